Source: an optimization exercise on an open RTL-to-GDS flow (aim: small area, a short achievable clock period and few clock cycles per item). Production flows keep margins and buffers that such runs may drop. RTL that was checked went through simulation tests only; none was proved equivalent to the original. Order is by start time. A run may have started before the one above it ended, and the first run may already hold edits. The series may have gaps, and a smaller design here may also do less where the tests do not look. For runs 3, 5 and 6, only the layout was checked, not whether the RTL still works. No activity file was given, so power comes from the tool's default toggle rates.

==> design.v <==
package ppid_pkg;
  localparam int DATA_WIDTH_DEF     = 16;
  localparam int GAIN_FRAC_BITS_DEF = 8;
  localparam int GAIN_W             = 16;
  localparam int OUT_W              = 32;
  localparam int INTEG_W            = 32;
  localparam int REG_IDX_W          = 2;
  typedef enum logic [REG_IDX_W-1:0] {
    REG_PROP    = 2'd0,
    REG_INTEG   = 2'd1,
    REG_DERIV   = 2'd2,
    REG_FEEDFWD = 2'd3
  } ppid_reg_t;
  function automatic int ppid_sum_w(input int dw);
    ppid_sum_w = ((dw + 1 > INTEG_W) ? (dw + 1 + GAIN_W) : (INTEG_W + GAIN_W)) + 2;
  endfunction
endpackage
import ppid_pkg::*;
module ppid_front
#(
  parameter int DATA_WIDTH = DATA_WIDTH_DEF,
  localparam int SUM_W = ((DATA_WIDTH + 1 > INTEG_W) ? (DATA_WIDTH + 1 + GAIN_W) : (INTEG_W + GAIN_W)) + 2
) (
  input  logic                         clk,
  input  logic                         rst_n,
  input  logic                         in_valid,
  output logic                         in_ready,
  input  logic signed [DATA_WIDTH-1:0] error_in,
  input  logic signed [DATA_WIDTH-1:0] target_in,
  input  logic signed [DATA_WIDTH-1:0] out_limit,
  input  logic signed [GAIN_W-1:0]     prop_gain,
  input  logic signed [GAIN_W-1:0]     deriv_gain,
  input  logic signed [GAIN_W-1:0]     feedfwd_gain,
  output logic                         s1_valid,
  input  logic                         s1_ready,
  output logic signed [SUM_W-1:0]      s1_psum,
  output logic signed [DATA_WIDTH-1:0] s1_err,
  output logic        [DATA_WIDTH-1:0] s1_lim
);
  localparam int DW = DATA_WIDTH;
  localparam logic [DW-1:0] LIM_MAX = {1'b0, {(DW-1){1'b1}}};
  logic                 s0_v_r;
  logic signed [DW-1:0] s0_err_r;
  logic        [DW-1:0] s0_lim_r;
  logic signed [DW:0]   s0_de_r;
  logic signed [DW:0]   s0_dt_r;
  logic signed [DW-1:0] prev_err_r;
  logic signed [DW-1:0] older_err_r;
  logic signed [DW-1:0] prev_tgt_r;
  logic                 s1_v_r;
  logic signed [SUM_W-1:0] psum_r;
  logic signed [DW-1:0] err1_r;
  logic        [DW-1:0] lim1_r;
  logic en0;
  logic en1;
  logic signed [DW-1:0] lim_neg;
  logic        [DW-1:0] lim_mag;
  logic signed [DW:0]   de_nxt;
  logic signed [DW:0]   dt_nxt;
  logic signed [GAIN_W+DW-1:0] prod_p;
  logic signed [GAIN_W+DW:0]   prod_d;
  logic signed [GAIN_W+DW:0]   prod_f;
  logic signed [SUM_W-1:0]     psum_nxt;
  assign en1 = !s1_v_r || s1_ready;
  assign en0 = !s0_v_r || en1;
  assign in_ready = en0;
  always_comb begin
    lim_neg = -out_limit;
    if (out_limit[DW-1]) begin
      lim_mag = lim_neg[DW-1] ? LIM_MAX : lim_neg;
    end else begin
      lim_mag = out_limit;
    end
    de_nxt = (DW+1)'(prev_err_r) - (DW+1)'(older_err_r);
    dt_nxt = (DW+1)'(target_in) - (DW+1)'(prev_tgt_r);
  end
  always_comb begin
    prod_p   = prop_gain * s0_err_r;
    prod_d   = deriv_gain * s0_de_r;
    prod_f   = feedfwd_gain * s0_dt_r;
    psum_nxt = SUM_W'(prod_p) + SUM_W'(prod_d) + SUM_W'(prod_f);
  end
  always_ff @(posedge clk) begin
    if (!rst_n) begin
      s0_v_r      <= 1'b0;
      s1_v_r      <= 1'b0;
      prev_err_r  <= '0;
      older_err_r <= '0;
      prev_tgt_r  <= '0;
    end else begin
      if (en0) begin
        s0_v_r <= in_valid;
        if (in_valid) begin
          older_err_r <= prev_err_r;
          prev_err_r  <= error_in;
          prev_tgt_r  <= target_in;
        end
      end
      if (en1) begin
        s1_v_r <= s0_v_r;
      end
    end
  end
  always_ff @(posedge clk) begin
    if (en0 && in_valid) begin
      s0_err_r <= error_in;
      s0_lim_r <= lim_mag;
      s0_de_r  <= de_nxt;
      s0_dt_r  <= dt_nxt;
    end
    if (en1 && s0_v_r) begin
      psum_r <= psum_nxt;
      err1_r <= s0_err_r;
      lim1_r <= s0_lim_r;
    end
  end
  assign s1_valid = s1_v_r;
  assign s1_psum  = psum_r;
  assign s1_err   = err1_r;
  assign s1_lim   = lim1_r;
endmodule
import ppid_pkg::*;
module ppid_core
#(
  parameter int DATA_WIDTH     = DATA_WIDTH_DEF,
  parameter int GAIN_FRAC_BITS = GAIN_FRAC_BITS_DEF,
  localparam int SUM_W = ((DATA_WIDTH + 1 > INTEG_W) ? (DATA_WIDTH + 1 + GAIN_W) : (INTEG_W + GAIN_W)) + 2
) (
  input  logic                         clk,
  input  logic                         rst_n,
  input  logic signed [GAIN_W-1:0]     integ_gain,
  input  logic                         s1_valid,
  output logic                         s1_ready,
  input  logic signed [SUM_W-1:0]      s1_psum,
  input  logic signed [DATA_WIDTH-1:0] s1_err,
  input  logic        [DATA_WIDTH-1:0] s1_lim,
  output logic                         out_valid,
  input  logic                         out_ready,
  output logic signed [OUT_W-1:0]      control_out
);
  localparam int DW = DATA_WIDTH;
  localparam logic signed [OUT_W-1:0] S32_MAX = {1'b0, {(OUT_W-1){1'b1}}};
  localparam logic signed [OUT_W-1:0] S32_MIN = {1'b1, {(OUT_W-1){1'b0}}};
  logic                      out_v_r;
  logic signed [OUT_W-1:0]   ctrl_r;
  logic signed [INTEG_W-1:0] integ_r;
  logic                      en_o;
  logic                      take;
  logic signed [GAIN_W+INTEG_W-1:0] prod_i;
  logic signed [SUM_W-1:0]   acc;
  logic signed [SUM_W-1:0]   acc_sh;
  logic signed [OUT_W-1:0]   ctrl_nxt;
  logic signed [OUT_W:0]     ctrl_x;
  logic signed [OUT_W:0]     lim_x;
  logic                      err_pos;
  logic                      hold;
  logic signed [INTEG_W:0]   isum;
  logic signed [INTEG_W-1:0] integ_sat;
  assign en_o     = !out_v_r || out_ready;
  assign take     = s1_valid && en_o;
  assign s1_ready = en_o;
  always_comb begin
    prod_i = integ_gain * integ_r;
    acc    = SUM_W'(prod_i) + s1_psum;
    acc_sh = acc >>> GAIN_FRAC_BITS;
    if (!acc_sh[SUM_W-1] && (|acc_sh[SUM_W-2:OUT_W-1])) begin
      ctrl_nxt = S32_MAX;
    end else if (acc_sh[SUM_W-1] && !(&acc_sh[SUM_W-2:OUT_W-1])) begin
      ctrl_nxt = S32_MIN;
    end else begin
      ctrl_nxt = acc_sh[OUT_W-1:0];
    end
    ctrl_x  = (OUT_W+1)'(ctrl_nxt);
    lim_x   = $signed((OUT_W+1)'(s1_lim));
    err_pos = !s1_err[DW-1] && (s1_err != '0);
    hold    = ((ctrl_x > lim_x) && err_pos) || ((ctrl_x < -lim_x) && !err_pos);
    isum = (INTEG_W+1)'(integ_r) + (INTEG_W+1)'(s1_err);
    if (isum[INTEG_W] != isum[INTEG_W-1]) begin
      integ_sat = isum[INTEG_W] ? S32_MIN : S32_MAX;
    end else begin
      integ_sat = isum[INTEG_W-1:0];
    end
  end
  always_ff @(posedge clk) begin
    if (!rst_n) begin
      out_v_r <= 1'b0;
      integ_r <= '0;
    end else begin
      if (en_o) begin
        out_v_r <= s1_valid;
      end
      if (take && !hold) begin
        integ_r <= integ_sat;
      end
    end
  end
  always_ff @(posedge clk) begin
    if (take) begin
      ctrl_r <= ctrl_nxt;
    end
  end
  assign out_valid   = out_v_r;
  assign control_out = ctrl_r;
endmodule
import ppid_pkg::*;
module positional_pid_antiwindup
#(
  parameter int DATA_WIDTH     = DATA_WIDTH_DEF,
  parameter int GAIN_FRAC_BITS = GAIN_FRAC_BITS_DEF
) (
  input  logic                  clk,
  input  logic                  rst_n,
  input  logic                  cfg_we,
  input  logic [REG_IDX_W-1:0]  cfg_idx,
  input  logic [GAIN_W-1:0]     cfg_wdata,
  input  logic                  in_valid,
  output logic                  in_ready,
  input  logic [DATA_WIDTH-1:0] error_in,
  input  logic [DATA_WIDTH-1:0] target_in,
  input  logic [DATA_WIDTH-1:0] out_limit,
  output logic                  out_valid,
  input  logic                  out_ready,
  output logic [OUT_W-1:0]      control_out
);
  localparam int SUM_W = ((DATA_WIDTH + 1 > INTEG_W) ? (DATA_WIDTH + 1 + GAIN_W) : (INTEG_W + GAIN_W)) + 2;
  logic signed [GAIN_W-1:0] kp_r;
  logic signed [GAIN_W-1:0] ki_r;
  logic signed [GAIN_W-1:0] kd_r;
  logic signed [GAIN_W-1:0] kf_r;
  logic                         s1_valid;
  logic                         s1_ready;
  logic signed [SUM_W-1:0]      s1_psum;
  logic signed [DATA_WIDTH-1:0] s1_err;
  logic        [DATA_WIDTH-1:0] s1_lim;
  always_ff @(posedge clk) begin
    if (!rst_n) begin
      kp_r <= '0;
      ki_r <= '0;
      kd_r <= '0;
      kf_r <= '0;
    end else if (cfg_we) begin
      unique case (cfg_idx)
        REG_PROP:    kp_r <= cfg_wdata;
        REG_INTEG:   ki_r <= cfg_wdata;
        REG_DERIV:   kd_r <= cfg_wdata;
        REG_FEEDFWD: kf_r <= cfg_wdata;
        default: ;
      endcase
    end
  end
  ppid_front #(
    .DATA_WIDTH (DATA_WIDTH)
  ) u_front (
    .clk          (clk),
    .rst_n        (rst_n),
    .in_valid     (in_valid),
    .in_ready     (in_ready),
    .error_in     (error_in),
    .target_in    (target_in),
    .out_limit    (out_limit),
    .prop_gain    (kp_r),
    .deriv_gain   (kd_r),
    .feedfwd_gain (kf_r),
    .s1_valid     (s1_valid),
    .s1_ready     (s1_ready),
    .s1_psum      (s1_psum),
    .s1_err       (s1_err),
    .s1_lim       (s1_lim)
  );
  ppid_core #(
    .DATA_WIDTH     (DATA_WIDTH),
    .GAIN_FRAC_BITS (GAIN_FRAC_BITS)
  ) u_core (
    .clk        (clk),
    .rst_n      (rst_n),
    .integ_gain (ki_r),
    .s1_valid   (s1_valid),
    .s1_ready   (s1_ready),
    .s1_psum    (s1_psum),
    .s1_err     (s1_err),
    .s1_lim     (s1_lim),
    .out_valid   (out_valid),
    .out_ready   (out_ready),
    .control_out (control_out)
  );
endmodule
==> run.sh <==
#!/bin/bash
# synth_recipe.tcl (not shown) runs the flow's synth.tcl, then flattens the netlist and writes it again
# the make line also repeats each setting of config.mk as NAME=value (left out here)
make -C /OpenROAD-flow-scripts/flow DESIGN_CONFIG=/design/flow/config.mk WORK_HOME=/design/flow/orfs CLKGATE_MAP_FILE= SYNTH_SCRIPT=/design/flow/synth_recipe.tcl finish
==> config.mk <==
export PLATFORM = sky130hd
export DESIGN_NAME = positional_pid_antiwindup
export DESIGN_NICKNAME = positional_pid_antiwindup
export VERILOG_FILES = /design/flow/design.v
export SDC_FILE = /design/flow/constraint.sdc
export NUM_CORES = 4
export LEC_CHECK = 0
export CAP_MARGIN = 20
export CORE_MARGIN = 2
export CORE_UTILIZATION = 40
export SLEW_MARGIN = 20
==> constraint.sdc <==
create_clock -name core_clock -period 12.0 [get_ports {clk}]
set_input_delay 2.4000 -clock core_clock [delete_from_list [all_inputs] [get_ports {clk}]]
set_output_delay 2.4000 -clock core_clock [all_outputs]
set_load 0.01 [all_outputs]
==> results of run 1 <==
-- layer usage --
metal  track usage  wire, um  vias to the layer above
met5             0        54                        -
met2         0.348     80100                     1169
met1         0.279     75200                    23692
met4        0.0456      3520                        8
li1              -         -                    20861
met3        0.0310      9680                      260
-- power by group --
part	total (mW)	switching [mW]	internal, mW
clock network	1.28	0.538	0.740
logic	7.31	4.40	2.91
registers	1.84	0.327	1.51
total	10.4	5.27	5.16
-- sequential cells by signal, indices dropped and copies added (netlist names) --
signal and count:
u_front.older_err_r 16, kp_r 16, u_front.s0_lim_r 15, kf_r 16, u_front.psum_r 35, u_front.s0_dt_r 17
u_front.s0_de_r 17, u_front.prev_err_r 16, u_core.ctrl_r 32, u_front.s0_v_r 1, u_core.out_v_r 1, u_core.integ_r 32
u_front.lim1_r 15, ki_r 16, u_front.s1_v_r 1, u_front.err1_r 16, u_front.s0_err_r 16, u_front.prev_tgt_r 16
kd_r 16
-- how the worst max path moves through the flow --
stage	to	slack (ns)	depth (start not counted)
global route	u_core.integ_r[29]$_SDFFE_PN0P_	0.1	38
global placement	u_core.integ_r[27]$_SDFFE_PN0P_	0.88	35
CTS	u_core.integ_r[29]$_SDFFE_PN0P_	0.66	34
finish	u_core.integ_r[29]$_SDFFE_PN0P_	0.69	35
floorplan	u_core.integ_r[20]$_SDFFE_PN0P_	2.53	36
detailed placement	u_core.integ_r[29]$_SDFFE_PN0P_	0.64	34
-- cells in the mapped netlist (38+ instances only) --
cell type,instances,share of area
o21ai_0,118,0.0090
dfxtp_1,147,0.045
nand3_1,38,0.0029
clkbuf_1,253,0.014
a21o_1,55,0.0063
nand2b_1,54,0.0051
xor2_1,48,0.0064
and2_1,439,0.042
nor3_1,47,0.0036
a211oi_1,47,0.0054
xnor2_1,100,0.013
nand2_1,1161,0.066
inv_1,1656,0.094
ha_1,432,0.082
edfxtp_1,163,0.074
nor2_1,149,0.0085
a21oi_1,230,0.017
fa_1,1496,0.45
-- layout make-up --
type | count | area, um2
Clock inverter | 19 | 248
Timing Repair Buffer | 166 | 1510
Tap cell | 2175 | 2720
Sequential cell | 310 | 7840
Fill cell | 15949 | 92900
Clock buffer | 55 | 1110
Multi-Input combinational cell | 4776 | 50600
Inverter | 1658 | 6230
-- logic make-up after synthesis --
kind of cell	count (synthesis)	synth area share
AOI/OAI and AO/OA	669	0.0677
xor gates and xnor gates	148	0.0197
adders and majority gates	1930	0.537
buffers and inverters	1946	0.113
DFF	310	0.119
muxes	5	0.000760
and+or+nand+nor	2024	0.142
-- worst reg2reg max path: cells and delay by family, from the launching register on --
family	cells	cell delay, ns
AO/OA/AOI/OAI	16	4.88
adder cells (fa/ha/maj)	8	3.59
AND/OR/NAND/NOR	6	1.03
flip-flops	1	0.94
buffers and inverters	5	0.72
==> notes.md, run 1 <==
CTS tree built; final non-filler cell area ~70000 um2; commonest non-fill, non-tap cell in the layout inv_1; Final setup viols 0; delay-heaviest family, CP compound AO/OA/AOI/OAI gates; Critical Path Slowest Stage Cell dfxtp_1; sequential area share after synthesis 0.119; DP Cell Count just over 9000; hold path cells 0; number of global-route vias before repair slightly above 50000; RR Endpoint u_core.integ_r[29]$_SDFFE_PN0P_; worst r2r src ki_r[9]$_SDFFE_PN0P_; Worst EP required roughly 12 ns; Reg clk slew, reported paths 0.06 ns; Slew HR 0.259; die area 168000 um2; Nets approximately 9000; synthesized net count about 9000; ys flop type edfxtp_1; DR pass1 iterations 5; Pwr Total between 10 and 15 mW; LEAKAGE 32.8 nW; total negative setup slack 0 ns; die width 410 um; die span in y 410 um; f_max between 0.08 and 0.09 GHz; routed len/inst ~18 um; r2r setup slk between 0.6 and 0.7 ns; final hold violation count 0; CP dominant cell by count fa_1; Pwr per Cell Area ~150 nW/um2; setup ws final 0.691 ns; worst slack at placement between 0.6 and 0.7 ns; share of cells above drive strength 1 0.0279; largest net degree at the start of global routing 95; Layout Cells excl Fill 9159; htree depth 2; Area Growth Syn to Fin 6.76%; Async SR Flop Fraction 0; CP Data Arrival Time about 12 ns; most frequent cells in the layout inv_1, fa_1, nand2_1; CP Buf/Inv Count 5; clk_skew 0.0390 ns; fin crit period between 10 and 15 ns; Worst Setup Start Kind register; clk latency of the worst-skew pair around 0.64 ns; max incr delay on CP between 0.9 and 1 ns; drt drc 0; Final Cycle Share 0.942; reported max-cap violation count 0; outcome complete, no violations; post-route ant nets 0; Synth Instances between 7000 and 8000; TritonCTS Buffers 40; Core ar. 163000 um2; io pins between 100 and 150; R2R cell count 35; worst slew pin tran around 1.1 ns; clock root cell clkbuf_16; Hold Crit Class reg2reg; Antenna Cells 0; clk sink count 310; PostCTS Resize Cnt 0; first-pass GRT wire length 275000 um; Vias/cell roughly 5.0; GR Util All Layers 0.206; number of synthesized flops with an enable pin 163; CP Capture Type register; postcts setup bufs 0; Netlist Area Pre-Place around 66000 um2; CP startpoint ki_r[9]$_SDFFE_PN0P_; Final Slew Violations 0; Syn Area/Cell ~9.4 um2; initial antenna violation count 8; Max Root-Sink Buffers 3; #FFs+latches synth 310; Min-Delay Endpoint u_front.lim1_r[13]$_DFFE_PP_; CP Max Fanout 30; grt total ovfl 0; initial core utilization 0.404; Crit Path Category reg2reg; RSZ-0062 raised after global routing no; Yosys cell types between 80 and 90; WL final between 150000 and 200000 um; Final HPWL DP ~150000 um; cts hold-fix bufs 0; dpl cell area between 60000 and 70000 um2; Port Buffers ~100; HP Start u_front.s0_lim_r[13]$_DFFE_PP_; Synthesis Warnings 3; cell row count about 150; VDD IR max roughly 0.18 mV; vias around 46000; Hold Slack about 0.42 ns; GPL Wtd Cong approximately 0.87; DR iter-0 viols 2332; fin util 0.431
Testbench counts, summed over its fixed seeds: cycles 8,024, items 8,000.
--- run 2: outline of the changes from run 1 ---
design.v: 286 -> 1997 lines; modules unchanged: 0
  ppid_ytree: new, 1304 lines, shown in part
  ppid_ktree: new, 393 lines, not shown
  ppid_core: edited, 82 -> 55 lines
  positional_pid_antiwindup: edited, 81 -> 226 lines
  removed: ppid_front
  code outside the modules changed too, not shown
==> module ppid_ytree as of run 2, first 35 of 1304 lines <==
module ppid_ytree (
  input  logic [7:0] kp_one,
  input  logic [7:0] kp_two,
  input  logic [7:0] kp_neg,
  input  logic [7:0] kd_one,
  input  logic [7:0] kd_two,
  input  logic [7:0] kd_neg,
  input  logic [7:0] kf_one,
  input  logic [7:0] kf_two,
  input  logic [7:0] kf_neg,
  input  logic [15:0] e,
  input  logic [16:0] de,
  input  logic [16:0] dt,
  input  logic [15:0] offh,
  output logic [47:0] s,
  output logic [47:0] c
);
  wire w0 = (((kp_one[0]) & e[0]) | ((kp_two[0]) & 1'b0)) ^ kp_neg[0];
  wire w1 = (((kp_one[0]) & e[1]) | ((kp_two[0]) & e[0])) ^ kp_neg[0];
  wire w2 = (((kp_one[0]) & e[2]) | ((kp_two[0]) & e[1])) ^ kp_neg[0];
  wire w3 = (((kp_one[0]) & e[3]) | ((kp_two[0]) & e[2])) ^ kp_neg[0];
  wire w4 = (((kp_one[0]) & e[4]) | ((kp_two[0]) & e[3])) ^ kp_neg[0];
  wire w5 = (((kp_one[0]) & e[5]) | ((kp_two[0]) & e[4])) ^ kp_neg[0];
  wire w6 = (((kp_one[0]) & e[6]) | ((kp_two[0]) & e[5])) ^ kp_neg[0];
  wire w7 = (((kp_one[0]) & e[7]) | ((kp_two[0]) & e[6])) ^ kp_neg[0];
  wire w8 = (((kp_one[0]) & e[8]) | ((kp_two[0]) & e[7])) ^ kp_neg[0];
  wire w9 = (((kp_one[0]) & e[9]) | ((kp_two[0]) & e[8])) ^ kp_neg[0];
  wire w10 = (((kp_one[0]) & e[10]) | ((kp_two[0]) & e[9])) ^ kp_neg[0];
  wire w11 = (((kp_one[0]) & e[11]) | ((kp_two[0]) & e[10])) ^ kp_neg[0];
  wire w12 = (((kp_one[0]) & e[12]) | ((kp_two[0]) & e[11])) ^ kp_neg[0];
  wire w13 = (((kp_one[0]) & e[13]) | ((kp_two[0]) & e[12])) ^ kp_neg[0];
  wire w14 = (((kp_one[0]) & e[14]) | ((kp_two[0]) & e[13])) ^ kp_neg[0];
  wire w15 = (((kp_one[0]) & e[15]) | ((kp_two[0]) & e[14])) ^ kp_neg[0];
  wire w16 = (((kp_one[0]) & e[15]) | ((kp_two[0]) & e[15])) ^ kp_neg[0];
  wire w17 = (((kp_one[1]) & e[0]) | ((kp_two[1]) & 1'b0)) ^ kp_neg[1];
==> module ppid_core as of run 2 <==
module ppid_core (
  input  logic        clk,
  input  logic        rst_n,
  input  logic [15:0] ki,
  input  logic        ki_wr,
  input  logic        take,
  input  logic [1:0]  kind,
  input  logic [47:0] ys,
  input  logic [47:0] yc,
  input  logic [47:0] ks,
  input  logic [47:0] kc,
  input  logic [15:0] e,
  input  logic        pos,
  output logic [31:0] integ,
  output logic [47:0] sy
);
  logic [47:0] KI_r;
  logic [31:0] I_r;
  logic [47:0] kis;
  logic        hold;
  logic [32:0] isum;
  logic        satp, satn;
  logic [47:0] ki_pos, ki_neg;
  logic [16:0] ki_n;
  always_comb begin
    sy   = KI_r + ys + yc;
    hold = pos ? !sy[47] : sy[47];
    kis  = KI_r + ks + kc;
    isum = {I_r[31], I_r} + {{17{e[15]}}, e};
    satp = !isum[32] && isum[31];
    satn = isum[32] && !isum[31];
    ki_n   = -{ki[15], ki};
    ki_neg = {ki_n, 31'd0};
    ki_pos = {{1{ki[15]}}, ki, 31'd0} - {{32{ki[15]}}, ki};
  end
  always_ff @(posedge clk) begin
    if (!rst_n || ki_wr) begin
      KI_r <= '0;
    end else if (take) begin
      case (kind)
        2'd2: KI_r <= {kis[31:0], 16'd0};
        2'd1: KI_r <= kis;
        default: if (!hold) KI_r <= satp ? ki_pos : (satn ? ki_neg : kis);
      endcase
    end
  end
  always_ff @(posedge clk) begin
    if (!rst_n) begin
      I_r <= '0;
    end else if (take && kind == 2'd0 && !hold) begin
      I_r <= satp ? 32'h7fffffff : (satn ? 32'h80000000 : isum[31:0]);
    end
  end
  assign integ = I_r;
endmodule
==> module positional_pid_antiwindup as of run 2 <==
module positional_pid_antiwindup
#(
  parameter int DATA_WIDTH     = DATA_WIDTH_DEF,
  parameter int GAIN_FRAC_BITS = GAIN_FRAC_BITS_DEF
) (
  input  logic                  clk,
  input  logic                  rst_n,
  input  logic                  cfg_we,
  input  logic [REG_IDX_W-1:0]  cfg_idx,
  input  logic [GAIN_W-1:0]     cfg_wdata,
  input  logic                  in_valid,
  output logic                  in_ready,
  input  logic [DATA_WIDTH-1:0] error_in,
  input  logic [DATA_WIDTH-1:0] target_in,
  input  logic [DATA_WIDTH-1:0] out_limit,
  output logic                  out_valid,
  input  logic                  out_ready,
  output logic [OUT_W-1:0]      control_out
);
  function automatic logic [23:0] booth_enc(input logic [15:0] g);
    logic [16:0] gx;
    logic [7:0]  one, two, neg;
    gx = {g, 1'b0};
    for (int i = 0; i < 8; i++) begin
      one[i] = gx[2*i+1] ^ gx[2*i];
      two[i] = (gx[2*i+2] & ~gx[2*i+1] & ~gx[2*i]) | (~gx[2*i+2] & gx[2*i+1] & gx[2*i]);
      neg[i] = gx[2*i+2];
    end
    booth_enc = {neg, two, one};
  endfunction
  logic [23:0] kp_e, kd_e, kf_e, ki_e;
  logic [15:0] ki_r;
  logic [23:0] wenc;
  logic        ki_wr;
  assign ki_wr = cfg_we && (cfg_idx == 2'd1);
  assign wenc  = booth_enc(cfg_wdata);
  always_ff @(posedge clk) begin
    if (!rst_n) begin
      kp_e <= '0;
      kd_e <= '0;
      kf_e <= '0;
      ki_e <= '0;
      ki_r <= '0;
    end else if (cfg_we) begin
      case (cfg_idx)
        2'd0: kp_e <= wenc;
        2'd1: begin ki_e <= wenc; ki_r <= cfg_wdata; end
        2'd2: kd_e <= wenc;
        default: kf_e <= wenc;
      endcase
    end
  end
  logic        go_r;        
  logic        in_rdy_r;
  logic [1:0]  inj_r;       
  logic        acc;
  logic        s0_v;
  logic [1:0]  s0_k;        
  logic [16:0] s0_x;
  logic [16:0] s0_dt;
  logic [15:0] s0_l;
  logic [15:0] e1_r, t1_r;
  logic [16:0] de_r;
  logic        s1_v;
  logic [1:0]  s1_k;
  logic [47:0] s1_ys, s1_yc, s1_ks, s1_kc;
  logic [15:0] s1_e;
  logic [15:0] s1_off;
  logic        s2_v;
  logic [39:0] s2_sy;
  logic [15:0] s2_noff;
  logic [31:0] integ_r;
  logic [47:0] sy;
  logic        push;
  logic        out_v, sk_v;
  logic [31:0] out_d, sk_d;
  logic [31:0] ctrl;
  logic        head_free;
  logic        out_v_n, sk_v_n, full_n;
  logic [1:0]  inj_n;
  assign acc      = in_valid && in_rdy_r;
  assign in_ready = in_rdy_r;
  always_ff @(posedge clk) begin
    if (go_r) begin
      s0_dt <= {target_in[15], target_in} - {t1_r[15], t1_r};
      s0_l  <= out_limit;
      case (inj_r)
        2'd2:    s0_x <= {integ_r[31], integ_r[31:16]};
        2'd1:    s0_x <= {1'b0, integ_r[15:0]};
        default: s0_x <= {error_in[15], error_in};
      endcase
    end
  end
  always_ff @(posedge clk) begin
    if (!rst_n) begin
      s0_v <= 1'b0;
      s0_k <= 2'd0;
      e1_r <= '0;
      t1_r <= '0;
      de_r <= '0;
    end else begin
      if (acc) t1_r <= target_in;
      if (go_r) begin
        s0_v <= acc || (inj_r != 2'd0);
        s0_k <= inj_r;
        if (s0_v && s0_k == 2'd0) begin
          e1_r <= s0_x[15:0];
          de_r <= {s0_x[15], s0_x[15:0]} - {e1_r[15], e1_r};
        end
      end
      if (ki_wr) s0_v <= 1'b0;
    end
  end
  logic [15:0] lneg, mag;
  logic        pos;
  logic [15:0] off;
  logic [47:0] ys, yc, ks, kc;
  always_comb begin
    lneg = -s0_l;
    if (s0_l[15]) mag = lneg[15] ? 16'h7fff : lneg;
    else          mag = s0_l;
    pos  = !s0_x[16] && (s0_x != 17'd0);
    off  = {pos, mag[14:0] ^ {15{pos}}};
  end
  ppid_ytree u_ytree (
    .kp_one(kp_e[7:0]), .kp_two(kp_e[15:8]), .kp_neg(kp_e[23:16]),
    .kd_one(kd_e[7:0]), .kd_two(kd_e[15:8]), .kd_neg(kd_e[23:16]),
    .kf_one(kf_e[7:0]), .kf_two(kf_e[15:8]), .kf_neg(kf_e[23:16]),
    .e(s0_x[15:0]), .de(de_r), .dt(s0_dt), .offh(off),
    .s(ys), .c(yc)
  );
  ppid_ktree u_ktree (
    .ki_one(ki_e[7:0]), .ki_two(ki_e[15:8]), .ki_neg(ki_e[23:16]),
    .x(s0_x),
    .s(ks), .c(kc)
  );
  always_ff @(posedge clk) begin
    if (go_r) begin
      s1_ys  <= ys;
      s1_yc  <= yc;
      s1_ks  <= ks;
      s1_kc  <= kc;
      s1_e   <= s0_x[15:0];
      s1_off <= off;
      s1_k   <= s0_k;
    end
  end
  always_ff @(posedge clk) begin
    if (!rst_n) s1_v <= 1'b0;
    else if (ki_wr) s1_v <= 1'b0;
    else if (go_r) s1_v <= s0_v;
  end
  ppid_core u_core (
    .clk     (clk),
    .rst_n   (rst_n),
    .ki      (ki_r),
    .ki_wr   (ki_wr),
    .take    (go_r && s1_v),
    .kind    (s1_k),
    .ys      (s1_ys),
    .yc      (s1_yc),
    .ks      (s1_ks),
    .kc      (s1_kc),
    .e       (s1_e),
    .pos     (s1_off[15]),
    .integ   (integ_r),
    .sy      (sy)
  );
  always_ff @(posedge clk) begin
    if (go_r) begin
      s2_sy   <= sy[47:8];
      s2_noff <= ~s1_off;
    end
  end
  always_ff @(posedge clk) begin
    if (!rst_n) s2_v <= 1'b0;
    else if (go_r) s2_v <= s1_v && (s1_k == 2'd0);
  end
  logic [39:0] c40;
  always_comb begin
    c40 = s2_sy + {{24{s2_noff[15]}}, s2_noff} + 40'd1;
    if (!c40[39] && (|c40[38:31]))      ctrl = 32'h7fffffff;
    else if (c40[39] && !(&c40[38:31])) ctrl = 32'h80000000;
    else                                ctrl = c40[31:0];
  end
  assign push      = go_r && s2_v;
  assign head_free = !out_v || out_ready;
  always_comb begin
    if (head_free) begin
      out_v_n = sk_v || push;
      sk_v_n  = sk_v && push;
      full_n  = sk_v && push;
    end else begin
      out_v_n = 1'b1;
      sk_v_n  = sk_v || push;
      full_n  = sk_v || push;
    end
    if (ki_wr)                      inj_n = 2'd2;
    else if (go_r && inj_r != 2'd0) inj_n = inj_r - 2'd1;
    else                            inj_n = inj_r;
  end
  always_ff @(posedge clk) begin
    if (head_free) begin
      if (sk_v) out_d <= sk_d;
      else if (push) out_d <= ctrl;
    end
    if (push) sk_d <= ctrl;
  end
  always_ff @(posedge clk) begin
    if (!rst_n) begin
      out_v    <= 1'b0;
      sk_v     <= 1'b0;
      go_r     <= 1'b1;
      in_rdy_r <= 1'b1;
      inj_r    <= 2'd0;
    end else begin
      out_v    <= out_v_n;
      sk_v     <= sk_v_n;
      go_r     <= !full_n;
      in_rdy_r <= !full_n && (inj_n == 2'd0);
      inj_r    <= inj_n;
    end
  end
  assign out_valid   = out_v;
  assign control_out = out_d;
endmodule
removed: run.sh
==> flow/run.sh (new file) <==
#!/bin/bash
# The standard layout, with the full-adder mapping step turned off so ABC
# maps the adder trees itself (the platform's fa/ha cells are slow).
set -euo pipefail
bash standard.sh ADDER_MAP_FILE= finish > standard_flow.log 2>&1
==> standard.sh (new file) <==
#!/bin/bash
# synth_recipe.tcl (not shown) runs the flow's synth.tcl, then flattens the netlist and writes it again
# the make line also repeats each setting of config.mk as NAME=value (left out here)
make -C /OpenROAD-flow-scripts/flow DESIGN_CONFIG=/design/flow/config.mk WORK_HOME=/design/flow/orfs CLKGATE_MAP_FILE= SYNTH_SCRIPT=/design/flow/synth_recipe.tcl "${@:-finish}"
--- a/config.mk
+++ b/config.mk
@@ -5,6 +5,8 @@
 export SDC_FILE = /design/flow/constraint.sdc
 export NUM_CORES = 4
 export LEC_CHECK = 0
+export ABC_AREA = 1
+export ABC_CLOCK_PERIOD_IN_PS = 3500
 export CAP_MARGIN = 20
 export CORE_MARGIN = 2
 export CORE_UTILIZATION = 40
==> notes.md, run 2 <==
outcome complete, no violations; number of synthesized flops with an enable pin 333; grt total ovfl 0; first-pass GRT wire length between 400000 and 500000 um; htree depth 3; Comb pwr share 0.639; sequential area share after synthesis 0.220; power share of the clock group 0.154; Reg area 14900 um2; final non-filler cell area between 70000 and 80000 um2; routed len/inst about 22 um; CP Capture Type register; setup ws final 6.98 ns; initial antenna violation count 9; fin util 0.434; largest registers u_core.KI_r x48, s2_sy x40; worst slack at placement 6.69 ns; Pwr per Cell Area between 200 and 250 nW/um2; cell row count 150; Port Buffers approximately 100; Final Slew Violations 0; Reg clk slew, reported paths 0.06 ns; CP Max Fanout 19; area of the multi-input gates ~45000 um2; synth cell count leaders nand2_1, inv_1, nand3_1; Crit Path Category reg2reg; VDD IR max roughly 0.15 mV; clock root cell clkbuf_16; most flop-heavy register u_core.KI_r; Hold Crit Class reg2reg; LEAKAGE 38.7 nW; Net Sw Power roughly 8.4 mW; switching share of total power 0.546; filler instances ~18000; Worst EP required approximately 12 ns; post-route ant nets 0; Vias/cell ~5.4; vias 74784; Reg power frac 0.207; Nets about 12000; Syn Area/Cell 5.78 um2; total negative setup slack 0 ns; #FFs+latches synth 576; Pwr Total 15.3 mW; Final setup viols 0; Synth Instances 11680; reported max-cap violation count 0; share of cells above drive strength 1 0.0388; drt drc 0; fin crit period around 5.0 ns; cts hold-fix bufs 0; ys flop type edfxtp_1; final hold violation count 0; P_int about 7.0 mW; GPL Wtd Cong roughly 1.0; initial core utilization 0.403; clk latency of the worst-skew pair between 0.7 and 0.8 ns; most common cell in the netlist nand2_1; Synthesis Warnings 2; clk_skew 0.0337 ns; Final Cycle Share 0.418; WL final roughly 300000 um; Area Growth Syn to Fin 7.61%; PostCTS Resize Cnt 0; area fraction of the dominant cell type after synthesis 0.253; die width between 400 and 500 um; CTS tree built; clk sink count 576; RSZ-0062 raised after global routing no; die span in y ~410 um; Async SR Flop Fraction 0; die area between 150000 and 200000 um2; Worst Setup Start Kind register; Slew HR 0.215; TritonCTS Buffers 75; Core ar. roughly 170000 um2; DR iter-0 viols between 7000 and 8000; postcts setup bufs 0; number of global-route vias before repair just under 70000; commonest non-fill, non-tap cell in the layout nand2_1; DP Cell Count 13703; Hold Slack 0.479 ns; Final HPWL DP approximately 240000 um; f_max between 0.15 and 0.2 GHz; most frequent cells in the layout nand2_1, inv_1, nand3_1; dpl cell area about 70000 um2; synthesized net count ~12000; Area contributors post-synth nand2_1, edfxtp_1, xor2_1, inv_1, dfxtp_1; worst slew pin tran 1.18 ns; DR pass1 iterations 8; max FFs per register 48; largest net degree at the start of global routing around 120; Netlist Area Pre-Place ~67000 um2; post-synth top area cell nand2_1; io pins about 110; Layout Cells excl Fill roughly 14000; Max Root-Sink Buffers 3; CP Data Arrival Time 5.50 ns; GR Util All Layers 0.342; Yosys cell types roughly 60
## run 2: changes by cell type in the layout (fill, tap and decap cells not counted), sizes merged, moves of 361 or more
cell | previous run | this run
o21ai | 139 | 500
nand3 | 38 | 932
fa | 1496 | 0
ha | 432 | 0
nor2 | 149 | 806
xor2 | 48 | 847
nand2 | 1161 | 4578
and2 | 439 | 8
## run 2: layout make-up
cell class / instances / share of cell area
Clock buffer: 92 / 0.0279
Clock inverter: 44 / 0.00651
Multi-Input combinational cell: 9247 / 0.623
Timing Repair Buffer: 180 / 0.0226
Tap cell: 2204 / 0.0380
Sequential cell: 576 / 0.205
Inverter: 1496 / 0.0773
Antenna cell: 3 / 0.000103
## run 2: layer usage
layer,track usage,vias up,part of all wire
met2,0.530,3119,0.43
met5,0,-,0.000095
li1,-,36984,-
met3,0.0511,641,0.081
met1,0.445,34036,0.42
met4,0.218,4,0.074
## run 2: path summary, 6_finish.rpt
| kind | end | startpoint | slack, ns | cells after the start |
|---|---|---|---|---|
| max | s1_ys[20]$_DFFE_PP_ | kd_e[20]$_SDFFE_PN0P_ | 6.98 | 18 |
| min | t1_r[11]$_SDFFE_PN0P_ | t1_r[11]$_SDFFE_PN0P_ | 0.48 | 2 |
| max reg2reg | s1_ys[20]$_DFFE_PP_ | kd_e[20]$_SDFFE_PN0P_ | 6.98 | 18 |
| min reg2reg | t1_r[11]$_SDFFE_PN0P_ | t1_r[11]$_SDFFE_PN0P_ | 0.48 | 2 |
## run 2: cells by family (layout without fill, tap and decap cells)
logic type,after synthesis,after routing,synth area share
flops,576,576,0.220
buf+inv,1857,1812,0.110
xor+xnor,997,997,0.129
fa+ha+maj,2,2,0.000297
other cells,0,3,0
compound gates,1509,1509,0.129
simple gates,6739,6739,0.411
## run 2: worst max-delay path, stage by stage (launching register included)
cell	delay, ns
dfxtp_1	1.10
inv_1	0.73
nand3_1	0.26
nand2_1	0.07
nand2_1	0.09
nand3_1	0.08
nand2_1	0.09
inv_1	0.06
nand2_1	0.10
nand3_1	0.36
o211ai_1	0.36
nand3_1	0.17
nand2_1	0.13
nand2_1	0.09
nand2_1	0.08
nand3_1	0.34
nand3_1	0.21
nand2_1	0.12
a21boi_1	0.35
## run 2: power groups by stage
stage | Sequential (mW) | Combinational, mW | Clock (mW)
final | 3.18 | 9.80 | 2.36
after global routing | 3.22 | 10.9 | 2.48
after CTS | 3.17 | 9.66 | 2.40
after detailed placement | 3.21 | 9.63 | 0
after global placement | 3.21 | 9.54 | 0
after floorplan | 2.98 | 6.78 | 0
Testbench counts for the RTL of run 2, summed over its fixed seeds: cycles 8,032, items 8,000.
==> inputs of run 3 (changes only) <==
--- a/design.v
+++ b/design.v
@@ -15,6 +15,36 @@
     ppid_sum_w = ((dw + 1 > INTEG_W) ? (dw + 1 + GAIN_W) : (INTEG_W + GAIN_W)) + 2;
   endfunction
 endpackage
+module ppid_add #(
+  parameter int W = 8
+) (
+  input  logic [W-1:0] a,
+  input  logic [W-1:0] b,
+  input  logic         ci,
+  output logic [W-1:0] s
+);
+  localparam int L = $clog2(W);
+  logic [W-1:0] p, g, p0;
+  always_comb begin
+    p0 = a ^ b;
+    p  = p0;
+    g  = a & b;
+    g[0] = g[0] | (p[0] & ci);
+    for (int i = 1; i <= L; i++) begin
+      for (int j = 2**i - 1; j < W; j = j + 2**i) begin
+        g[j] = g[j] | (p[j] & g[j - 2**(i-1)]);
+        p[j] = p[j] & p[j - 2**(i-1)];
+      end
+    end
+    for (int i = L; i > 0; i--) begin
+      for (int j = 2**i + 2**(i-1) - 1; j < W; j = j + 2**i) begin
+        g[j] = g[j] | (p[j] & g[j - 2**(i-1)]);
+        p[j] = p[j] & p[j - 2**(i-1)];
+      end
+    end
+    s = p0 ^ {g[W-2:0], ci};
+  end
+endmodule
 module ppid_ytree (
   input  logic [7:0] kp_one,
   input  logic [7:0] kp_two,
@@ -1732,21 +1762,30 @@
   logic [47:0] KI_r;
   logic [31:0] I_r;
   logic [47:0] kis;
+  logic [47:0] sa, sb, ka, kb;
+  logic [16:0] ki_x, ki_n, ki_hi;
+  logic        ki_gt0;
   logic        hold;
   logic [32:0] isum;
   logic        satp, satn;
   logic [47:0] ki_pos, ki_neg;
-  logic [16:0] ki_n;
+  assign sa = KI_r ^ ys ^ yc;
+  assign sb = {(KI_r[46:0] & ys[46:0]) | (KI_r[46:0] & yc[46:0]) | (ys[46:0] & yc[46:0]), 1'b0};
+  assign ka = KI_r ^ ks ^ kc;
+  assign kb = {(KI_r[46:0] & ks[46:0]) | (KI_r[46:0] & kc[46:0]) | (ks[46:0] & kc[46:0]), 1'b0};
+  ppid_add #(.W(48)) u_sy  (.a(sa), .b(sb), .ci(1'b0), .s(sy));
+  ppid_add #(.W(48)) u_kis (.a(ka), .b(kb), .ci(1'b0), .s(kis));
+  ppid_add #(.W(33)) u_i   (.a({I_r[31], I_r}), .b({{17{e[15]}}, e}), .ci(1'b0), .s(isum));
+  assign ki_x   = {ki[15], ki};
+  assign ki_gt0 = !ki[15] && (ki != 16'd0);
+  ppid_add #(.W(17)) u_kin (.a(~ki_x), .b(17'd0), .ci(1'b1), .s(ki_n));
+  ppid_add #(.W(17)) u_kih (.a(ki_x), .b({17{ki_gt0}}), .ci(1'b0), .s(ki_hi));
   always_comb begin
-    sy   = KI_r + ys + yc;
-    hold = pos ? !sy[47] : sy[47];
-    kis  = KI_r + ks + kc;
-    isum = {I_r[31], I_r} + {{17{e[15]}}, e};
-    satp = !isum[32] && isum[31];
-    satn = isum[32] && !isum[31];
-    ki_n   = -{ki[15], ki};
+    hold   = pos ? !sy[47] : sy[47];
+    satp   = !isum[32] && isum[31];
+    satn   = isum[32] && !isum[31];
     ki_neg = {ki_n, 31'd0};
-    ki_pos = {{1{ki[15]}}, ki, 31'd0} - {{32{ki[15]}}, ki};
+    ki_pos = {ki_hi, {14{ki_n[16]}}, ki_n};
   end
   always_ff @(posedge clk) begin
     if (!rst_n || ki_wr) begin
@@ -1851,9 +1890,14 @@
   logic [1:0]  inj_n;
   assign acc      = in_valid && in_rdy_r;
   assign in_ready = in_rdy_r;
+  logic [16:0] dt_in, de_nxt;
+  assign dt_in = {target_in[15], target_in} - {t1_r[15], t1_r};
+  ppid_add #(.W(17)) u_de (
+    .a({s0_x[15], s0_x[15:0]}), .b(~{e1_r[15], e1_r}), .ci(1'b1), .s(de_nxt)
+  );
   always_ff @(posedge clk) begin
     if (go_r) begin
-      s0_dt <= {target_in[15], target_in} - {t1_r[15], t1_r};
+      s0_dt <= dt_in;
       s0_l  <= out_limit;
       case (inj_r)
         2'd2:    s0_x <= {integ_r[31], integ_r[31:16]};
@@ -1876,7 +1920,7 @@
         s0_k <= inj_r;
         if (s0_v && s0_k == 2'd0) begin
           e1_r <= s0_x[15:0];
-          de_r <= {s0_x[15], s0_x[15:0]} - {e1_r[15], e1_r};
+          de_r <= de_nxt;
         end
       end
       if (ki_wr) s0_v <= 1'b0;
@@ -1886,8 +1930,8 @@
   logic        pos;
   logic [15:0] off;
   logic [47:0] ys, yc, ks, kc;
+  ppid_add #(.W(16)) u_lneg (.a(~s0_l), .b(16'd0), .ci(1'b1), .s(lneg));
   always_comb begin
-    lneg = -s0_l;
     if (s0_l[15]) mag = lneg[15] ? 16'h7fff : lneg;
     else          mag = s0_l;
     pos  = !s0_x[16] && (s0_x != 17'd0);
@@ -1948,8 +1992,10 @@
     else if (go_r) s2_v <= s1_v && (s1_k == 2'd0);
   end
   logic [39:0] c40;
+  ppid_add #(.W(40)) u_out (
+    .a(s2_sy), .b({{24{s2_noff[15]}}, s2_noff}), .ci(1'b1), .s(c40)
+  );
   always_comb begin
-    c40 = s2_sy + {{24{s2_noff[15]}}, s2_noff} + 40'd1;
     if (!c40[39] && (|c40[38:31]))      ctrl = 32'h7fffffff;
     else if (c40[39] && !(&c40[38:31])) ctrl = 32'h80000000;
     else                                ctrl = c40[31:0];
==> flow/run.sh (replaced) <==
#!/bin/bash
# The standard layout, with the full-adder mapping step turned off so ABC
# maps the adder trees itself (the platform's fa/ha cells are slow), and
# timing repair aimed at a setup slack margin, so that repair works on the
# paths that set the achieved period.
set -euo pipefail
bash standard.sh ADDER_MAP_FILE= SETUP_SLACK_MARGIN=8.2 finish > standard_flow.log 2>&1
==> notes.md, run 3 <==
outcome complete, no violations; Levels on crit path 20; Final setup viols 0; Final Slew Violations 0; Worst EP required about 12 ns; clk_skew 0.0345 ns; Reg clk slew, reported paths 0.06 ns; r2r setup slk 8.24 ns; CP Buf/Inv Count 13; post-synth top area cell nand2_1; final non-filler cell area approximately 75000 um2; initial core utilization 0.402; htree depth 3; Final HPWL DP between 150000 and 200000 um; most flop-heavy register u_core.KI_r; Slew HR 0.240; HP Start kf_e[8]$_SDFFE_PN0P_; Synth Instances 10258; VDD IR max roughly 0.13 mV; R2R cell count 19; CTS tree built; Synthesis Warnings 7; CP Data Arrival Time ~4.5 ns; worst r2r src s0_x[15]$_DFFE_PP_; fin crit period 4.03 ns; sequential area share after synthesis 0.241; first-pass GRT wire length ~380000 um; reported max-cap violation count 0; routed len/inst roughly 21 um; Critical Path Slowest Stage Cell o21ai_4; drt drc 0; Port Buffers 104; number of synthesized flops with an enable pin about 330; Area contributors post-synth nand2_1, edfxtp_1, xor2_1, inv_1, dfxtp_1; max incr delay on CP around 0.14 ns; die area about 160000 um2; Async SR Flop Fraction 0; synthesized net count about 10000; critical-path cell list buf_12 -> inv_6 -> nand2_4 -> nand2_4 -> o21ai_4 -> a21oi_2 -> nand2_1 -> nand2_2 -> buf_4 -> buf_4 -> buf_4 -> buf_4 -> buf_4 -> buf_4 -> buf_4 -> buf_4 -> buf_4 -> buf_4 -> buf_4 -> xor2_1; Final Cycle Share 0.336; Min-Delay Endpoint kf_e[8]$_SDFFE_PN0P_; die width about 400 um; io pins 105; RSZ-0062 raised after global routing yes; Core ar. 154000 um2; worst slew pin tran 1.14 ns; Crit Path Category in2reg; TritonCTS Buffers 76; cell row count 144; commonest non-fill, non-tap cell in the layout nand2_1; LEAKAGE approximately 38 nW; Hold Crit Class reg2reg; clock root cell clkbuf_16; GR Util All Layers 0.318; clk latency of the worst-skew pair around 0.71 ns; Max Root-Sink Buffers 3; total negative setup slack 0 ns; #FFs+latches synth 576; DP Cell Count around 12000; CP dominant cell by count buf_4; hold path cells 2; WL final approximately 270000 um; delay-heaviest family, CP buffers and inverters; Yosys cell types 62; Worst Setup Start Kind input port; post-route ant nets 0; vias between 60000 and 70000; synth cell count leaders nand2_1, inv_1, xor2_1; CP Capture Type register; dpl cell area approximately 64000 um2; largest net degree at the start of global routing 165; Pwr Total 15.4 mW; share of cells above drive strength 1 0.136; RR Endpoint s1_yc[28]$_DFFE_PP_; Netlist Area Pre-Place 61800 um2; area fraction of the dominant cell type after synthesis 0.230; cts hold-fix bufs 0; die span in y 397 um; final hold violation count 0; grt total ovfl 0; number of global-route vias before repair 60294; f_max around 0.25 GHz; Area Growth Syn to Fin 21.3%; Vias/cell 5.44; ys flop type edfxtp_1; Syn Area/Cell about 6 um2; most common cell in the netlist nand2_1; Hold Slack roughly 0.48 ns; Nets 10681; GPL Wtd Cong slightly above 1; initial antenna violation count 8; Layout Cells excl Fill about 13000; max FFs per register 48; most frequent cells in the layout nand2_1, inv_1, xor2_1; clk sink count roughly 580; DR pass1 iterations 9; CP Max Fanout 3; DR iter-0 viols 7098; Pwr per Cell Area 205 nW/um2; largest registers u_core.KI_r x48, s2_sy x40
## run 3: cell types whose count changed in the layout (fill, tap and decap cells not counted), moves of 62 or more
| cell | previous run | this run |
|---|---|---|
| a21boi_0 | 69 | 7 |
| buf_12 | 1 | 74 |
| buf_4 | 75 | 367 |
| clkinvlp_4 | 6 | 76 |
| dfxtp_1 | 242 | 169 |
| inv_1 | 1416 | 1218 |
| nand2_1 | 4542 | 3614 |
| nand2_2 | 36 | 159 |
| nand3_1 | 921 | 625 |
| nor2_1 | 787 | 572 |
| o21ai_0 | 470 | 318 |
| o22ai_1 | 314 | 468 |
## run 3: per-stage QoR
| step | util | setup WS [ns] |
|---|---|---|
| final | 0.487 | 7.97 |
| after global routing | 0.487 | 7.92 |
| after CTS | 0.453 | 8.15 |
| after detailed placement | 0.419 | 6.45 |
| after global placement | 0.419 | 6.40 |
| after floorplan | - | 7.42 |
## run 3: area by class of cell
cell class | instances | area, um2
clock buffers | 99 | 2160
clock inverters | 43 | 561
flip-flops and latches | 576 | 15000
well taps | 2044 | 2560
multi-input cells | 7972 | 42900
repair inverters | 8 | 62.6
repair buffers | 598 | 6000
inverters | 1378 | 5660
diodes | 1 | 2.50
fillers | 15444 | 78800
## run 3: power by group
| part | switching [mW] | leakage, nW | internal, mW | total, mW |
|---|---|---|---|---|
| registers | 0.309 | 5.52 | 2.80 | 3.11 |
| clock network | 0.987 | 1.33 | 1.50 | 2.49 |
| logic | 6.49 | 31.2 | 3.28 | 9.77 |
| total | 7.79 | 38.0 | 7.58 | 15.4 |
## run 3: routing by layer
| layer | part of all wire | global-route usage |
|---|---|---|
| met3 | 0.11 | 0.0760 |
| met4 | 0.067 | 0.177 |
| met2 | 0.42 | 0.485 |
| met5 | 0.000045 | 0 |
| met1 | 0.41 | 0.412 |
## run 3: repair_timing
item | 4_1_cts | 5_1_grt
setup buffers | 180 | 233
pin swaps | 38 | 107
resized for setup | 291 | 680
endpoints found under the hold margin | 0 | 0
setup endpoints to repair | 279 | 224
cloned | 14 | 26
## run 3: cells by family after synthesis
| group | synth area share |
|---|---|
| buffers and inverters | 0.111 |
| AND/OR/NAND/NOR | 0.366 |
| XOR/XNOR | 0.158 |
| adder cells (fa/ha/maj) | 0.000162 |
| flip-flops | 0.241 |
| AO/OA/AOI/OAI | 0.125 |
## run 3: worst min-delay path, delay by kind of cell (launching register included)
| family | cells | cell delay, ns |
|---|---|---|
| DFF | 1 | 0.30 |
| buffers and inverters | 1 | 0.07 |
| AOI/OAI and AO/OA | 1 | 0.06 |
## run 3: worst max-delay path by stage
stage,startpoint,endpoint,slack [ns]
after floorplan,target_in[1],s0_dt[15]$_DFFE_PP_,7.42
after global placement,target_in[1],s0_dt[15]$_DFFE_PP_,6.40
after detailed placement,target_in[1],s0_dt[15]$_DFFE_PP_,6.45
after CTS,target_in[1],s0_dt[15]$_DFFE_PP_,8.15
after global routing,target_in[1],s0_dt[15]$_DFFE_PP_,7.92
final,target_in[1],s0_dt[4]$_DFFE_PP_,7.97
==> inputs of run 4 (changes only) <==
==> design.v: back to that of run 2 <==
==> notes.md, run 4 <==
post-synth top area cell nand2_1; Worst Setup Start Kind input port; WL final 311000 um; CP Capture Type register; fin crit period roughly 3.9 ns; Yosys cell types ~60; worst slack at placement slightly below 7 ns; Final HPWL DP between 200000 and 250000 um; outcome complete, no violations; htree depth 3; setup ws final roughly 8.1 ns; routed len/inst 22.1 um; largest registers u_core.KI_r x48, s2_sy x40; Max Root-Sink Buffers 3; largest net degree at the start of global routing 79; reported max-cap violation count 0; first-pass GRT wire length between 400000 and 500000 um; drt drc 0; Worst EP required approximately 13 ns; Final Cycle Share 0.327; Simple-Gate Fraction of Synth Area 0.411; final non-filler cell area 77000 um2; Netlist Area Pre-Place between 60000 and 70000 um2; Vias/cell roughly 5.4; number of global-route vias before repair a little under 70000; clk sink count between 500 and 600; dpl cell area approximately 70000 um2; Final setup viols 0; Area contributors post-synth nand2_1, edfxtp_1, xor2_1, inv_1, dfxtp_1; initial antenna violation count 13; CP Max Fanout between 40 and 50; worst slew pin tran about 1.1 ns; largest family of logic cells by synthesized area simple AND/OR/NAND/NOR gates; commonest non-fill, non-tap cell in the layout nand2_1; most common cell in the netlist nand2_1; synthesized net count roughly 12000; total negative setup slack 0 ns; GPL Wtd Cong 1.02; post-route ant nets 0; filler instances ~18000; Core ar. between 150000 and 200000 um2; Synth Instances between 10000 and 15000; post-synthesis adder-cell area fraction 0.000297; clk latency of the worst-skew pair roughly 0.74 ns; #FFs+latches synth around 580; final hold violation count 0; ys flop type edfxtp_1; post-synthesis compound-gate area fraction 0.129; Async SR Flop Fraction 0; TritonCTS Buffers 75; most flop-heavy register u_core.KI_r; Crit Path Category in2reg; clock root cell clkbuf_16; die area approximately 170000 um2; GR Util All Layers 0.344; Hold Crit Class reg2reg; cell row count 150; die width approximately 410 um; vias roughly 77000; DR iter-0 viols between 7000 and 8000; Synthesis Warnings 2; cts hold-fix bufs 0; f_max approximately 0.25 GHz; Reg clk slew, reported paths ~0.070 ns; DR pass1 iterations 8; CP Data Arrival Time between 4 and 5 ns; max FFs per register between 40 and 50; multiplexer share of the synthesized area 0; Port Buffers roughly 100; XOR/XNOR Fraction of Synth Area 0.129; VDD IR max 0.133 mV; LEAKAGE about 40 nW; Slew HR 0.249; CTS tree built; sequential area share after synthesis 0.220; most frequent cells in the layout nand2_1, inv_1, nand3_1; Nets about 12000; area fraction of the dominant cell type after synthesis 0.253; io pins 105; clk_skew a little under 0.05 ns; die span in y a little over 400 um; synth cell count leaders nand2_1, inv_1, nand3_1; Pwr per Cell Area 208 nW/um2; grt total ovfl 0; number of synthesized flops with an enable pin ~330; initial core utilization 0.403; Area Growth Syn to Fin 14.1%; RSZ-0062 raised after global routing yes; share of cells above drive strength 1 0.0954; Final Slew Violations 0; Syn Area/Cell 5.78 um2
-- run 4: changes by cell type in the layout (fill, tap and decap cells not counted), moves of 73 or more --
cell / delta
buf_4: -104
o21ai_0: +118
o22ai_1: -159
nand2_1: +798
nand3_1: +253
xor2_1: -73
inv_1: +140
nor2_1: +190
-- run 4: layout make-up --
class,count,area [um2],share of cell area
Antenna cell,7,17.5,0.000227
Clock buffer,97,2040,0.0265
Clock inverter,42,444,0.00577
Inverter,1496,5900,0.0766
Multi-Input combinational cell,9254,46900,0.609
Sequential cell,576,15000,0.195
Tap cell,2204,2760,0.0358
Timing Repair Buffer,424,3930,0.0511
Timing Repair inverter,3,20.0,0.000260
-- run 4: report_power, final --
part	internal [mW]	switching (mW)
Sequential	2.79	0.340
Clock	1.34	1.00
Combinational	3.15	7.39
Total	7.29	8.74
-- run 4: logic make-up (layout without fill, tap and decap cells) --
| group | count (synthesis) | after routing |
|---|---|---|
| buffers and inverters | 1857 | 2062 |
| other | 0 | 7 |
| adder cells (fa/ha/maj) | 2 | 2 |
| flip-flops | 576 | 576 |
| AO/OA/AOI/OAI | 1509 | 1509 |
| XOR/XNOR | 997 | 997 |
| AND/OR/NAND/NOR | 6739 | 6746 |
-- run 4: per-stage QoR --
stage	hold slack (ns)	std cells	util	power, mW
2_1_floorplan	0.403	11680	-	9.76
3_3_place_gp	0.463	13703	0.419	12.8
3_5_place_dp	0.467	13703	0.419	12.9
4_1_cts	0.482	13944	0.443	15.4
5_1_grt	0.503	14099	0.460	17.2
6_report	0.479	14103	0.460	16.0
-- run 4: what timing repair did --
action	in CTS	in global routing
gates cloned	4	9
setup buffers	98	143
endpoints found under the setup margin	283	257
resized for setup	296	434
endpoints found under the hold margin	0	0
pin swaps	21	62
-- run 4: worst paths after layout --
kind	start	depth (start not counted)	slack [ns]	endpoint
setup / recovery	cfg_idx[1]	6	8.08	kf_e[12]$_SDFFE_PN0P_
hold / removal	t1_r[13]$_SDFFE_PN0P_	2	0.48	t1_r[13]$_SDFFE_PN0P_
setup reg to reg	s0_x[15]$_DFFE_PP_	25	8.26	s1_ys[25]$_DFFE_PP_
hold reg to reg	t1_r[13]$_SDFFE_PN0P_	2	0.48	t1_r[13]$_SDFFE_PN0P_
-- run 4: routing by layer --
layer  vias up  share of wire  global-route usage
met4         2          0.072               0.211
met5         -       0.000029                   0
met3       692          0.086              0.0541
li1      37496              -                   -
met1     35137           0.42               0.451
met2      3259           0.43               0.530
-- run 4: worst max-delay path, cell delays in order --
cell	delay [ns]
clkdlybuf4s50_1	0.59
nand3_2	0.10
buf_4	0.28
a21oi_1	0.59
o21ai_0	0.44
inv_1	0.12
Testbench counts for the RTL of run 4, summed over its fixed seeds: cycles 8,032, items 8,000.
==> inputs of run 5 (changes only) <==
==> design.v: back to that of run 3 <==
--- a/flow/run.sh
+++ b/flow/run.sh
@@ -4,4 +4,4 @@
 # timing repair aimed at a setup slack margin, so that repair works on the
 # paths that set the achieved period.
 set -euo pipefail
-bash standard.sh ADDER_MAP_FILE= SETUP_SLACK_MARGIN=8.2 finish > standard_flow.log 2>&1
+bash standard.sh ADDER_MAP_FILE= SETUP_SLACK_MARGIN=7.9 finish > standard_flow.log 2>&1
==> notes.md, run 5 <==
outcome complete, no violations; post-synth top area cell nand2_1; Worst EP required 12.59 ns; Crit Path Category in2reg; reported max-cap violation count 0; Pwr per Cell Area around 200 nW/um2; max FFs per register 48; worst slack at placement around 6.4 ns; Max Root-Sink Buffers 3; GPL Wtd Cong just over 1; htree depth 3; DR iter-0 viols around 7000; vias 67705; most frequent cells in the layout nand2_1, inv_1, xor2_1; switching share of total power 0.509; die width slightly below 400 um; clk_skew 0.0526 ns; Slew HR 0.198; clock root cell clkbuf_16; Final Slew Violations 0; DR pass1 iterations 6; TritonCTS Buffers 75; Final HPWL DP between 150000 and 200000 um; VDD IR max approximately 0.12 mV; Area Growth Syn to Fin 14.2%; grt total ovfl 0; Final setup viols 0; Syn Area/Cell about 6.0 um2; Synthesis Warnings 7; ys flop type edfxtp_1; area fraction of the dominant cell type after synthesis 0.230; fin util 0.459; setup ws final 7.84 ns; routed len/inst 20.6 um; WL final around 260000 um; dpl cell area around 64000 um2; P_int between 7 and 8 mW; Area contributors post-synth nand2_1, edfxtp_1, xor2_1, inv_1, dfxtp_1; Vias/cell approximately 5.4; initial antenna violation count 10; Comb pwr share 0.622; final hold violation count 0; Reg power frac 0.217; filler instances between 15000 and 20000; f_max between 0.2 and 0.25 GHz; critical-path cell list clkdlybuf4s50_1 -> nand2_1 -> o21ai_0 -> inv_1 -> o22ai_1; Core ar. 154000 um2; Synth Instances 10258; first-pass GRT wire length ~370000 um; fin crit period about 4.2 ns; CP Data Arrival Time 4.75 ns; Hold Crit Class reg2reg; RSZ-0062 raised after global routing yes; die span in y 397 um; final non-filler cell area slightly above 70000 um2; CP Capture Type register; die area 158000 um2; delay-heaviest family, CP buffers and inverters; Reg clk slew, reported paths ~0.060 ns; Net Sw Power roughly 7.3 mW; Critical Path Slowest Stage Cell clkdlybuf4s50_1; share of cells above drive strength 1 0.0841; Final Cycle Share 0.347; largest registers u_core.KI_r x48, s2_sy x40; CP Max Fanout 8; power share of the clock group 0.161; Nets roughly 10000; clk latency of the worst-skew pair approximately 0.71 ns; LEAKAGE between 30 and 40 nW; cell row count roughly 140; io pins ~110; worst slew pin tran between 1 and 1.5 ns; synth cell count leaders nand2_1, inv_1, xor2_1; most flop-heavy register u_core.KI_r; max incr delay on CP about 0.82 ns; Netlist Area Pre-Place just over 60000 um2; Yosys cell types between 60 and 70; synthesized net count a little over 10000; post-route ant nets 0; Async SR Flop Fraction 0; Port Buffers 104; drt drc 0; initial core utilization 0.402; Worst Setup Start Kind input port; number of synthesized flops with an enable pin 333; commonest non-fill, non-tap cell in the layout nand2_1; GR Util All Layers 0.309; total negative setup slack 0 ns; CTS tree built; #FFs+latches synth ~580; sequential area share after synthesis 0.241; largest net degree at the start of global routing 96; CP Buf/Inv Count 2; clk sink count roughly 580; most common cell in the netlist nand2_1; number of global-route vias before repair 58922
## run 5: power by group through the flow
stage / sequential, mW / combinational (mW) / clock [mW]
after CTS: 3.10 / 8.26 / 2.35
after detailed placement: 3.14 / 8.11 / 0
final: 3.11 / 8.92 / 2.31
after floorplan: 2.99 / 6.09 / 0
after global placement: 3.13 / 7.94 / 0
after global routing: 3.14 / 9.96 / 2.42
## run 5: cell families (layout without fill, tap and decap cells)
family | Yosys count | after routing | share of synthesized area
adders and majority gates | 1 | 1 | 0.000162
buffers and inverters | 1729 | 1923 | 0.111
AOI/OAI and AO/OA | 1365 | 1365 | 0.125
xor gates and xnor gates | 1109 | 1109 | 0.158
DFF | 576 | 576 | 0.241
and+or+nand+nor | 5478 | 5492 | 0.366
other | 0 | 1 | 0
## run 5: cell type report
class                   count  area, um2  area share
diodes                      1       2.50   0.0000355
clock buffers              98       2040      0.0289
clock inverters            42        450     0.00638
inverters                1378       5500      0.0780
multi-input cells        7967      41100       0.582
flip-flops and latches    576      14900       0.212
well taps                2044       2560      0.0362
repair buffers            403       3970      0.0563
repair inverters            2       15.0    0.000213
## run 5: path summary, 6_finish.rpt
check                  startpoint                    to  slack, ns  cells past startpoint
max                  cfg_wdata[3]  ki_e[9]$_SDFFE_PN0P_       7.84                      5
min reg2reg  kf_e[8]$_SDFFE_PN0P_  kf_e[8]$_SDFFE_PN0P_       0.45                      2
max reg2reg    s0_x[15]$_DFFE_PP_   s1_yc[22]$_DFFE_PP_       7.99                     17
min          kf_e[8]$_SDFFE_PN0P_  kf_e[8]$_SDFFE_PN0P_       0.45                      2
## run 5: repair_timing
item / 4_1_cts / 5_1_grt
setup buffers: 55 / 169
pin swaps: 19 / 47
gates cloned: 4 / 18
setup endpoints to repair: 229 / 219
hold buffers: 0 / 0
hold endpoints to repair: 0 / 0
resized for setup: 112 / 280
## run 5: worst register-to-register path, stage by stage, from the launching register on
cell and delay [ns]:
edfxtp_1 0.45, buf_4 0.23, o21ai_0 0.12, xor2_1 0.95, nor2_1 0.18, inv_1 0.16, nand3_1 0.09, nand2_1 0.09
inv_1 0.06, o21ai_0 0.48, nand3b_1 0.21, nand2_1 0.10, inv_1 0.06, nand3_1 0.07, nand2_1 0.11, nand3_1 0.20
nand3_1 0.14, nand2_1 0.06
## run 5: routing by layer
metal / routed length, um / GRT usage
met5: 79 / 0
met4: 15400 / 0.161
met3: 27800 / 0.0726
met2: 108000 / 0.470
met1: 106000 / 0.407
## run 5: through the flow
| stage | hold WS (ns) | power [mW] | instances |
|---|---|---|---|
| floorplan | 0.409 | 9.07 | 10258 |
| global placement | 0.432 | 11.1 | 12123 |
| detailed placement | 0.439 | 11.3 | 12124 |
| CTS | 0.444 | 13.7 | 12323 |
| global route | 0.461 | 15.5 | 12510 |
| finish | 0.447 | 14.3 | 12511 |
==> inputs of run 6 (changes only) <==
--- a/config.mk
+++ b/config.mk
@@ -9,5 +9,6 @@
 export ABC_CLOCK_PERIOD_IN_PS = 3500
 export CAP_MARGIN = 20
 export CORE_MARGIN = 2
-export CORE_UTILIZATION = 40
+export CORE_UTILIZATION = 55
+export CTS_BUF_LIST = sky130_fd_sc_hd__clkbuf_4 sky130_fd_sc_hd__clkbuf_8
 export SLEW_MARGIN = 20
==> notes.md, run 6 <==
LEAKAGE approximately 36 nW; Worst Setup Start Kind register; synthesized net count 10329; initial core utilization 0.557; worst slew pin tran about 1.3 ns; Pwr per Cell Area about 200 nW/um2; Hold Slack between 0.4 and 0.5 ns; Reg area 14900 um2; drt drc 0; clk sink count 576; first-pass GRT wire length roughly 360000 um; Async SR Flop Fraction 0; Hold Crit Class reg2reg; CTS tree built; Core ar. about 110000 um2; Simple-Gate Fraction of Synth Area 0.366; commonest non-fill, non-tap cell in the layout nand2_1; TritonCTS Buffers 100; routed len/inst around 21 um; ys flop type edfxtp_1; die span in y 339 um; area of the multi-input gates just over 40000 um2; #FFs+latches synth 576; largest registers u_core.KI_r x48, s2_sy x40; filler instances between 10000 and 15000; DR pass1 iterations 9; WL final ~250000 um; synth cell count leaders nand2_1, inv_1, xor2_1; Syn Area/Cell about 6.0 um2; Reg clk slew, reported paths approximately 0.060 ns; worst slack at placement 6.47 ns; critical-path cell list clkinvlp_4 -> o22ai_1 -> xor2_1 -> inv_1 -> nand2_1 -> nand2_1 -> nand3_1 -> nand3_1 -> nand2_1 -> inv_1 -> o21ai_0 -> nand3b_1 -> nand2_1 -> nand2_1 -> nand2_1 -> inv_1 -> nand2_1 -> nand2_1 -> nand3b_1 -> nand2_1; post-route ant nets 0; post-synthesis compound-gate area fraction 0.125; Synth Instances 10258; number of synthesized flops with an enable pin around 330; fin crit period a little over 4 ns; Yosys cell types 62; Synthesis Warnings 7; CP dominant cell by count nand2_1; die area roughly 110000 um2; post-synth top area cell nand2_1; grt total ovfl 0; CP Capture Type register; largest family of logic cells by synthesized area simple AND/OR/NAND/NOR gates; die width ~340 um; sequential area share after synthesis 0.241; Vias/cell ~5.8; largest net degree at the start of global routing approximately 110; Area Growth Syn to Fin 11.8%; VDD IR max roughly 0.17 mV; Worst EP required 12.48 ns; CP Max Fanout 17; clock root cell clkbuf_8; Final HPWL DP about 180000 um; delay-heaviest family, CP simple AND/OR/NAND/NOR gates; final hold violation count 0; outcome complete, no violations; most flop-heavy register u_core.KI_r; clk_skew around 0.11 ns; DR iter-0 viols 8588; Nets 10459; Final Cycle Share 0.337; max FFs per register between 40 and 50; setup ws final roughly 8.0 ns; max incr delay on CP roughly 0.59 ns; total negative setup slack 0 ns; Slew HR 0.153; multiplexer share of the synthesized area 0; htree depth 3; Final setup viols 0; post-synthesis adder-cell area fraction 0.000162; Crit Path Category reg2reg; clk latency of the worst-skew pair a little over 0.8 ns; f_max around 0.25 GHz; initial antenna violation count 10; Port Buffers around 100; most common cell in the netlist nand2_1; io pins between 100 and 150; CP Data Arrival Time between 4 and 5 ns; Max Root-Sink Buffers 3; GPL Wtd Cong between 1 and 1.5; most frequent cells in the layout nand2_1, inv_1, xor2_1; reported max-cap violation count 0; Area contributors post-synth nand2_1, edfxtp_1, xor2_1, inv_1, dfxtp_1; area fraction of the dominant cell type after synthesis 0.230; Final Slew Violations 0; Netlist Area Pre-Place between 60000 and 70000 um2; cts hold-fix bufs 0; Critical Path Slowest Stage Cell o21ai_0; vias a little under 70000; cell row count roughly 120; GR Util All Layers 0.409; CP Buf/Inv Count 4; share of cells above drive strength 1 0.0838; XOR/XNOR Fraction of Synth Area 0.158; RSZ-0062 raised after global routing yes; number of global-route vias before repair 60177
==> run 6: cell count changes in the layout (fill, tap and decap cells not counted), moves of 6 or more <==
cell / previous run / this run
nand2_2: 49 / 38
clkbuf_8: 4 / 112
clkbuf_4: 0 / 33
nand2_1: 3746 / 3760
buf_4: 240 / 205
a21oi_2: 3 / 9
xor2_1: 944 / 936
inv_1: 1244 / 1250
clkbuf_1: 18 / 0
o21ai_1: 20 / 14
clkbuf_16: 83 / 2
==> run 6: kinds of logic after synthesis <==
group                    after synthesis
AO/OA/AOI/OAI                       1365
XOR/XNOR                            1109
adder cells (fa/ha/maj)                1
buffers and inverters               1729
flip-flops                           576
AND/OR/NAND/NOR                     5478
==> run 6: final timing paths <==
check	cells after the start	slack (ns)	to	start
worst max-delay path	20	7.96	s1_yc[24]$_DFFE_PP_	kd_e[3]$_SDFFE_PN0P_
worst min-delay path	2	0.47	t1_r[14]$_SDFFE_PN0P_	t1_r[14]$_SDFFE_PN0P_
worst max register to register	20	7.96	s1_yc[24]$_DFFE_PP_	kd_e[3]$_SDFFE_PN0P_
worst min register to register	2	0.47	t1_r[14]$_SDFFE_PN0P_	t1_r[14]$_SDFFE_PN0P_
==> run 6: worst register-to-register path: stages, from the launching register on <==
cell and delay, ns:
dfxtp_1 0.39, clkinvlp_4 0.44, o22ai_1 0.34, xor2_1 0.36
inv_1 0.13, nand2_1 0.11, nand2_1 0.05, nand3_1 0.17
nand3_1 0.10, nand2_1 0.09, inv_1 0.06, o21ai_0 0.59
nand3b_1 0.20, nand2_1 0.09, nand2_1 0.08, nand2_1 0.10
inv_1 0.09, nand2_1 0.05, nand2_1 0.10, nand3b_1 0.12
nand2_1 0.06
==> run 6: layer usage <==
metal	wire length [um]	GRT usage	up-vias
li1	-	-	32945
met1	97300	0.532	30929
met2	102000	0.609	4030
met3	33000	0.103	953
met4	17800	0.249	10
met5	76	0	-
==> run 6: area by class of cell <==
class,instances,share of cell area
Tap cell,1488,0.0270
Timing Repair inverter,3,0.000326
Timing Repair Buffer,364,0.0521
Clock buffer,144,0.0257
Antenna cell,3,0.000109
Inverter,1378,0.0790
Clock inverter,38,0.00498
Sequential cell,576,0.216
Multi-Input combinational cell,7965,0.594
==> run 6: power by group <==
part | switching [mW] | internal, mW
sequential | 0.277 | 2.80
combinational | 6.08 | 2.83
clock | 0.891 | 1.05
total | 7.25 | 6.68
==> run 6: what timing repair did <==
item,in CTS,in global routing
gates resized for setup,102,261
endpoints found under the setup margin,226,192
cloned,4,13
pin swaps,11,38
setup buffers,33,157
==> run 6: through the flow <==
step	area [um2]	utilization	std cells	total power, mW
5_1_grt	69000	0.622	11958	15.0
3_3_place_gp	63600	0.573	11567	11.0
3_5_place_dp	63600	0.573	11567	11.2
4_1_cts	66400	0.598	11786	13.3
2_1_floorplan	61900	-	10258	9.07
6_report	69000	0.622	11959	13.9
==> inputs of run 7 (changes only) <==
--- a/design.v
+++ b/design.v
@@ -23,7 +23,7 @@
   input  logic         ci,
   output logic [W-1:0] s
 );
-  localparam int L = $clog2(W);
+  localparam int L = 6;   
   logic [W-1:0] p, g, p0;
   always_comb begin
     p0 = a ^ b;
==> notes.md, run 7 <==
die area between 100000 and 150000 um2; reported max-cap violation count 0; grt total ovfl 0; Hold Slack 0.471 ns; Syn Area/Cell 6.02 um2; Async SR Flop Fraction 0; number of global-route vias before repair between 60000 and 70000; f_max 0.248 GHz; io pins between 100 and 150; Min-Delay Endpoint t1_r[14]$_SDFFE_PN0P_; Final Cycle Share 0.337; initial core utilization 0.557; most flop-heavy register u_core.KI_r; clk sink count ~580; clk latency of the worst-skew pair 0.82 ns; max FFs per register 48; worst r2r src kd_e[3]$_SDFFE_PN0P_; #FFs+latches synth 576; Crit Path Category reg2reg; die span in y about 340 um; Hold Crit Class reg2reg; share of cells above drive strength 1 0.0838; ys flop type edfxtp_1; synth cell count leaders nand2_1, inv_1, xor2_1; Port Buffers roughly 100; drt drc 0; most frequent cells in the layout nand2_1, inv_1, xor2_1; worst slew pin tran 1.26 ns; Final setup viols 0; cell row count ~120; Vias/cell between 5 and 6; area fraction of the dominant cell type after synthesis 0.230; Final Slew Violations 0; clk_skew between 0.1 and 0.15 ns; largest registers u_core.KI_r x48, s2_sy x40; GR Util All Layers 0.409; routed len/inst approximately 21 um; R2R cell count 20; total negative setup slack 0 ns; outcome complete, no violations; fin crit period 4.04 ns; WL final around 250000 um; TritonCTS Buffers 100; Nets around 10000; clock root cell clkbuf_8; filler instances 10566; initial antenna violation count 10; synthesized net count roughly 10000; GPL Wtd Cong about 1.1; Core ar. ~110000 um2; Final HPWL DP ~180000 um; Reg clk slew, reported paths 0.06 ns; Max Root-Sink Buffers 3; final hold violation count 0; Synth Instances ~10000; CP Capture Type register; Worst EP required around 12 ns; first-pass GRT wire length between 300000 and 400000 um; die width approximately 340 um; most common cell in the netlist nand2_1; RR Endpoint s1_yc[24]$_DFFE_PP_; dpl cell area about 64000 um2; sequential area share after synthesis 0.241; CTS tree built; post-synth top area cell nand2_1; hold path cells 2; post-route ant nets 0; final non-filler cell area slightly below 70000 um2; DR iter-0 viols roughly 8600; htree depth 3; largest net degree at the start of global routing approximately 110; vias roughly 69000; Netlist Area Pre-Place a little over 60000 um2; number of synthesized flops with an enable pin between 300 and 400; CP Data Arrival Time approximately 4.5 ns; CP Max Fanout 17; RSZ-0062 raised after global routing yes; Area contributors post-synth nand2_1, edfxtp_1, xor2_1, inv_1, dfxtp_1; r2r setup slk ~8.0 ns; Synthesis Warnings 7; HP Start t1_r[14]$_SDFFE_PN0P_; Worst Setup Start Kind register; Area Growth Syn to Fin 11.8%; Yosys cell types 62; commonest non-fill, non-tap cell in the layout nand2_1; DR pass1 iterations 9; Slew HR 0.153
## run 7: routing by layer
layer | global-route usage | part of all wire
met1 | 0.532 | 0.39
met3 | 0.103 | 0.13
met5 | 0 | 0.00030
met4 | 0.249 | 0.071
met2 | 0.609 | 0.41
## run 7: worst max-delay path, stage by stage (launching register included)
cell and delay, ns:
dfxtp_1 0.39, clkinvlp_4 0.44, o22ai_1 0.32, xor2_1 0.36
inv_1 0.13, nand2_1 0.11, nand2_1 0.05, nand3_1 0.17
nand3_1 0.10, nand2_1 0.09, inv_1 0.06, o21ai_0 0.59
nand3b_1 0.20, nand2_1 0.09, nand2_1 0.08, nand2_1 0.10
inv_1 0.09, nand2_1 0.05, nand2_1 0.10, nand3b_1 0.12
nand2_1 0.06
## run 7: repair_timing
action | 4_1_cts | 5_1_grt
cloned | 4 | 13
endpoints found under the hold margin | 0 | 0
pin swaps | 11 | 38
hold buffers | 0 | 0
gates resized for setup | 102 | 261
setup buffers | 33 | 157
endpoints found under the setup margin | 226 | 192
## run 7: area by class of cell
| type | count | area, um2 | area share |
|---|---|---|---|
| multi-input combinational | 7965 | 41000 | 0.594 |
| sequential | 576 | 14900 | 0.216 |
| inverter | 1378 | 5450 | 0.0790 |
| timing repair buffer | 364 | 3600 | 0.0521 |
| tap | 1488 | 1860 | 0.0270 |
| clock buffer | 144 | 1780 | 0.0257 |
| clock inverter | 38 | 344 | 0.00498 |
| timing repair inverter | 3 | 22.5 | 0.000326 |
| antenna | 3 | 7.51 | 0.000109 |
## run 7: cell families after synthesis
logic type	count (synthesis)	synth area share
XOR/XNOR	1109	0.158
AND/OR/NAND/NOR	5478	0.366
flip-flops	576	0.241
adder cells (fa/ha/maj)	1	0.000162
buffers and inverters	1729	0.111
AO/OA/AOI/OAI	1365	0.125
## run 7: through the flow
stage          cells   util  setup slack (ns)
2_1_floorplan  10258      -              7.42
3_3_place_gp   11567  0.573              6.45
3_5_place_dp   11567  0.573              6.47
4_1_cts        11786  0.598              7.83
5_1_grt        11958  0.622              7.81
6_report       11959  0.622              7.96
## run 7: how the worst max path moves through the flow
| stage | slack [ns] | depth (start not counted) | endpoint | from |
|---|---|---|---|---|
| floorplan | 7.42 | 21 | s0_dt[15]$_DFFE_PP_ | target_in[1] |
| global placement | 6.45 | 23 | s0_dt[15]$_DFFE_PP_ | target_in[1] |
| detailed placement | 6.47 | 23 | s0_dt[15]$_DFFE_PP_ | target_in[1] |
| CTS | 7.83 | 5 | ki_e[2]$_SDFFE_PN0P_ | cfg_idx[0] |
| global route | 7.81 | 26 | s1_yc[17]$_DFFE_PP_ | s0_x[2]$_DFFE_PP_ |
| finish | 7.96 | 20 | s1_yc[24]$_DFFE_PP_ | kd_e[3]$_SDFFE_PN0P_ |
Testbench counts for the RTL of run 7, summed over its fixed seeds: cycles 8,032, items 8,000.
Power of run 7 is not shown: the default activity estimate is doubtful for this run.
==> inputs of run 8 (changes only) <==
--- a/config.mk
+++ b/config.mk
@@ -9,6 +9,6 @@
 export ABC_CLOCK_PERIOD_IN_PS = 3500
 export CAP_MARGIN = 20
 export CORE_MARGIN = 2
-export CORE_UTILIZATION = 55
+export CORE_UTILIZATION = 65
 export CTS_BUF_LIST = sky130_fd_sc_hd__clkbuf_4 sky130_fd_sc_hd__clkbuf_8
 export SLEW_MARGIN = 20
==> notes.md, run 8 <==
outcome complete, no violations; clk sink count between 500 and 600; most common cell in the netlist nand2_1; initial antenna violation count 14; routed len/inst around 21 um; cts hold-fix bufs 0; most frequent cells in the layout nand2_1, inv_1, xor2_1; initial core utilization 0.653; largest net degree at the start of global routing 111; Area contributors post-synth nand2_1, edfxtp_1, xor2_1, inv_1, dfxtp_1; f_max approximately 0.25 GHz; filler instances 7864; WL final approximately 250000 um; final hold violation count 0; number of synthesized flops with an enable pin 333; RSZ-0062 raised after global routing yes; DR iter-0 viols 10384; Core ar. about 95000 um2; Yosys cell types slightly above 60; area of the multi-input gates 40900 um2; Async SR Flop Fraction 0; worst slew pin tran 1.36 ns; Hold Crit Class reg2reg; CP dominant cell by count nand2_1; GPL Wtd Cong around 1.1; Final HPWL DP between 150000 and 200000 um; vias slightly above 70000; synth cell count leaders nand2_1, inv_1, xor2_1; Final Slew Violations 0; area fraction of the dominant cell type after synthesis 0.230; Synth Instances roughly 10000; CP Capture Type register; io pins ~110; ys flop type edfxtp_1; CTS tree built; post-route ant nets 0; Nets approximately 10000; Vias/cell just over 6; share of cells above drive strength 1 0.0808; clock root cell clkbuf_8; Reg area 14900 um2; clk latency of the worst-skew pair 0.82 ns; Slew HR 0.0811; clk_skew ~0.10 ns; Area Growth Syn to Fin 11.2%; fin crit period 4.08 ns; commonest non-fill, non-tap cell in the layout nand2_1; #FFs+latches synth about 580; DR pass1 iterations 8; Crit Path Category reg2reg; largest registers u_core.KI_r x48, s2_sy x40; reported max-cap violation count 0; TritonCTS Buffers 98; CP Data Arrival Time around 4.6 ns; CP Buf/Inv Count 3; CP Max Fanout 25; GR Util All Layers 0.476; sequential area share after synthesis 0.241; die width approximately 310 um; Worst EP required about 13 ns; total negative setup slack 0 ns; Worst Setup Start Kind register; number of global-route vias before repair roughly 62000; die area a little under 100000 um2; critical-path cell list buf_12 -> nand2_1 -> inv_1 -> nor2_2 -> nand2_2 -> nor4_4 -> nand4_1 -> nor2_1 -> nand2_2 -> nand2_2 -> nand2_1 -> nand2_1 -> nand2_1 -> nand2_1 -> nand2_1 -> nand2_2 -> xor2_4 -> clkinvlp_4 -> nand2_8 -> nand2_1 -> nand2_1 -> nand2_1; max incr delay on CP about 0.43 ns; htree depth 3; post-synth top area cell nand2_1; Reg clk slew, reported paths roughly 0.07 ns; cell row count 113; most flop-heavy register u_core.KI_r; Synthesis Warnings 7; delay-heaviest family, CP simple AND/OR/NAND/NOR gates; die span in y about 310 um; grt total ovfl 0; Critical Path Slowest Stage Cell edfxtp_1; Final setup viols 0; Netlist Area Pre-Place 61800 um2; Max Root-Sink Buffers 3; first-pass GRT wire length ~350000 um; drt drc 0; Syn Area/Cell around 6.0 um2; synthesized net count ~10000; Final Cycle Share 0.340; Port Buffers ~100; max FFs per register 48
run 8: worst min-delay path, cell delays in order, from the launching register on:
cell	delay, ns
dfxtp_1	0.30
clkinv_1	0.05
a21oi_1	0.05
run 8: path summary, 6_finish.rpt:
| check | startpoint | depth (start not counted) | end | slack [ns] |
|---|---|---|---|---|
| worst max register to register | s2_noff[15]$_DFFE_PP_ | 22 | out_d[9]$_DFFE_PP_ | 7.92 |
| worst max-delay path | s2_noff[15]$_DFFE_PP_ | 22 | out_d[9]$_DFFE_PP_ | 7.92 |
| worst min register to register | kf_e[8]$_SDFFE_PN0P_ | 2 | kf_e[8]$_SDFFE_PN0P_ | 0.45 |
| worst min-delay path | kf_e[8]$_SDFFE_PN0P_ | 2 | kf_e[8]$_SDFFE_PN0P_ | 0.45 |
run 8: layout make-up:
cell class / count / area share
multi-input cells: 7965 / 0.596
flip-flops and latches: 576 / 0.217
diodes: 10 / 0.000365
well taps: 1265 / 0.0231
inverters: 1378 / 0.0801
repair buffers: 360 / 0.0519
clock inverters: 48 / 0.00631
clock buffers: 132 / 0.0241
repair inverters: 3 / 0.000310
run 8: kinds of logic (layout without fill, tap and decap cells):
| kind of cell | Yosys count | after routing | synth area share |
|---|---|---|---|
| AND/OR/NAND/NOR | 5478 | 5490 | 0.366 |
| buffers and inverters | 1729 | 1921 | 0.111 |
| AO/OA/AOI/OAI | 1365 | 1365 | 0.125 |
| XOR/XNOR | 1109 | 1109 | 0.158 |
| flip-flops | 576 | 576 | 0.241 |
| adder cells (fa/ha/maj) | 1 | 1 | 0.000162 |
| other | 0 | 10 | 0 |
run 8: routing by layer:
metal	vias up	GRT usage	routed length, um
met5	-	0	108
met4	8	0.343	23300
met3	1504	0.164	40500
met2	5200	0.697	99700
met1	31434	0.581	87100
li1	32959	-	-
run 8: metrics by stage:
stage | hold WS [ns] | cells | setup WS, ns | area, um2 | util
after global placement | 0.431 | 11341 | 6.44 | 63300 | 0.670
after global routing | 0.478 | 11729 | 7.79 | 68600 | 0.726
after floorplan | 0.409 | 10258 | 7.42 | 61900 | -
final | 0.452 | 11737 | 7.92 | 68700 | 0.726
after detailed placement | 0.438 | 11341 | 6.44 | 63300 | 0.670
after CTS | 0.451 | 11551 | 7.88 | 65900 | 0.697
run 8: timing repair:
action | in CTS | in global routing
pin swaps | 10 | 36
cloned | 4 | 15
gates resized for setup | 92 | 257
setup buffers | 26 | 161
endpoints found under the setup margin | 229 | 214
Power of run 8 is not shown: the default activity estimate is doubtful for this run.
==> inputs of run 9 (changes only) <==
==> flow/run.sh (replaced) <==
#!/bin/bash
# The standard layout (standard synthesis, full adders included), with
# timing repair aimed at a setup slack margin, so that repair works on the
# paths that set the achieved period.
set -euo pipefail
bash standard.sh SETUP_SLACK_MARGIN=7.6 finish > standard_flow.log 2>&1
--- a/config.mk
+++ b/config.mk
@@ -9,6 +9,6 @@
 export ABC_CLOCK_PERIOD_IN_PS = 3500
 export CAP_MARGIN = 20
 export CORE_MARGIN = 2
-export CORE_UTILIZATION = 65
+export CORE_UTILIZATION = 55
 export CTS_BUF_LIST = sky130_fd_sc_hd__clkbuf_4 sky130_fd_sc_hd__clkbuf_8
 export SLEW_MARGIN = 20
==> notes.md, run 9 <==
initial core utilization 0.554; Final HPWL DP between 100000 and 150000 um; clk latency of the worst-skew pair approximately 0.8 ns; Port Buffers about 100; reported max-cap violation count 0; htree depth 3; fin crit period between 5 and 6 ns; Final setup viols 0; number of global-route vias before repair roughly 42000; f_max 0.178 GHz; cell row count roughly 110; fin util 0.622; Yosys cell types 52; CP dominant cell by count fa_1; CP Data Arrival Time about 6.2 ns; io pins about 110; #FFs+latches synth roughly 580; max incr delay on CP 0.50 ns; most common cell in the netlist inv_1; vias about 43000; die span in y 316 um; total negative setup slack 0 ns; sequential area share after synthesis 0.278; drt drc 0; number of synthesized flops with an enable pin approximately 330; Final Slew Violations 0; max FFs per register 48; clock root cell clkbuf_8; Reg clk slew, reported paths ~0.060 ns; post-route ant nets 0; Area contributors post-synth fa_1, edfxtp_1, xor2_1, dfxtp_1, inv_1; final hold violation count 0; Critical Path Slowest Stage Cell fa_1; Synth Instances 5640; area fraction of the dominant cell type after synthesis 0.242; worst slew pin tran approximately 1.2 ns; clk_skew 0.0467 ns; Worst EP required between 10 and 15 ns; WL final 190000 um; Syn Area/Cell ~9.5 um2; CTS tree built; most frequent cells in the layout inv_1, xor2_1, fa_1; Crit Path Category reg2reg; grt total ovfl 0; routed len/inst between 20 and 30 um; die width 316 um; synth cell count leaders inv_1, fa_1, xor2_1; ys flop type edfxtp_1; outcome complete, no violations; die area around 100000 um2; CP Max Fanout 7; Netlist Area Pre-Place roughly 53000 um2; RSZ-0062 raised after global routing yes; Core ar. slightly below 100000 um2; critical-path cell list inv_2 -> ha_4 -> nand3_4 -> nor3_4 -> nand2_1 -> nor2_2 -> nand2_2 -> nor3_4 -> nor3b_2 -> ha_2 -> or2_4 -> o22ai_2 -> xor2_1 -> inv_2 -> fa_1 -> fa_1 -> inv_1 -> fa_1 -> inv_1 -> fa_2 -> fa_1 -> inv_1 -> fa_1; commonest non-fill, non-tap cell in the layout inv_1; Slew HR 0.227; CP Capture Type register; GR Util All Layers 0.375; post-synth top area cell fa_1; most flop-heavy register u_core.KI_r; TritonCTS Buffers roughly 100; initial antenna violation count 10; Async SR Flop Fraction 0; Final Cycle Share 0.469; Vias/cell just over 6; synthesized net count 6629; Max Root-Sink Buffers 3; Area Growth Syn to Fin 12.4%; clk sink count ~580; largest registers u_core.KI_r x48, s2_sy x40; Worst Setup Start Kind register; share of cells above drive strength 1 0.116; cts hold-fix bufs 0; Hold Crit Class reg2reg; largest net degree at the start of global routing between 100 and 150; Nets roughly 6700; Synthesis Warnings 7; first-pass GRT wire length ~270000 um; DR pass1 iterations 8; GPL Wtd Cong around 1.0; DR iter-0 viols just over 5000
## run 9: cell types whose count changed in the layout (fill, tap and decap cells not counted), sizes merged, moves of 76 or more
cell	delta
fa	+646
o21ai	-78
nor2	-444
inv	-299
nand3b	-79
xnor2	-86
nand3	-583
a21oi	-76
or2	-133
ha	+272
nand2	-3376
buf	-82
xor2	-323
## run 9: repair_timing
| action | 4_1_cts | 5_1_grt |
|---|---|---|
| cloned | 5 | 8 |
| setup buffers | 57 | 53 |
| pin swaps | 45 | 82 |
| setup endpoints to repair | 189 | 234 |
| gates resized for setup | 155 | 213 |
## run 9: kinds of logic (layout without fill, tap and decap cells)
group | count (synthesis) | after routing | share of synthesized area
xor gates and xnor gates | 700 | 700 | 0.115
adders and majority gates | 919 | 919 | 0.306
AOI/OAI and AO/OA | 1303 | 1303 | 0.142
buffers and inverters | 1372 | 1525 | 0.0982
other | 0 | 8 | 0
and+or+nand+nor | 770 | 775 | 0.0601
DFF | 576 | 576 | 0.278
## run 9: cell type report
type	instances	area, um2
Antenna cell	8	20.0
Clock buffer	152	1840
Clock inverter	35	297
Fill cell	8231	36400
Inverter	1059	4140
Multi-Input combinational cell	3697	34500
Sequential cell	576	14900
Tap cell	1276	1600
Timing Repair Buffer	279	2750
## run 9: worst paths after layout
kind	start	endpoint	slack, ns	cells past startpoint
worst max register to register	s0_l[1]$_DFFE_PP_	s1_yc[15]$_DFFE_PP_	6.37	23
worst max-delay path	s0_l[1]$_DFFE_PP_	s1_yc[15]$_DFFE_PP_	6.37	23
worst min register to register	t1_r[4]$_SDFFE_PN0P_	t1_r[4]$_SDFFE_PN0P_	0.46	2
worst min-delay path	t1_r[4]$_SDFFE_PN0P_	t1_r[4]$_SDFFE_PN0P_	0.46	2
## run 9: critical path, delay by kind of cell (launching register included)
kind | cells | cell delay [ns]
adder cells (fa/ha/maj) | 8 | 3.07
buffers and inverters | 5 | 0.36
flip-flops | 1 | 0.42
AND/OR/NAND/NOR | 8 | 1.14
AO/OA/AOI/OAI | 1 | 0.10
XOR/XNOR | 1 | 0.29
## run 9: metal layers
metal / vias to the layer above / global-route usage / share of wire
met4: 8 / 0.159 / 0.053
met5: - / 0 / 0.00030
li1: 18729 / - / -
met3: 583 / 0.128 / 0.13
met2: 2677 / 0.562 / 0.43
met1: 21293 / 0.499 / 0.39
## run 9: per-stage QoR
step                std cells  worst slack, ns  hold WS [ns]  cell area, um2
detailed placement       6764             6.31         0.451           55400
floorplan                5640             6.81         0.406           53500
finish                   7082             6.37         0.457           60000
global route             7077             6.23         0.471           60000
CTS                      7013             6.43         0.461           58700
global placement         6763             6.46         0.443           55400
Power of run 9 is not shown: the default activity estimate is doubtful for this run.
==> inputs of run 10 (changes only) <==
==> flow/run.sh (replaced) <==
#!/bin/bash
# The standard layout, with the full-adder mapping step turned off so ABC
# maps the adder trees itself (the platform's fa/ha cells are slow), and
# timing repair aimed at a setup slack margin, so that repair works on the
# paths that set the achieved period.
set -euo pipefail
bash standard.sh ADDER_MAP_FILE= SETUP_SLACK_MARGIN=8.0 finish > standard_flow.log 2>&1
==> notes.md, run 10 <==
clk sink count 576; clk_skew 0.0609 ns; dpl cell area between 60000 and 70000 um2; number of synthesized flops with an enable pin 333; f_max 0.251 GHz; fin util 0.628; first-pass GRT wire length between 300000 and 400000 um; Worst EP required 12.54 ns; ys flop type edfxtp_1; Async SR Flop Fraction 0; io pins roughly 110; vias approximately 69000; sequential area share after synthesis 0.241; DR iter-0 viols 8357; grt total ovfl 0; worst slew pin tran around 1.1 ns; Min-Delay Endpoint s1_v$_SDFFE_PP0P_; Hold Crit Class reg2reg; Worst Setup Start Kind register; area fraction of the dominant cell type after synthesis 0.230; GPL Wtd Cong 1.06; largest net degree at the start of global routing 96; r2r setup slk around 8.0 ns; Netlist Area Pre-Place roughly 62000 um2; number of global-route vias before repair approximately 60000; most frequent cells in the layout nand2_1, inv_1, xor2_1; CTS tree built; most common cell in the netlist nand2_1; die span in y 339 um; worst r2r src kf_e[17]$_SDFFE_PN0P_; synthesized net count between 10000 and 15000; drt drc 0; Final Cycle Share 0.332; hold path cells 2; Nets roughly 10000; R2R cell count 22; most flop-heavy register u_core.KI_r; CP Max Fanout 10; final non-filler cell area 69700 um2; Yosys cell types between 60 and 70; Slew HR 0.272; initial core utilization 0.557; Syn Area/Cell ~6.0 um2; fin crit period about 4.0 ns; synth cell count leaders nand2_1, inv_1, xor2_1; Final Slew Violations 0; RR Endpoint s1_yc[18]$_DFFE_PP_; CP Data Arrival Time 4.53 ns; TritonCTS Buffers 102; Reg clk slew, reported paths 0.07 ns; post-synth top area cell nand2_1; htree depth 3; Crit Path Category reg2reg; Max Root-Sink Buffers 3; initial antenna violation count 7; cts hold-fix bufs 0; DR pass1 iterations 9; Synth Instances 10258; commonest non-fill, non-tap cell in the layout nand2_1; WL final approximately 250000 um; total negative setup slack 0 ns; GR Util All Layers 0.413; Port Buffers around 100; Core ar. around 110000 um2; clock root cell clkbuf_8; CP dominant cell by count nand2_1; max incr delay on CP between 0.5 and 0.6 ns; share of cells above drive strength 1 0.0908; Synthesis Warnings 7; Area contributors post-synth nand2_1, edfxtp_1, xor2_1, inv_1, dfxtp_1; final hold violation count 0; outcome complete, no violations; routed len/inst 20.8 um; RSZ-0062 raised after global routing yes; max FFs per register 48; die width about 340 um; die area around 110000 um2; Critical Path Slowest Stage Cell dfxtp_2; clk latency of the worst-skew pair between 0.8 and 0.9 ns; Final setup viols 0; post-route ant nets 0; filler instances 10516; critical-path cell list clkinvlp_4 -> buf_4 -> xor2_2 -> nand2_1 -> nand3b_1 -> nand2_1 -> inv_1 -> nand2_1 -> nand3_1 -> nand3_1 -> nand2_1 -> nand4_1 -> nand2_1 -> inv_1 -> nand2_1 -> nand2_1 -> nand2_1 -> nand4_1 -> nand2_1 -> inv_1 -> nand2_1 -> nand2_1; reported max-cap violation count 0; CP Capture Type register; Final HPWL DP 182000 um; CP startpoint kf_e[17]$_SDFFE_PN0P_; Vias/cell approximately 5.8; #FFs+latches synth roughly 580; largest registers u_core.KI_r x48, s2_sy x40; cell row count around 120; Area Growth Syn to Fin 12.9%; HP Start s1_v$_SDFFE_PP0P_
## run 10: worst max path at each step
stage | to | cells past startpoint
after global placement | s0_dt[15]$_DFFE_PP_ | 23
after global routing | s1_ys[23]$_DFFE_PP_ | 26
final | s1_yc[18]$_DFFE_PP_ | 22
after detailed placement | s0_dt[15]$_DFFE_PP_ | 23
after floorplan | s0_dt[15]$_DFFE_PP_ | 21
after CTS | u_core.I_r[20]$_SDFFE_PN0P_ | 28
## run 10: logic make-up after synthesis
| family | share of synthesized area |
|---|---|
| compound gates | 0.125 |
| xor+xnor | 0.158 |
| fa+ha+maj | 0.000162 |
| buf+inv | 0.111 |
| flops | 0.241 |
| simple gates | 0.366 |
## run 10: layout make-up
cell class | count | area (um2) | area share
antenna | 4 | 10.0 | 0.000144
multi-input combinational | 7964 | 41200 | 0.591
inverter | 1378 | 5490 | 0.0787
sequential | 576 | 14900 | 0.214
clock inverter | 50 | 723 | 0.0104
tap | 1488 | 1860 | 0.0267
timing repair inverter | 2 | 16.3 | 0.000233
clock buffer | 142 | 1770 | 0.0254
timing repair buffer | 391 | 3710 | 0.0532
## run 10: repair_timing
item	in CTS	in global routing
resized for setup	177	280
endpoints found under the setup margin	264	224
pin swaps	21	42
setup buffers	67	153
cloned	10	5
## run 10: worst max-delay path, delay by kind of cell (launching register included)
family,cells,cell delay (ns)
buf+inv,5,0.68
xor+xnor,1,0.36
simple gates,16,2.08
flops,1,0.54
## run 10: metal layers
layer,global-route usage,vias to the layer above,wire [um]
met5,0,-,132
met4,0.262,10,18600
met3,0.118,938,32700
met2,0.614,3859,103000
met1,0.524,31263,95900
li1,-,33032,-
## run 10: through the flow
stage               instances  hold WS [ns]  worst slack (ns)
finish                  11995         0.473              8.01
global placement        11564         0.454              6.46
floorplan               10258         0.409              7.42
CTS                     11833         0.469              8.00
global route            11992         0.492              7.88
detailed placement      11564         0.458              6.50
Power of run 10 is not shown: the default activity estimate is doubtful for this run.
==> inputs of run 11 (changes only) <==
==> flow/run.sh (replaced) <==
#!/bin/bash
# The standard layout, with the full-adder mapping step turned off so ABC
# maps the adder trees itself (the platform's fa/ha cells are slow), and
# timing repair aimed at a setup slack margin, so that repair works on the
# paths that set the achieved period (after global routing only).
set -euo pipefail
bash standard.sh ADDER_MAP_FILE= SETUP_SLACK_MARGIN=7.9 SKIP_CTS_REPAIR_TIMING=1 finish > standard_flow.log 2>&1
==> notes.md, run 11 <==
post-route ant nets 0; largest net degree at the start of global routing roughly 110; area of the multi-input gates approximately 40000 um2; setup ws final between 7 and 8 ns; drt drc 0; hold path cells 2; Min-Delay Endpoint t1_r[14]$_SDFFE_PN0P_; clk sink count 576; Syn Area/Cell roughly 6.0 um2; htree depth 3; #FFs+latches synth about 580; critical-path cell list clkdlybuf4s50_1 -> nand2_1 -> o21ai_0 -> inv_1 -> a21oi_1; Area Growth Syn to Fin 12.4%; die span in y 339 um; Final setup viols 0; Synth Instances roughly 10000; f_max roughly 0.25 GHz; clk_skew around 0.11 ns; multiplexer share of the synthesized area 0; vias a little under 70000; Max Root-Sink Buffers 3; fin crit period roughly 4.1 ns; routed len/inst about 21 um; XOR/XNOR Fraction of Synth Area 0.158; RSZ-0062 raised after global routing yes; synthesized net count between 10000 and 15000; RR Endpoint s1_yc[14]$_DFFE_PP_; post-synth top area cell nand2_1; Synthesis Warnings 7; sequential area share after synthesis 0.241; initial core utilization 0.557; DR pass1 iterations 9; r2r setup slk 7.96 ns; Final HPWL DP approximately 180000 um; initial antenna violation count 8; number of synthesized flops with an enable pin approximately 330; most frequent cells in the layout nand2_1, inv_1, xor2_1; clk latency of the worst-skew pair slightly above 0.8 ns; WL final around 250000 um; share of cells above drive strength 1 0.0877; synth cell count leaders nand2_1, inv_1, xor2_1; Yosys cell types 62; worst slack at placement roughly 6.5 ns; Vias/cell around 5.7; GPL Wtd Cong around 1.1; post-synthesis compound-gate area fraction 0.125; post-synthesis adder-cell area fraction 0.000162; fin util 0.625; Reg area around 15000 um2; Slew HR 0.206; filler instances 10552; final hold violation count 0; cell row count around 120; clock root cell clkbuf_8; max incr delay on CP ~0.8 ns; Netlist Area Pre-Place slightly above 60000 um2; R2R cell count 18; Crit Path Category in2reg; largest registers u_core.KI_r x48, s2_sy x40; Nets 10499; Hold Crit Class reg2reg; largest family of logic cells by synthesized area simple AND/OR/NAND/NOR gates; total negative setup slack 0 ns; die area roughly 110000 um2; Worst Setup Start Kind input port; GR Util All Layers 0.405; Simple-Gate Fraction of Synth Area 0.366; DR iter-0 viols roughly 8700; most flop-heavy register u_core.KI_r; Critical Path Slowest Stage Cell clkdlybuf4s50_1; io pins 105; Port Buffers 104; Final Cycle Share 0.340; CP Data Arrival Time 4.77 ns; Worst EP required 12.70 ns; reported max-cap violation count 0; Core ar. 111000 um2; CP Max Fanout 7; final non-filler cell area ~69000 um2; CP Capture Type register; TritonCTS Buffers 100; ys flop type edfxtp_1; Async SR Flop Fraction 0; dpl cell area approximately 64000 um2; number of global-route vias before repair around 60000; most common cell in the netlist nand2_1; max FFs per register 48; grt total ovfl 0; commonest non-fill, non-tap cell in the layout nand2_1; area fraction of the dominant cell type after synthesis 0.230; outcome complete, no violations; HP Start t1_r[14]$_SDFFE_PN0P_; CTS tree built; Final Slew Violations 0; die width ~340 um; worst slew pin tran around 1.2 ns; Area contributors post-synth nand2_1, edfxtp_1, xor2_1, inv_1, dfxtp_1; Reg clk slew, reported paths 0.06 ns; worst r2r src kf_e[21]$_SDFFE_PN0P_; first-pass GRT wire length roughly 360000 um
## run 11: cell counts after synthesis
Identical to the previous run, type by type.
## run 11: how the worst max path moves through the flow
stage | from | endpoint | depth (start not counted)
after floorplan | target_in[1] | s0_dt[15]$_DFFE_PP_ | 21
after global placement | target_in[1] | s0_dt[15]$_DFFE_PP_ | 23
after detailed placement | target_in[1] | s0_dt[15]$_DFFE_PP_ | 23
after CTS | s1_e[15]$_DFFE_PP_ | u_core.KI_r[11]$_SDFFE_PP0P_ | 23
after global routing | de_r[4]$_SDFFE_PN0P_ | s1_ys[19]$_DFFE_PP_ | 24
final | cfg_wdata[7] | kp_e[11]$_SDFFE_PN0P_ | 5
## run 11: critical path: cells and delay by family
family	cells	cell delay [ns]
AND/OR/NAND/NOR	1	0.10
buffers and inverters	2	1.21
AO/OA/AOI/OAI	2	1.05
## run 11: through the flow
step / instances / hold WS, ns
after floorplan: 10258 / 0.409
after global placement: 11567 / 0.454
after detailed placement: 11567 / 0.464
after CTS: 11749 / 0.471
after global routing: 11998 / 0.498
final: 11999 / 0.470
## run 11: area by class of cell
class / count / share of cell area
Antenna cell: 3 / 0.000108
Clock buffer: 144 / 0.0256
Clock inverter: 38 / 0.00496
Inverter: 1378 / 0.0790
Multi-Input combinational cell: 7957 / 0.589
Sequential cell: 576 / 0.215
Tap cell: 1488 / 0.0268
Timing Repair Buffer: 413 / 0.0592
Timing Repair inverter: 2 / 0.000216
## run 11: cell families after synthesis
family	Yosys count
flops	576
fa+ha+maj	1
xor+xnor	1109
compound gates	1365
buf+inv	1729
simple gates	5478
## run 11: metal layers
metal	global-route usage	wire length, um	share of wire	vias to the layer above
met3	0.107	33500	0.13	945
met1	0.525	96500	0.39	30854
met2	0.603	101000	0.41	4121
met5	0	178	0.00071	-
met4	0.244	17700	0.071	8
li1	-	-	-	33004
Power of run 11 is not shown: the default activity estimate is doubtful for this run.
==> inputs of run 12 (changes only) <==
==> flow/run.sh (replaced) <==
#!/bin/bash
# The standard layout, with the full-adder mapping step turned off so ABC
# maps the adder trees itself (the platform's fa/ha cells are slow), and
# timing repair aimed at a setup slack margin, so that repair works on the
# paths that set the achieved period.
set -euo pipefail
bash standard.sh ADDER_MAP_FILE= SETUP_SLACK_MARGIN=8.1 finish > standard_flow.log 2>&1
==> notes.md, run 12 <==
TritonCTS Buffers slightly above 100; number of synthesized flops with an enable pin ~330; io pins ~110; share of cells above drive strength 1 0.119; largest registers u_core.KI_r x48, s2_sy x40; CP dominant cell by count nand2_2; Syn Area/Cell roughly 6 um2; synthesized net count 10329; clk sink count 576; Reg clk slew, reported paths approximately 0.07 ns; #FFs+latches synth 576; grt total ovfl 0; CTS tree built; Port Buffers roughly 100; DR iter-0 viols 8966; Vias/cell just under 6; initial core utilization 0.557; most flop-heavy register u_core.KI_r; Crit Path Category in2reg; Yosys cell types between 60 and 70; f_max around 0.25 GHz; Hold Crit Class reg2reg; max FFs per register 48; CP Capture Type register; Worst EP required around 13 ns; routed len/inst between 20 and 25 um; clk latency of the worst-skew pair 0.82 ns; total negative setup slack 0 ns; largest net degree at the start of global routing 96; Final Cycle Share 0.332; critical-path cell list buf_12 -> clkinv_4 -> nand2_4 -> nand2_4 -> o21ai_4 -> a21oi_2 -> nand2_1 -> nand2_2 -> a21oi_2 -> nand2_1 -> nand2_2 -> nand2_2 -> nand2_4 -> nand2_2 -> nand2_2 -> nand2_2 -> nand2_2 -> a21oi_2 -> o21bai_1 -> nor2_1 -> or2_4 -> nand4_1 -> nand2_1; Slew HR 0.265; Final Slew Violations 0; area fraction of the dominant cell type after synthesis 0.230; die span in y roughly 340 um; die area ~110000 um2; worst slew pin tran approximately 1.1 ns; outcome complete, no violations; Max Root-Sink Buffers 3; sequential area share after synthesis 0.241; GPL Wtd Cong 1.06; Core ar. about 110000 um2; Final setup viols 0; clock root cell clkbuf_8; Critical Path Slowest Stage Cell or2_4; Final HPWL DP 182000 um; cts hold-fix bufs 0; number of global-route vias before repair ~61000; post-route ant nets 0; CP Buf/Inv Count 2; ys flop type edfxtp_1; most frequent cells in the layout nand2_1, inv_1, xor2_1; GR Util All Layers 0.414; fin crit period approximately 4.0 ns; CP Data Arrival Time between 4 and 5 ns; most common cell in the netlist nand2_1; Synthesis Warnings 7; Netlist Area Pre-Place about 62000 um2; initial antenna violation count 6; cell row count around 120; DR pass1 iterations 13; first-pass GRT wire length about 360000 um; max incr delay on CP about 0.24 ns; worst slack at placement 6.50 ns; Worst Setup Start Kind input port; delay-heaviest family, CP simple AND/OR/NAND/NOR gates; CP Max Fanout 3; reported max-cap violation count 0; setup ws final 8.02 ns; Synth Instances just over 10000; die width approximately 340 um; Nets 10585; drt drc 0; synth cell count leaders nand2_1, inv_1, xor2_1; RSZ-0062 raised after global routing yes; post-synth top area cell nand2_1; commonest non-fill, non-tap cell in the layout nand2_1; WL final ~260000 um; htree depth 3; Async SR Flop Fraction 0; final hold violation count 0; vias ~70000; Area contributors post-synth nand2_1, edfxtp_1, xor2_1, inv_1, dfxtp_1; Area Growth Syn to Fin 16.2%; clk_skew ~0.056 ns
==> run 12: cell types whose count changed in the layout (fill, tap and decap cells not counted), sizes merged, moves of 6 or more <==
cell | previous run | this run
clkdlybuf4s15 | 0 | 11
buf | 304 | 370
inv | 1293 | 1287
clkinvlp | 73 | 66
bufinv | 4 | 20
clkinv | 48 | 60
nand3 | 690 | 702
clkdlybuf4s50 | 97 | 64
dlygate4sd2 | 0 | 23
==> run 12: timing repair <==
action,in CTS,in global routing
cloned,8,22
gates resized for setup,235,515
setup buffers,114,190
pin swaps,29,80
endpoints found under the setup margin,269,229
==> run 12: final cells by class <==
class | instances | area, um2
Timing Repair inverter | 5 | 33.8
Fill cell | 10278 | 39200
Timing Repair Buffer | 480 | 4660
Clock inverter | 50 | 723
Antenna cell | 5 | 12.5
Clock buffer | 142 | 1770
Multi-Input combinational cell | 7971 | 42200
Sequential cell | 576 | 15000
Tap cell | 1488 | 1860
Inverter | 1378 | 5570
==> run 12: worst register-to-register path: stages (launching register included) <==
cell      delay, ns
dfxtp_1        0.46
clkinv_1       0.09
buf_4          0.26
o22ai_1        0.24
xor2_1         0.20
nor2_1         0.08
or2_2          0.31
xor2_1         0.18
o21ai_1        0.73
nand3_2        0.22
nand2_1        0.11
nand2_1        0.07
nand2_1        0.06
nand2_1        0.08
nand2_1        0.11
nand2_1        0.08
nand2_2        0.08
nand2_1        0.05
nand2_1        0.06
nand2_1        0.05
==> run 12: metal layers <==
layer	wire length, um	vias to the layer above	GRT usage
met2	105000	4020	0.618
met3	34200	1019	0.118
met4	19300	6	0.263
met5	113	-	0
li1	-	33214	-
met1	96300	31635	0.524
==> run 12: worst paths after layout <==
check                                           from                   to  slack, ns  cells past startpoint
worst min register to register     s1_v$_SDFFE_PP0P_    s1_v$_SDFFE_PP0P_       0.47                      2
worst max-delay path                    target_in[1]  s0_dt[15]$_DFFE_PP_       8.02                     23
worst max register to register  kf_e[9]$_SDFFE_PN0P_  s1_yc[12]$_DFFE_PP_       8.20                     19
worst min-delay path               s1_v$_SDFFE_PP0P_    s1_v$_SDFFE_PP0P_       0.47                      2
==> run 12: per-stage QoR <==
step                cell area, um2  instances   util  hold WS [ns]
floorplan                    61900      10258      -         0.409
global placement             63600      11564  0.573         0.454
detailed placement           63600      11564  0.573         0.458
CTS                          67800      11878  0.611         0.469
global route                 71800      12091  0.647         0.492
finish                       71800      12095  0.647         0.471
==> run 12: cells by family (layout without fill, tap and decap cells) <==
| logic type | count (synthesis) | after routing | share of synthesized area |
|---|---|---|---|
| buffers and inverters | 1729 | 2055 | 0.111 |
| and+or+nand+nor | 5478 | 5496 | 0.366 |
| adders and majority gates | 1 | 1 | 0.000162 |
| DFF | 576 | 576 | 0.241 |
| AOI/OAI and AO/OA | 1365 | 1365 | 0.125 |
| xor gates and xnor gates | 1109 | 1109 | 0.158 |
| other | 0 | 5 | 0 |
Power of run 12 is not shown: the default activity estimate is doubtful for this run.

[what the ideal ports hide]
The results above use ideal ports. As a check the final layouts listed here were re-extracted and re-timed, cells and wires unchanged.
Step 1 (the two cells are an assumption about what drives the block):
set clk [get_ports {clk}]
set_driving_cell -lib_cell sky130_fd_sc_hd__clkbuf_16 $clk
set_driving_cell -lib_cell sky130_fd_sc_hd__buf_2 [delete_from_list [all_inputs] $clk]
Step 2 times the ports against the registers' clock, not the clock port: input delays grow and output delays shrink by t, the midpoint of the rising clock arrivals with the driver on.
a / b / c = ideal / step 1 / step 2; a / b = the first two.
run | shift t [ns] | setup slack, ns | latest minus earliest clock arrival (ns) | worst slew at a driven data input, ns
run 1 | 0.693 | 0.691 / 0.691 / 0.691 | 0.040 / 0.040 | 0.18
run 2 | 0.797 | 6.983 / 6.983 / 6.707 | 0.039 / 0.040 | 0.09
run 3 | 0.773 | 7.968 / 7.991 / 7.218 | 0.036 / 0.036 | 0.20
run 4 | 0.811 | 8.075 / 8.148 / 7.337 | 0.051 / 0.051 | 0.13
run 5 | 0.768 | 7.839 / 7.855 / 7.135 | 0.053 / 0.053 | 0.21
run 6 | 0.836 | 7.962 / 7.894 / 7.242 | 0.111 / 0.111 | 0.07
run 7 | 0.836 | 7.962 / 7.894 / 7.242 | 0.111 / 0.111 | 0.07
run 8 | 0.848 | 7.925 / 7.882 / 7.125 | 0.101 / 0.101 | 0.06
run 9 | 0.861 | 6.367 / 6.367 / 6.367 | 0.056 / 0.056 | 0.10
run 10 | 0.877 | 8.015 / 7.998 / 7.187 | 0.068 / 0.067 | 0.07
run 11 | 0.828 | 7.925 / 7.896 / 7.145 | 0.106 / 0.105 | 0.07
run 12 | 0.864 | 8.022 / 8.031 / 7.167 | 0.065 / 0.066 | 0.07
After both steps setup and hold are still met in every run listed. The setup slack of run 12, which loses most, moves by +0.009 ns with the drivers and by -0.855 ns with both steps.
